This design comes from an exercise in tuning for small area on the open sky130 flow, not from production work.
Only simulation tests tie the RTL to the original design; equivalence was not proved.
The runs stand in the order in which they began. Some may have run side by side, so a run need not build on the results above it, and the first need not be the original design.
The series may have gaps, and a smaller design here may also do less where the tests do not look.
Power figures rest on the tool's default switching activity, not on a simulated workload.

==> flow/design.v <==
module regfile #(
    parameter int XLEN      = 32,
    parameter int NREGS     = 32,
    parameter bit WR_BYPASS = 1'b0
) (
    input  logic                     clk,
    input  logic                     reset,
    input  logic                     write_en,
    input  logic [$clog2(NREGS)-1:0] A1,
    input  logic [$clog2(NREGS)-1:0] A2,
    input  logic [$clog2(NREGS)-1:0] A3,
    input  logic [XLEN-1:0]          WD3,
    output logic [XLEN-1:0]          RD1,
    output logic [XLEN-1:0]          RD2
);
    localparam int AW = $clog2(NREGS);
    logic [NREGS-1:0][XLEN-1:0] regs;
    logic            wr_active;
    assign wr_active = reset && write_en && (A3 != '0);
    always_ff @(posedge clk) begin
        if (!reset) begin
            for (int i = 0; i < NREGS; i++) begin
                regs[i] <= '0;
            end
        end else if (wr_active) begin
            regs[A3] <= WD3;
        end
    end
    always_comb begin
        RD1 = regs[A1];
        if (WR_BYPASS && wr_active && (A1 == A3)) begin
            RD1 = WD3;
        end
        if (A1 == AW'(0)) begin
            RD1 = '0;
        end
    end
    always_comb begin
        RD2 = regs[A2];
        if (WR_BYPASS && wr_active && (A2 == A3)) begin
            RD2 = WD3;
        end
        if (A2 == AW'(0)) begin
            RD2 = '0;
        end
    end
endmodule
==> flow/run.sh <==
#!/bin/bash
# synth_recipe.tcl (not shown) runs the flow's synth.tcl, then flattens the netlist and writes it again
# the make line also repeats each setting of config.mk as NAME=value (left out here)
make -C /OpenROAD-flow-scripts/flow DESIGN_CONFIG=/design/flow/config.mk WORK_HOME=/design/flow/orfs CLKGATE_MAP_FILE= SYNTH_SCRIPT=/design/flow/synth_recipe.tcl finish
==> flow/config.mk <==
export PLATFORM = sky130hd
export DESIGN_NAME = regfile
export DESIGN_NICKNAME = regfile
export VERILOG_FILES = /design/flow/design.v
export SDC_FILE = /design/flow/constraint.sdc
export NUM_CORES = 4
export LEC_CHECK = 0
export CAP_MARGIN = 20
export CORE_MARGIN = 2
export CORE_UTILIZATION = 40
export SLEW_MARGIN = 20
==> flow/constraint.sdc <==
create_clock -name core_clock -period 7.0 [get_ports {clk}]
set_input_delay 1.4000 -clock core_clock [delete_from_list [all_inputs] [get_ports {clk}]]
set_output_delay 1.4000 -clock core_clock [all_outputs]
set_load 0.01 [all_outputs]
==> results.py, run 1 <==
metrics = {
    "status": {
        "status": "finished clean",
    },
    "route": {
        "first_pass_iters": 6,
        "routed_wirelength_um": 224000,
        "post-route-drc-count": 0,
        "vias_per_cell": 6.35,
        "dr.first_iter.drc_count": 6313,
        "ant_nets": 0,
        "vias": 48100,
        "wl_per_cell_um": 29.5,
    },
    "clock_tree": {
        "post-cts-setup-buffer-count": 0,
        "cts_sinks": 1024,
        "numCtsBuffers": 112,
        "clock-root-buffer": "clkbuf_16",
        "h-tree-depth": 3,
        "cts_resized": 0,
        "hold_buffers": 0,
        "insertion_delay_ns": 0.73,
        "cts_buffer_depth": 3,
        "cts.clk_slew.worst_paths_ns": 0.06,
        "cts_tree": "built",
    },
    "logic_synthesis": {
        "mappedNetlistArea_um2": 55000,
        "yosys_warnings": 1,
        "synthSimpleGateAreaFrac": 0.161,
        "yosysUniqueCellTypes": 55,
        "ys_ff_latch": 1024,
        "synth_nets": 5916,
        "synth_top_cell_by_area": "dfxtp_1",
        "netlist.area_leader.share": 0.373,
        "synth_compound_area_frac": 0.172,
        "syn_avg_cell_area_um2": 9.38,
        "synthArstFlopShare": 0,
        "synth_mux_area_frac": 0.246,
        "yosys.area_share.adder": 0.000455,
        "syn-instance-count": 5864,
        "synth_comb_area_leader": "multiplexers",
        "synth-xor-area-share": 0.000750,
        "seq_area_frac_synth": 0.373,
        "synth_edf_count": 0,
        "synth_area_leaders": "dfxtp_1, mux4_2, nand2_1",
        "synth_flop_cell": "dfxtp_1",
    },
    "sta": {
        "worst_slack_ns": 0.799,
        "hold_slack_ns": 0.470,
        "finalSetupViolCount": 0,
        "worstMarginPinSlew_ns": 1.19,
        "fmax_mhz": 161,
        "relSlewSlack": 0.205,
        "tns_ns": 0,
        "finalClockSkew_ns": 0,
        "slew_viol_final": 0,
        "min_period_ns": 6.20,
        "finalHoldViolCount": 0,
        "fin_crit_sh": 0.886,
        "rsz0062_at_grt": "false",
    },
    "final_layout": {
        "final.fill_count": 12900,
        "largest_reg_flops": 1024,
        "utilization": 0.455,
        "final_nets": 5729,
        "top_register": "regs",
        "synthToLayoutAreaGrowth_pct": 13.2,
        "top_regs": "regs (1024)",
        "layout-drive-gt1-share": 0.175,
    },
    "worst_setup_path": {
        "cp_data_required_time_ns": 5.60,
        "worstPathArrival_ns": 4.80,
        "path_class": "in -> out",
        "end_kind": "primary output",
        "cp_max_fo": 30,
        "critPathLaunchType": "primary input",
    },
    "die": {
        "core_um2": 137000,
        "die_y_um": 375,
        "start_util": 0.402,
        "ioPinCount": 114,
        "die-area_um2": 141000,
        "fp-row-count": 136,
        "die_x_um": 375,
    },
    "grt": {
        "grt_antenna_before_repair": 6,
        "grt_max_degree": 244,
        "grt_overflow": 0,
        "grt_pass1_wl_um": 322000,
        "grt_usage": 0.309,
        "grt_pass1_vias": 45900,
    },
    "placement": {
        "hpwl_um": 132000,
        "pre_cts_ws_ns": 0.756,
        "gp_congestion": 0.896,
        "io_buffers": 113,
    },
    "worst_hold_path": {
        "min_path_type": "reg -> reg",
    },
    "job": {
        "max_cap_violations": 0,
    },
    "power_and_ir_drop": {
        "powerDensity_nw_per_um2": 220,
        "power_leakage_nw": 21.2,
        "ir_drop_uv": 223,
    },
}
## final cells by class
type / instances / area, um^2 / share of cell area
Antenna cell: 4 / 10.0 / 0.000161
Clock inverter: 54 / 782 / 0.0126
Sequential cell: 1024 / 20500 / 0.329
Timing Repair Buffer: 341 / 3260 / 0.0523
Tap cell: 1794 / 2240 / 0.0360
Clock buffer: 156 / 3210 / 0.0515
Inverter: 5 / 18.8 / 0.000301
Multi-Input combinational cell: 4193 / 32300 / 0.518
## per-stage QoR
stage               power [mW]  cell area (um^2)  instances
CTS                       13.7             62300       7566
floorplan                 6.74             55000       5864
global route              14.0             62300       7567
global placement          7.29             58300       7354
finish                    13.7             62300       7571
detailed placement        7.30             58300       7356
## worst max-delay path, stage by stage
cell	delay (ns)
buf_6	0.32
or3b_2	0.88
o221ai_1	0.39
a221oi_1	0.13
a2111oi_0	0.83
buf_4	0.27
clkdlybuf4s50_1	0.54
## final timing paths
check	from	end	slack [ns]	cells after the start
max reg2reg	regs[333]$_SDFFE_PN0P_	regs[333]$_SDFFE_PN0P_	6.15	2
min reg2reg	regs[565]$_SDFFE_PN0P_	regs[565]$_SDFFE_PN0P_	0.47	2
min	regs[565]$_SDFFE_PN0P_	regs[565]$_SDFFE_PN0P_	0.47	2
max	A1[1]	RD1[23]	0.80	7
## cells by family after synthesis
group / Yosys count
flip-flops: 1024
AO/OA/AOI/OAI: 1308
XOR/XNOR: 3
adder cells (fa/ha/maj): 2
buffers and inverters: 647
multiplexers: 860
AND/OR/NAND/NOR: 2020
## where the power goes
| group | leakage, nW | internal, mW | total [mW] | switching (mW) |
|---|---|---|---|---|
| Sequential | 8.25 | 5.85 | 5.88 | 0.0220 |
| Clock | 1.97 | 3.89 | 6.52 | 2.63 |
| Combinational | 11.0 | 0.458 | 1.33 | 0.874 |
## layer usage
layer  global-route usage  routed length, um  part of all wire  vias to the layer above
met3               0.0720              24700              0.11                      656
met2                0.474              98100              0.44                     3059
met1                0.410              88700              0.40                    23900
met4                0.149              12100             0.054                        8
met5                    0                 54           0.00024                        -
li1                     -                  -                 -                    20500
## placed cells by master (no fill, tap or decap), types with 5 or more instances in the layout
master / n
a2111oi_0: 23
a211oi_1: 72
a21boi_0: 668
a21boi_1: 164
a21oi_1: 24
a221oi_1: 41
a22o_1: 36
a22oi_1: 11
a311oi_1: 6
and2_1: 32
buf_12: 35
buf_2: 9
buf_4: 192
bufinv_16: 19
clkbuf_1: 23
clkbuf_16: 114
clkbuf_8: 20
clkdlybuf4s50_1: 96
clkinv_2: 26
dfxtp_1: 1024
mux2_2: 127
mux2i_1: 354
mux4_2: 379
nand2_1: 1453
nand2_2: 6
nand2b_1: 19
nand3_1: 133
nand4_1: 12
nor2_1: 23
nor2b_1: 218
nor3_1: 17
nor4_1: 32
nor4_2: 5
nor4_4: 15
o211ai_1: 5
o21ai_0: 131
o221ai_1: 26
o22ai_1: 92
or4_2: 7
## synthesized netlist by cell type (15+ instances only)
| cell type | n |
|---|---|
| o22ai_1 | 92 |
| nand2_1 | 1459 |
| mux2i_1 | 354 |
| a22o_1 | 36 |
| buf_1 | 26 |
| and2_1 | 36 |
| a21boi_1 | 164 |
| a21oi_1 | 25 |
| buf_2 | 114 |
| o221ai_1 | 26 |
| a2111oi_0 | 26 |
| nor4_2 | 15 |
| nor2_1 | 28 |
| nand2b_1 | 23 |
| mux2_2 | 127 |
| nor3_1 | 18 |
| o21ai_0 | 131 |
| nor4_1 | 37 |
| mux4_2 | 379 |
| nor2b_1 | 221 |
| a21boi_0 | 668 |
| dfxtp_1 | 1024 |
| nand3_1 | 138 |
| a211oi_1 | 72 |
| a221oi_1 | 41 |
| clkbuf_1 | 496 |
==> run 2, diff against run 1 <==
==> flow/design.v (replaced) <==
module regfile_wcell (
    input  logic q,
    input  logic en,
    input  logic en_n,
    input  logic wd,
    output logic d
);
    assign d = (q | en) & (wd | en_n);
endmodule
module regfile_rsel3 (
    input  logic a,
    input  logic sa,
    input  logic b,
    input  logic sb,
    input  logic c,
    input  logic sc,
    output logic y
);
    assign y = ~((a & sa) | (b & sb) | (c & sc));
endmodule
module regfile_nand2 (
    input  logic a,
    input  logic b,
    output logic y
);
    assign y = ~(a & b);
endmodule
module regfile_nand3 (
    input  logic [2:0] a,
    output logic       y
);
    assign y = ~&a;
endmodule
module regfile_nand4 (
    input  logic [3:0] a,
    output logic       y
);
    assign y = ~&a;
endmodule
module regfile_or3 (
    input  logic [2:0] a,
    output logic       y
);
    assign y = |a;
endmodule
module regfile_rbit (
    input  logic [31:1] q,
    input  logic [31:1] s,
    output logic        rd
);
    logic [10:0] y;
    logic [2:0]  z;
    for (genvar k = 0; k < 10; k++) begin : g_sel
        regfile_rsel3 u_s (
            .a(q[3*k+1]), .sa(s[3*k+1]),
            .b(q[3*k+2]), .sb(s[3*k+2]),
            .c(q[3*k+3]), .sc(s[3*k+3]),
            .y(y[k])
        );
    end
    regfile_nand2 u_s31 (.a(q[31]), .b(s[31]), .y(y[10]));
    regfile_nand4 u_n0 (.a(y[3:0]), .y(z[0]));
    regfile_nand4 u_n1 (.a(y[7:4]), .y(z[1]));
    regfile_nand3 u_n2 (.a(y[10:8]), .y(z[2]));
    regfile_or3   u_o  (.a(z), .y(rd));
endmodule
module regfile #(
    parameter int XLEN      = 32,
    parameter int NREGS     = 32,
    parameter bit WR_BYPASS = 1'b0
) (
    input  logic                     clk,
    input  logic                     reset,
    input  logic                     write_en,
    input  logic [$clog2(NREGS)-1:0] A1,
    input  logic [$clog2(NREGS)-1:0] A2,
    input  logic [$clog2(NREGS)-1:0] A3,
    input  logic [XLEN-1:0]          WD3,
    output logic [XLEN-1:0]          RD1,
    output logic [XLEN-1:0]          RD2
);
    localparam int AW = $clog2(NREGS);
    logic [31:1][XLEN-1:0] regs;
    logic [31:1][XLEN-1:0] d;
    logic [31:1]           en, en_n;
    logic [XLEN-1:0]       wdm;
    logic [31:1]           s1, s2;
    assign wdm = WD3 & {XLEN{reset}};
    always_comb begin
        for (int i = 1; i < 32; i++) begin
            en[i]   = !reset || (write_en && (A3 == AW'(i)));
            en_n[i] = !en[i];
            s1[i]   = (A1 == AW'(i));
            s2[i]   = (A2 == AW'(i));
        end
    end
    for (genvar i = 1; i < 32; i++) begin : g_reg
        for (genvar b = 0; b < XLEN; b++) begin : g_bit
            regfile_wcell u_w (.q(regs[i][b]), .en(en[i]), .en_n(en_n[i]), .wd(wdm[b]), .d(d[i][b]));
        end
    end
    always_ff @(posedge clk) begin
        regs <= d;
    end
    for (genvar b = 0; b < XLEN; b++) begin : g_rd
        logic [31:1] col;
        for (genvar i = 1; i < 32; i++) begin : g_col
            assign col[i] = regs[i][b];
        end
        regfile_rbit u_r1 (.q(col), .s(s1), .rd(RD1[b]));
        regfile_rbit u_r2 (.q(col), .s(s2), .rd(RD2[b]));
    end
endmodule
--- a/flow/config.mk
+++ b/flow/config.mk
@@ -7,2 +7,4 @@
 export LEC_CHECK = 0
+export ABC_AREA = 0
+export ABC_CLOCK_PERIOD_IN_PS = 7000
 export CAP_MARGIN = 20
@@ -11 +13,3 @@
 export SLEW_MARGIN = 20
+export SYNTH_HIERARCHICAL = 1
+export SYNTH_MINIMUM_KEEP_SIZE = 0
==> run 2 against run 1 <==
Core utilization up 4.2 points. Via count down 17%. Synthesized cell count decreased by 46%. Combinational power increased by 41%. Design area fell by 25%. Non-clock buffer count is 55 lower. Critical path type unchanged.
==> results.py, run 2 <==
metrics = {
    "grt": {
        "grt_usage": 0.382,
        "grt_pass1_vias": 38800,
        "grt_overflow": 0,
        "grt_max_degree": 50,
        "grt_antenna_before_repair": 16,
        "grt_pass1_wl_um": 273000,
    },
    "route": {
        "vias": 40000,
        "routed_wirelength_um": 196000,
        "vias_per_cell": 8.20,
        "dr.first_iter.drc_count": 9245,
        "wl_per_cell_um": 40.2,
        "first_pass_iters": 15,
        "ant_nets": 0,
        "post-route-drc-count": 0,
    },
    "worst_setup_path": {
        "reg2reg_to": "regs[81]$_DFF_P_",
        "reg2reg_slack_ns": 6.32,
        "critPathLaunchType": "primary input",
        "cp_num_cells": 7,
        "r2r-start": "regs[81]$_DFF_P_",
        "max_stage_delay_ns": 1.00,
        "crit_family": "simple AND/OR/NAND/NOR gates",
        "path_class": "in -> out",
        "cp.buffers_inverters": 2,
        "cp_max_fo": 32,
        "worstPathArrival_ns": 5.34,
        "crit_slowest_cell": "nor2_4",
        "cp_data_required_time_ns": 5.60,
        "rr_worst_depth": 1,
        "end_kind": "primary output",
        "cp_cell_sequence": "clkdlybuf4s50_1 -> or3_1 -> nor2_4 -> a222oi_1 -> nand4_1 -> or3_1 -> clkdlybuf4s50_1",
    },
    "clock_tree": {
        "cts_tree": "built",
        "hold_buffers": 0,
        "post-cts-setup-buffer-count": 0,
        "h-tree-depth": 3,
        "cts_resized": 0,
        "numCtsBuffers": 104,
        "clock-root-buffer": "clkbuf_16",
        "cts.clk_slew.worst_paths_ns": 0.06,
        "cts_sinks": 992,
        "insertion_delay_ns": 0.69,
        "cts_buffer_depth": 3,
    },
    "power_and_ir_drop": {
        "power_leakage_nw": 17.7,
        "total_power_mw": 14.5,
        "ir_drop_uv": 200,
        "powerDensity_nw_per_um2": 312,
    },
    "logic_synthesis": {
        "seq_area_frac_synth": 0.524,
        "syn-instance-count": 3161,
        "netlist.area_leader.share": 0.524,
        "synth_top_cell_by_area": "dfxtp_1",
        "synth_flop_cell": "dfxtp_1",
        "syn_avg_cell_area_um2": 12.0,
        "synthArstFlopShare": 0,
        "yosys_warnings": 7,
        "mappedNetlistArea_um2": 37900,
        "synth_nets": 3211,
        "synth_edf_count": 0,
        "ys_ff_latch": 992,
        "yosysUniqueCellTypes": 21,
        "synth_top_cells_by_count": "dfxtp_1, o22a_1, a222oi_1",
        "synth_area_leaders": "dfxtp_1, o22a_1, a222oi_1",
    },
    "worst_hold_path": {
        "whs_endpoint": "regs[963]$_DFF_P_",
        "hp-start": "regs[963]$_DFF_P_",
        "holdPathStages": 1,
        "min_path_type": "reg -> reg",
    },
    "die": {
        "die_x_um": 312,
        "fp-row-count": 112,
        "core_um2": 93600,
        "die_y_um": 312,
        "ioPinCount": 114,
        "die-area_um2": 97300,
        "start_util": 0.405,
    },
    "status": {
        "status": "finished clean",
    },
    "placement": {
        "hpwl_um": 114000,
        "io_buffers": 113,
        "gp_congestion": 0.926,
    },
    "final_layout": {
        "final_nets": 3580,
        "synthToLayoutAreaGrowth_pct": 22.7,
        "largest_reg_flops": 992,
        "final_cell_mix": "o22a_1, dfxtp_1, a222oi_1",
        "final.fill_count": 8321,
        "layout-drive-gt1-share": 0.125,
        "top_regs": "regs (992)",
        "top_register": "regs",
    },
    "sta": {
        "fmax_mhz": 148,
        "worstMarginPinSlew_ns": 1.30,
        "slew_viol_final": 0,
        "min_period_ns": 6.74,
        "tns_ns": 0,
        "relSlewSlack": 0.134,
        "rsz0062_at_grt": "false",
        "finalHoldViolCount": 0,
        "finalClockSkew_ns": 0,
        "fin_crit_sh": 0.962,
        "finalSetupViolCount": 0,
    },
    "job": {
        "max_cap_violations": 0,
    },
}
run 2: cell count changes after synthesis, moves of 164 or more:
cell      delta
nand2_1   -1390
o22a_1     +992
a21boi_0   -668
a222oi_1   +640
clkbuf_1   -475
mux4_2     -379
mux2i_1    -354
nor2b_1    -221
a21boi_1   -164
run 2: stage by stage:
stage / hold WS, ns / area (um^2) / setup slack (ns) / cells / utilization
finish: 0.498 / 46500 / 0.264 / 4874 / 0.497
global route: 0.511 / 46500 / 0.305 / 4872 / 0.497
CTS: 0.498 / 46400 / 0.460 / 4865 / 0.495
detailed placement: 0.483 / 42700 / 0.421 / 4671 / 0.456
global placement: 0.474 / 42600 / 0.494 / 4667 / 0.455
floorplan: 0.469 / 37900 / 1.56 / 3161 / -
run 2: how the worst max path moves through the flow:
stage / from / to / slack [ns]
2_1_floorplan: A1[2] / RD1[0] / 1.56
3_3_place_gp: A2[0] / RD2[11] / 0.49
3_5_place_dp: A2[0] / RD2[8] / 0.42
4_1_cts: A2[0] / RD2[8] / 0.46
5_1_grt: A2[0] / RD2[10] / 0.30
6_report: A2[0] / RD2[10] / 0.26
run 2: power breakdown:
group,internal [mW],switching (mW),leakage (nW)
Combinational,0.766,1.11,7.52
Sequential,6.24,0.479,8.36
Clock,3.48,2.42,1.82
run 2: metal layers:
metal	global-route usage	vias to the layer above	routed length, um
li1	-	15500	-
met1	0.466	19600	68800
met2	0.538	3862	78900
met3	0.160	980	32100
met4	0.266	26	15800
met5	0.0114	-	377
run 2: cells by family after synthesis:
| group | after synthesis | share of synthesized area |
|---|---|---|
| simple gates | 452 | 0.0656 |
| compound gates | 1694 | 0.408 |
| buf+inv | 23 | 0.00234 |
| flops | 992 | 0.524 |
run 2: cell type report:
class / count / area, um^2 / share of cell area
Tap cell: 1254 / 1570 / 0.0337
Multi-Input combinational cell: 2146 / 18700 / 0.403
Clock inverter: 47 / 598 / 0.0129
Timing Repair Buffer: 286 / 2710 / 0.0583
Clock buffer: 147 / 3050 / 0.0655
Sequential cell: 992 / 19900 / 0.427
Antenna cell: 2 / 5.00 / 0.000108
run 2: modules after synthesis (local to each module, per instance), excerpt:
module	times used	cells	area, um^2
regfile	1	1209	21100
regfile_rsel3	640	1	10.0
regfile_wcell	992	1	8.76
regfile_nand4	128	1	6.26
regfile_or3	64	1	6.26
regfile_nand3	64	1	5.00
regfile_nand2	64	1	3.75
==> run 3, diff against run 2 <==
--- a/flow/design.v
+++ b/flow/design.v
@@ -66,2 +66,76 @@
 endmodule
+module regfile_inv (
+    input  logic a,
+    output logic y
+);
+    assign y = ~a;
+endmodule
+module regfile_nor2 (
+    input  logic a,
+    input  logic b,
+    output logic y
+);
+    assign y = ~(a | b);
+endmodule
+module regfile_and2 (
+    input  logic a,
+    input  logic b,
+    output logic y
+);
+    assign y = a & b;
+endmodule
+module regfile_nor3 (
+    input  logic [2:0] a,
+    output logic       y
+);
+    assign y = ~|a;
+endmodule
+module regfile_rdec (
+    input  logic [4:0]  a,
+    output logic [31:1] s
+);
+    logic [4:0] an;
+    logic [3:0] hi_n;    
+    logic [7:0] lo_n;    
+    for (genvar b = 0; b < 5; b++) begin : g_inv
+        regfile_inv u_i (.a(a[b]), .y(an[b]));
+    end
+    for (genvar j = 0; j < 4; j++) begin : g_hi
+        regfile_nand2 u_h (.a(j[1] ? a[4] : an[4]), .b(j[0] ? a[3] : an[3]), .y(hi_n[j]));
+    end
+    for (genvar k = 0; k < 8; k++) begin : g_lo
+        regfile_nand3 u_l (.a({k[2] ? a[2] : an[2], k[1] ? a[1] : an[1], k[0] ? a[0] : an[0]}), .y(lo_n[k]));
+    end
+    for (genvar i = 1; i < 32; i++) begin : g_s
+        regfile_nor2 u_s (.a(hi_n[i / 8]), .b(lo_n[i % 8]), .y(s[i]));
+    end
+endmodule
+module regfile_wdec (
+    input  logic [4:0]  a,
+    input  logic        we,
+    input  logic        reset,
+    output logic [31:1] en,
+    output logic [31:1] en_n
+);
+    logic [4:0]  an;
+    logic        we_n;
+    logic [3:0]  hi;     
+    logic [7:0]  lo;     
+    logic [31:1] x;      
+    for (genvar b = 0; b < 5; b++) begin : g_inv
+        regfile_inv u_i (.a(a[b]), .y(an[b]));
+    end
+    regfile_inv u_we (.a(we), .y(we_n));
+    for (genvar j = 0; j < 4; j++) begin : g_hi
+        regfile_nor3 u_h (.a({we_n, j[1] ? an[4] : a[4], j[0] ? an[3] : a[3]}), .y(hi[j]));
+    end
+    for (genvar k = 0; k < 8; k++) begin : g_lo
+        regfile_nor3 u_l (.a({k[2] ? an[2] : a[2], k[1] ? an[1] : a[1], k[0] ? an[0] : a[0]}), .y(lo[k]));
+    end
+    for (genvar i = 1; i < 32; i++) begin : g_e
+        regfile_nand2 u_x (.a(hi[i / 8]), .b(lo[i % 8]), .y(x[i]));
+        regfile_nand2 u_e (.a(reset), .b(x[i]), .y(en[i]));
+        regfile_inv   u_n (.a(en[i]), .y(en_n[i]));
+    end
+endmodule
 module regfile #(
@@ -81,3 +155,2 @@
 );
-    localparam int AW = $clog2(NREGS);
     logic [31:1][XLEN-1:0] regs;
@@ -87,11 +160,8 @@
     logic [31:1]           s1, s2;
-    assign wdm = WD3 & {XLEN{reset}};
-    always_comb begin
-        for (int i = 1; i < 32; i++) begin
-            en[i]   = !reset || (write_en && (A3 == AW'(i)));
-            en_n[i] = !en[i];
-            s1[i]   = (A1 == AW'(i));
-            s2[i]   = (A2 == AW'(i));
-        end
+    for (genvar b = 0; b < XLEN; b++) begin : g_wdm
+        regfile_and2 u_m (.a(WD3[b]), .b(reset), .y(wdm[b]));
     end
+    regfile_wdec u_wdec (.a(A3), .we(write_en), .reset(reset), .en(en), .en_n(en_n));
+    regfile_rdec u_rdec1 (.a(A1), .s(s1));
+    regfile_rdec u_rdec2 (.a(A2), .s(s2));
     for (genvar i = 1; i < 32; i++) begin : g_reg
==> flow/flow/run.sh (new file) <==
#!/bin/bash
# The standard layout with two changes: the smallest buffer (buf_1) as the port
# buffer, and clock tree synthesis with clkbuf_8 leaf clusters of at most 16 sinks
# within 60 um and no dummy balancing loads.
set -euo pipefail
bash standard.sh 'BUFFER_PORTS_ARGS=-buffer_cell sky130_fd_sc_hd__buf_1' \
  'CTS_ARGS=-sink_clustering_enable -repair_clock_nets -dont_use_dummy_load -buf_list sky130_fd_sc_hd__clkbuf_8 -sink_clustering_size 16 -sink_clustering_max_diameter 60' \
  finish > standard_flow.log 2>&1
==> flow/standard.sh (new file) <==
#!/bin/bash
# synth_recipe.tcl (not shown) runs the flow's synth.tcl, then flattens the netlist and writes it again
# the make line also repeats each setting of config.mk as NAME=value (left out here)
make -C /OpenROAD-flow-scripts/flow DESIGN_CONFIG=/design/flow/config.mk WORK_HOME=/design/flow/orfs CLKGATE_MAP_FILE= SYNTH_SCRIPT=/design/flow/synth_recipe.tcl "${@:-finish}"
--- a/flow/config.mk
+++ b/flow/config.mk
@@ -9,6 +9,6 @@
 export ABC_CLOCK_PERIOD_IN_PS = 7000
-export CAP_MARGIN = 20
+export CAP_MARGIN = 10
 export CORE_MARGIN = 2
 export CORE_UTILIZATION = 40
-export SLEW_MARGIN = 20
+export SLEW_MARGIN = 10
 export SYNTH_HIERARCHICAL = 1
removed: flow/run.sh
==> run 3 against run 2 <==
Still clean on timing, DRC and antenna. Design area decreased by 8.4%. First-iteration DRC count shrank 8.4%. Clock skew unchanged. Worst setup slack improved by 0.80 ns. Hold slack improved by 0.00083 ns. Combinational power decreased by 11%. Synthesized area fell by 0.34%. Sequential power is essentially flat. Via count is 5.6% lower. Count of clock-buffer cells in the layout down 63. Register-to-register slack about the same. Maximum frequency rose by 13%. Critical endpoint is now RD1[21]. Largest cell class unchanged.
==> results.py, run 3 <==
metrics = {
    "grt": {
        "grt_pass1_vias": 35300,
        "grt_max_degree": 34,
        "use_met1": 0.455,
        "grt_antenna_before_repair": 10,
        "grt_use_met3": 0.104,
        "grt_pass1_wl_um": 252000,
        "grt_usage": 0.349,
        "grt_overflow": 0,
        "met2_usage": 0.508,
        "top_usage_layer": "met2",
    },
    "route": {
        "vias": 37700,
        "first_pass_iters": 13,
        "dr.first_iter.drc_count": 8470,
        "routed_wirelength_um": 178000,
        "wl_per_cell_um": 37.2,
        "ant_nets": 0,
        "vias_per_cell": 7.88,
        "post-route-drc-count": 0,
    },
    "sta": {
        "fmax_mhz": 168,
        "finalHoldViolCount": 0,
        "worstMarginPinSlew_ns": 1.32,
        "tns_ns": 0,
        "rsz0062_at_grt": "false",
        "finalSetupViolCount": 0,
        "hold_slack_ns": 0.499,
        "finalClockSkew_ns": 0,
        "relSlewSlack": 0.115,
        "fin_crit_sh": 0.848,
        "slew_viol_final": 0,
        "min_period_ns": 5.94,
    },
    "power_and_ir_drop": {
        "swShare": 0.300,
        "power_leakage_nw": 16.2,
        "clkPwrFrac": 0.263,
        "p_sw_mw": 3.41,
        "internal_power_mw": 7.94,
        "combPwrFrac": 0.147,
        "p_seq_frac": 0.590,
        "ir_drop_uv": 145,
        "powerDensity_nw_per_um2": 266,
    },
    "die": {
        "die-area_um2": 96900,
        "start_util": 0.404,
        "die_x_um": 311,
        "core_um2": 93500,
        "ioPinCount": 114,
        "fp-row-count": 112,
        "die_y_um": 311,
    },
    "final_layout": {
        "final_nets": 3587,
        "top_regs": "regs (992)",
        "synthToLayoutAreaGrowth_pct": 12.8,
        "multi_input_comb_area_um2": 18300,
        "utilization": 0.456,
        "top_register": "regs",
        "register_area_um2": 19900,
        "final.fill_count": 9000,
        "largest_reg_flops": 992,
        "layout-drive-gt1-share": 0.0959,
        "final_cell_mix": "o22a_1, dfxtp_1, a222oi_1",
        "finish.instance_area_um2": 42600,
    },
    "placement": {
        "io_buffers": 113,
        "hpwl_um": 106000,
        "placed_area_um2": 41500,
        "gp_congestion": 0.886,
    },
    "worst_hold_path": {
        "min_path_type": "reg -> reg",
        "holdPathStages": 1,
        "whs_endpoint": "regs[967]$_DFF_P_",
        "hp-start": "regs[967]$_DFF_P_",
    },
    "worst_setup_path": {
        "r2r-start": "regs[150]$_DFF_P_",
        "path_class": "in -> out",
        "cp_max_fo": 32,
        "critPathLaunchType": "primary input",
        "rr_worst_depth": 1,
        "cp_data_required_time_ns": 5.60,
        "end_kind": "primary output",
        "worstPathArrival_ns": 4.54,
        "reg2reg_slack_ns": 6.32,
        "reg2reg_to": "regs[150]$_DFF_P_",
    },
    "clock_tree": {
        "cts_buffer_depth": 3,
        "insertion_delay_ns": 0.72,
        "clock-root-buffer": "clkbuf_8",
        "numCtsBuffers": 84,
        "cts_resized": 0,
        "cts_sinks": 992,
        "hold_buffers": 0,
        "cts.clk_slew.worst_paths_ns": 0.06,
        "cts_tree": "built",
        "h-tree-depth": 3,
        "post-cts-setup-buffer-count": 0,
    },
    "logic_synthesis": {
        "synthArstFlopShare": 0,
        "yosys_warnings": 7,
        "synth_flop_cell": "dfxtp_1",
        "yosysUniqueCellTypes": 11,
        "synth_top_cell_by_area": "dfxtp_1",
        "synth_area_leaders": "dfxtp_1, o22a_1, a222oi_1",
        "mappedNetlistArea_um2": 37800,
        "synth_top_cells_by_count": "dfxtp_1, o22a_1, a222oi_1",
        "synth_edf_count": 0,
        "ys_ff_latch": 992,
        "syn_avg_cell_area_um2": 11.9,
        "netlist.area_leader.share": 0.526,
        "seq_area_frac_synth": 0.526,
        "syn-instance-count": 3183,
        "synth_nets": 3233,
    },
    "job": {
        "max_cap_violations": 0,
    },
    "status": {
        "status": "finished clean",
    },
}
## run 3: cell types whose count changed after synthesis, sizes merged, moves of 14 or more
cell	previous run	this run
o21ai	31	0
clkbuf	21	0
o21a	31	0
nand2	69	134
inv	0	47
nor2	42	62
nand3	66	80
## run 3: metrics by stage
| step | setup WS, ns | total power, mW | cells |
|---|---|---|---|
| 6_report | 1.06 | 11.3 | 4793 |
| 5_1_grt | 1.12 | 11.7 | 4790 |
| 4_1_cts | 1.39 | 11.3 | 4789 |
| 3_5_place_dp | 1.39 | 8.42 | 4705 |
| 3_3_place_gp | 1.39 | 8.37 | 4705 |
| 2_1_floorplan | 2.45 | 7.63 | 3183 |
## run 3: logic make-up (layout without fill, tap and decap cells)
logic type | Yosys count | count (layout) | share of synthesized area
compound gates | 1632 | 1632 | 0.399
buf+inv | 47 | 399 | 0.00467
simple gates | 512 | 512 | 0.0703
other cells | 0 | 4 | 0
flops | 992 | 992 | 0.526
## run 3: layout make-up
class | count | share of cell area
flip-flops and latches | 992 | 0.466
well taps | 1254 | 0.0368
inverters | 47 | 0.00414
clock buffers | 84 | 0.0271
diodes | 4 | 0.000235
multi-input cells | 2144 | 0.429
repair buffers | 268 | 0.0373
## run 3: power by group through the flow
stage / clock network, mW / logic [mW] / registers [mW]
2_1_floorplan: 0 / 0.944 / 6.69
3_3_place_gp: 0 / 1.59 / 6.79
3_5_place_dp: 0 / 1.61 / 6.81
4_1_cts: 3.00 / 1.61 / 6.67
5_1_grt: 3.19 / 1.72 / 6.77
6_report: 2.98 / 1.67 / 6.69
## run 3: worst max-delay path, cell delays in order
cell	delay (ns)
buf_1	0.18
inv_1	0.08
nand2_1	0.56
nor2_4	0.37
a222oi_1	0.70
nand4_1	0.53
or3_1	0.53
buf_1	0.14
## run 3: routing by layer
layer	part of all wire	up-vias
met5	0.00034	-
met4	0.064	10
met3	0.14	556
met2	0.42	3013
met1	0.38	18900
li1	-	15300
## run 3: worst max-delay path by stage
stage | from | endpoint | slack (ns) | depth (start not counted)
2_1_floorplan | A1[2] | RD1[0] | 2.45 | 6
3_3_place_gp | A1[4] | RD1[21] | 1.39 | 8
3_5_place_dp | A1[4] | RD1[21] | 1.39 | 8
4_1_cts | A1[4] | RD1[21] | 1.39 | 8
5_1_grt | A1[3] | RD1[22] | 1.12 | 9
6_report | A1[4] | RD1[21] | 1.06 | 8
## run 3: per-module statistics from Yosys, one instance, submodules excluded, excerpt
module / cells inside / times used / flops+latches / area (um^2)
regfile: 992 / 1 / 992 / 19900
regfile_and2: 1 / 32 / 0 / 6.26
regfile_inv: 1 / 47 / 0 / 3.75
regfile_nand2: 1 / 134 / 0 / 3.75
regfile_nand3: 1 / 80 / 0 / 5.00
regfile_nand4: 1 / 128 / 0 / 6.26
regfile_nor2: 1 / 62 / 0 / 3.75
regfile_nor3: 1 / 12 / 0 / 10.0
regfile_rsel3: 1 / 640 / 0 / 10.0
regfile_wcell: 1 / 992 / 0 / 8.76
==> run 4, diff against run 3 <==
==> flow/flow/run.sh (replaced) <==
#!/bin/bash
# The standard layout with two changes: the smallest buffer (buf_1) as the port
# buffer, and clock tree synthesis with clkbuf_8 leaf clusters of at most 12 sinks
# within 50 um and no dummy balancing loads.
set -euo pipefail
bash standard.sh 'BUFFER_PORTS_ARGS=-buffer_cell sky130_fd_sc_hd__buf_1' \
  'CTS_ARGS=-sink_clustering_enable -repair_clock_nets -dont_use_dummy_load -buf_list sky130_fd_sc_hd__clkbuf_8 -sink_clustering_size 12 -sink_clustering_max_diameter 50' \
  finish > standard_flow.log 2>&1
==> run 4 against run 3 <==
Still clean. Sequential share of layout area shrank 0.41 points. Combinational power is essentially flat. Via count grew 0.81%. Largest cell class unchanged. Largest power group unchanged. Highest routed layer unchanged.
==> results.py, run 4 <==
metrics = {
    "logic_synthesis": {
        "synth_top_cells_by_count": "dfxtp_1, o22a_1, a222oi_1",
        "syn-instance-count": 3183,
        "synth_nets": 3233,
        "synth_top_cell_by_area": "dfxtp_1",
        "netlist.area_leader.share": 0.526,
        "synth_area_leaders": "dfxtp_1, o22a_1, a222oi_1",
        "yosys_warnings": 7,
        "seq_area_frac_synth": 0.526,
        "mappedNetlistArea_um2": 37800,
        "synthArstFlopShare": 0,
        "synth_edf_count": 0,
        "syn_avg_cell_area_um2": 11.9,
        "yosysUniqueCellTypes": 11,
        "ys_ff_latch": 992,
        "synth_flop_cell": "dfxtp_1",
    },
    "final_layout": {
        "synthToLayoutAreaGrowth_pct": 13.8,
        "layout-drive-gt1-share": 0.103,
        "top_register": "regs",
        "fin_cells": 4821,
        "final_nets": 3614,
        "largest_reg_flops": 992,
        "top_regs": "regs (992)",
        "final_cell_mix": "o22a_1, dfxtp_1, a222oi_1",
    },
    "route": {
        "ant_nets": 0,
        "wl_per_cell_um": 37.0,
        "vias_per_cell": 7.89,
        "post-route-drc-count": 0,
        "vias": 38100,
        "first_pass_iters": 14,
        "routed_wirelength_um": 179000,
        "dr.first_iter.drc_count": 8304,
    },
    "placement": {
        "io_buffers": 113,
        "place_inst": 4705,
        "hpwl_um": 106000,
        "gp_congestion": 0.886,
        "pre_cts_ws_ns": 1.39,
    },
    "power_and_ir_drop": {
        "power_leakage_nw": 16.4,
        "ir_drop_uv": 144,
        "powerDensity_nw_per_um2": 273,
    },
    "worst_setup_path": {
        "cp_cell_sequence": "buf_1 -> inv_1 -> nand2_1 -> nor2_4 -> a222oi_1 -> nand4_1 -> or3_1 -> buf_1",
        "cp_data_required_time_ns": 5.60,
        "end_kind": "primary output",
        "crit_family": "simple AND/OR/NAND/NOR gates",
        "critPathLaunchType": "primary input",
        "worstPathArrival_ns": 4.56,
        "cp_max_fo": 32,
        "cp.buffers_inverters": 3,
        "crit_slowest_cell": "a222oi_1",
        "r2r-start": "regs[150]$_DFF_P_",
        "path_class": "in -> out",
        "cp_num_cells": 8,
        "worstSetupEndpoint": "RD1[21]",
        "cpMostUsedCell": "buf_1",
        "rr_worst_depth": 1,
        "max_stage_delay_ns": 0.70,
        "reg2reg_to": "regs[150]$_DFF_P_",
        "startpoint": "A1[4]",
        "reg2reg_slack_ns": 6.32,
    },
    "die": {
        "die_y_um": 311,
        "start_util": 0.404,
        "core_um2": 93500,
        "ioPinCount": 114,
        "fp-row-count": 112,
        "die-area_um2": 96900,
        "die_x_um": 311,
    },
    "grt": {
        "grt_pass1_vias": 35400,
        "grt_overflow": 0,
        "grt_max_degree": 34,
        "grt_usage": 0.350,
        "grt_pass1_wl_um": 252000,
        "grt_antenna_before_repair": 8,
    },
    "sta": {
        "rsz0062_at_grt": "false",
        "finalClockSkew_ns": 0,
        "worstMarginPinSlew_ns": 1.28,
        "slew_viol_final": 0,
        "relSlewSlack": 0.144,
        "fmax_mhz": 168,
        "min_period_ns": 5.96,
        "tns_ns": 0,
        "worst_slack_ns": 1.04,
        "finalSetupViolCount": 0,
        "finalHoldViolCount": 0,
        "fin_crit_sh": 0.852,
    },
    "clock_tree": {
        "numCtsBuffers": 111,
        "post-cts-setup-buffer-count": 0,
        "cts_buffer_depth": 3,
        "cts.clk_slew.worst_paths_ns": 0.05,
        "clock-root-buffer": "clkbuf_8",
        "cts_sinks": 992,
        "h-tree-depth": 3,
        "insertion_delay_ns": 0.72,
        "cts_resized": 0,
        "cts_tree": "built",
        "hold_buffers": 0,
    },
    "worst_hold_path": {
        "min_path_type": "reg -> reg",
    },
    "job": {
        "max_cap_violations": 0,
    },
    "status": {
        "status": "finished clean",
    },
}
-- run 4: layer usage --
layer	global-route usage	wire, um	vias up
met5	0	57	-
met4	0.219	12500	10
met3	0.105	24600	618
met2	0.505	73600	3016
met1	0.455	67800	19000
li1	-	-	15400
-- run 4: worst min-delay path by stage --
stage                                 start                 to  slack [ns]  cells after the start
final                     regs[967]$_DFF_P_  regs[967]$_DFF_P_        0.49                      1
after global routing       regs[60]$_DFF_P_   regs[60]$_DFF_P_        0.51                      1
after CTS                 regs[967]$_DFF_P_  regs[967]$_DFF_P_        0.50                      1
after detailed placement  regs[697]$_DFF_P_  regs[697]$_DFF_P_        0.48                      1
after global placement    regs[200]$_DFF_P_  regs[200]$_DFF_P_        0.47                      1
after floorplan             regs[0]$_DFF_P_    regs[0]$_DFF_P_        0.47                      1
-- run 4: logic make-up (layout without fill, tap and decap cells) --
kind of cell | after synthesis | after routing | synth area share
compound gates | 1632 | 1632 | 0.399
buf+inv | 47 | 426 | 0.00467
flops | 992 | 992 | 0.526
other cells | 0 | 5 | 0
simple gates | 512 | 512 | 0.0703
-- run 4: report_power, final --
| group | internal, mW | switching (mW) |
|---|---|---|
| combinational | 0.632 | 1.04 |
| sequential | 6.23 | 0.463 |
| clock | 1.40 | 1.99 |
-- run 4: per-module statistics from Yosys (local to each module, per instance), excerpt --
module         cells inside  copies in the design  area, um^2
regfile                 992                     1       19900
regfile_rsel3             1                   640        10.0
regfile_wcell             1                   992        8.76
regfile_nand4             1                   128        6.26
regfile_and2              1                    32        6.26
regfile_nand3             1                    80        5.00
regfile_nand2             1                   134        3.75
regfile_inv               1                    47        3.75
-- run 4: cell type report --
class,count,area (um^2)
flip-flops and latches,992,19900
inverters,47,176
multi-input cells,2144,18300
fillers,8960,50500
clock buffers,111,1530
diodes,5,12.5
well taps,1254,1570
repair buffers,268,1590
-- run 4: per-stage QoR --
stage                util  hold slack, ns  total power [mW]  instance area (um^2)
floorplan               -           0.469              7.63                 37800
global placement    0.444           0.474              8.37                 41500
detailed placement  0.444           0.483              8.42                 41500
CTS                 0.460           0.496              11.7                 43000
global route        0.460           0.512              12.1                 43000
finish              0.460           0.494              11.8                 43000
==> run 5, diff against run 4 <==
--- a/flow/design.v
+++ b/flow/design.v
@@ -79,10 +79,3 @@
 endmodule
-module regfile_and2 (
-    input  logic a,
-    input  logic b,
-    output logic y
-);
-    assign y = a & b;
-endmodule
-module regfile_nor3 (
+module regfile_and3 (
     input  logic [2:0] a,
@@ -90,3 +83,3 @@
 );
-    assign y = ~|a;
+    assign y = &a;
 endmodule
@@ -94,7 +87,9 @@
     input  logic [4:0]  a,
-    output logic [31:1] s
+    output logic [31:1] s_a,
+    output logic [31:1] s_b
 );
-    logic [4:0] an;
-    logic [3:0] hi_n;    
-    logic [7:0] lo_n;    
+    logic [4:0]  an;
+    logic [3:0]  hi;     
+    logic [7:0]  lo;     
+    logic [31:1] s_n;
     for (genvar b = 0; b < 5; b++) begin : g_inv
@@ -103,9 +98,11 @@
     for (genvar j = 0; j < 4; j++) begin : g_hi
-        regfile_nand2 u_h (.a(j[1] ? a[4] : an[4]), .b(j[0] ? a[3] : an[3]), .y(hi_n[j]));
+        regfile_nor2 u_h (.a(j[1] ? an[4] : a[4]), .b(j[0] ? an[3] : a[3]), .y(hi[j]));
     end
     for (genvar k = 0; k < 8; k++) begin : g_lo
-        regfile_nand3 u_l (.a({k[2] ? a[2] : an[2], k[1] ? a[1] : an[1], k[0] ? a[0] : an[0]}), .y(lo_n[k]));
+        regfile_and3 u_l (.a({k[2] ? a[2] : an[2], k[1] ? a[1] : an[1], k[0] ? a[0] : an[0]}), .y(lo[k]));
     end
     for (genvar i = 1; i < 32; i++) begin : g_s
-        regfile_nor2 u_s (.a(hi_n[i / 8]), .b(lo_n[i % 8]), .y(s[i]));
+        regfile_nand2 u_n (.a(hi[i / 8]), .b(lo[i % 8]), .y(s_n[i]));
+        regfile_inv   u_sa (.a(s_n[i]), .y(s_a[i]));
+        regfile_inv   u_sb (.a(s_n[i]), .y(s_b[i]));
     end
@@ -116,7 +113,8 @@
     input  logic        reset,
-    output logic [31:1] en,
-    output logic [31:1] en_n
+    output logic [31:1] en_a,
+    output logic [31:1] en_n_a,
+    output logic [31:1] en_b,
+    output logic [31:1] en_n_b
 );
     logic [4:0]  an;
-    logic        we_n;
     logic [3:0]  hi;     
@@ -124,2 +122,3 @@
     logic [31:1] x;      
+    logic [31:1] e;      
     for (genvar b = 0; b < 5; b++) begin : g_inv
@@ -127,8 +126,7 @@
     end
-    regfile_inv u_we (.a(we), .y(we_n));
     for (genvar j = 0; j < 4; j++) begin : g_hi
-        regfile_nor3 u_h (.a({we_n, j[1] ? an[4] : a[4], j[0] ? an[3] : a[3]}), .y(hi[j]));
+        regfile_and3 u_h (.a({we, j[1] ? a[4] : an[4], j[0] ? a[3] : an[3]}), .y(hi[j]));
     end
     for (genvar k = 0; k < 8; k++) begin : g_lo
-        regfile_nor3 u_l (.a({k[2] ? an[2] : a[2], k[1] ? an[1] : a[1], k[0] ? an[0] : a[0]}), .y(lo[k]));
+        regfile_and3 u_l (.a({k[2] ? a[2] : an[2], k[1] ? a[1] : an[1], k[0] ? a[0] : an[0]}), .y(lo[k]));
     end
@@ -136,4 +134,7 @@
         regfile_nand2 u_x (.a(hi[i / 8]), .b(lo[i % 8]), .y(x[i]));
-        regfile_nand2 u_e (.a(reset), .b(x[i]), .y(en[i]));
-        regfile_inv   u_n (.a(en[i]), .y(en_n[i]));
+        regfile_nand2 u_e (.a(reset), .b(x[i]), .y(e[i]));
+        regfile_inv   u_na (.a(e[i]), .y(en_n_a[i]));
+        regfile_inv   u_pa (.a(en_n_a[i]), .y(en_a[i]));
+        regfile_inv   u_nb (.a(e[i]), .y(en_n_b[i]));
+        regfile_inv   u_pb (.a(en_n_b[i]), .y(en_b[i]));
     end
@@ -157,14 +158,24 @@
     logic [31:1][XLEN-1:0] d;
-    logic [31:1]           en, en_n;
-    logic [XLEN-1:0]       wdm;
-    logic [31:1]           s1, s2;
+    logic [31:1]           en_a, en_n_a, en_b, en_n_b;
+    logic [XLEN-1:0]       wdm_a, wdm_b;    
+    logic [31:1]           s1_a, s1_b, s2_a, s2_b;
     for (genvar b = 0; b < XLEN; b++) begin : g_wdm
-        regfile_and2 u_m (.a(WD3[b]), .b(reset), .y(wdm[b]));
+        logic wdm_n;
+        regfile_nand2 u_m (.a(WD3[b]), .b(reset), .y(wdm_n));
+        regfile_inv   u_ia (.a(wdm_n), .y(wdm_a[b]));
+        regfile_inv   u_ib (.a(wdm_n), .y(wdm_b[b]));
     end
-    regfile_wdec u_wdec (.a(A3), .we(write_en), .reset(reset), .en(en), .en_n(en_n));
-    regfile_rdec u_rdec1 (.a(A1), .s(s1));
-    regfile_rdec u_rdec2 (.a(A2), .s(s2));
+    regfile_wdec u_wdec (.a(A3), .we(write_en), .reset(reset),
+                         .en_a(en_a), .en_n_a(en_n_a), .en_b(en_b), .en_n_b(en_n_b));
+    regfile_rdec u_rdec1 (.a(A1), .s_a(s1_a), .s_b(s1_b));
+    regfile_rdec u_rdec2 (.a(A2), .s_a(s2_a), .s_b(s2_b));
     for (genvar i = 1; i < 32; i++) begin : g_reg
+        logic [XLEN-1:0] q_r, d_r, wd_r, en_r, en_n_r;
+        assign q_r    = regs[i];
+        assign d[i]   = d_r;
+        assign wd_r   = (i < 16) ? wdm_a : wdm_b;
+        assign en_r   = {{(XLEN - XLEN / 2){en_b[i]}}, {(XLEN / 2){en_a[i]}}};
+        assign en_n_r = {{(XLEN - XLEN / 2){en_n_b[i]}}, {(XLEN / 2){en_n_a[i]}}};
         for (genvar b = 0; b < XLEN; b++) begin : g_bit
-            regfile_wcell u_w (.q(regs[i][b]), .en(en[i]), .en_n(en_n[i]), .wd(wdm[b]), .d(d[i][b]));
+            regfile_wcell u_w (.q(q_r[b]), .en(en_r[b]), .en_n(en_n_r[b]), .wd(wd_r[b]), .d(d_r[b]));
         end
@@ -179,4 +190,7 @@
         end
-        regfile_rbit u_r1 (.q(col), .s(s1), .rd(RD1[b]));
-        regfile_rbit u_r2 (.q(col), .s(s2), .rd(RD2[b]));
+        logic [31:1] sel1, sel2;
+        assign sel1 = (b < XLEN / 2) ? s1_a : s1_b;
+        assign sel2 = (b < XLEN / 2) ? s2_a : s2_b;
+        regfile_rbit u_r1 (.q(col), .s(sel1), .rd(RD1[b]));
+        regfile_rbit u_r2 (.q(col), .s(sel2), .rd(RD2[b]));
     end
==> flow/flow/run.sh (replaced) <==
#!/bin/bash
# The standard layout with two changes: the smallest buffer (buf_1) as the port
# buffer, and clock tree synthesis with clkbuf_8 leaf clusters of at most 16 sinks
# within 60 um and no dummy balancing loads.
set -euo pipefail
bash standard.sh 'BUFFER_PORTS_ARGS=-buffer_cell sky130_fd_sc_hd__buf_1' \
  'CTS_ARGS=-sink_clustering_enable -repair_clock_nets -dont_use_dummy_load -buf_list sky130_fd_sc_hd__clkbuf_8 -sink_clustering_size 16 -sink_clustering_max_diameter 60' \
  finish > standard_flow.log 2>&1
==> run 5 against run 4 <==
Combinational power is 8% lower. Design area is 2.5% lower. Hold slack better by 0.0076 ns. Synthesized area is 2.5% higher. Flip-flop and latch count stayed put. Core utilization is 2.5 points lower. Sequential share of layout area is 1.2 points higher.
==> results.py, run 5 <==
metrics = {
    "logic_synthesis": {
        "ys_ff_latch": 992,
        "netlist.area_leader.share": 0.513,
        "synth_nets": 3513,
        "synth_top_cells_by_count": "dfxtp_1, o22a_1, a222oi_1",
        "synthArstFlopShare": 0,
        "synth_flop_cell": "dfxtp_1",
        "syn-instance-count": 3463,
        "seq_area_frac_synth": 0.513,
        "syn_avg_cell_area_um2": 11.2,
        "synth_top_cell_by_area": "dfxtp_1",
        "yosysUniqueCellTypes": 10,
        "yosys_warnings": 7,
        "synth_edf_count": 0,
        "mappedNetlistArea_um2": 38700,
        "synth_area_leaders": "dfxtp_1, o22a_1, a222oi_1",
    },
    "die": {
        "die_x_um": 315,
        "die-area_um2": 99300,
        "start_util": 0.402,
        "ioPinCount": 114,
        "fp-row-count": 114,
        "die_y_um": 315,
        "core_um2": 96300,
    },
    "clock_tree": {
        "clock-root-buffer": "clkbuf_8",
        "cts.clk_slew.worst_paths_ns": 0.07,
        "h-tree-depth": 3,
        "cts_sinks": 992,
        "cts_tree": "built",
        "numCtsBuffers": 79,
        "cts_buffer_depth": 3,
        "insertion_delay_ns": 0.75,
        "hold_buffers": 0,
        "cts_resized": 0,
        "post-cts-setup-buffer-count": 0,
    },
    "power_and_ir_drop": {
        "swShare": 0.294,
        "combPwrFrac": 0.139,
        "p_seq_frac": 0.604,
        "internal_power_mw": 7.84,
        "ir_drop_uv": 175,
        "clkPwrFrac": 0.258,
        "powerDensity_nw_per_um2": 265,
        "p_sw_mw": 3.26,
        "power_leakage_nw": 17.7,
        "total_power_mw": 11.1,
    },
    "route": {
        "post-route-drc-count": 0,
        "routed_wirelength_um": 159000,
        "vias": 36800,
        "ant_nets": 0,
        "dr.first_iter.drc_count": 8136,
        "wl_per_cell_um": 32.1,
        "vias_per_cell": 7.44,
        "first_pass_iters": 15,
    },
    "sta": {
        "min_period_ns": 5.73,
        "tns_ns": 0,
        "rsz0062_at_grt": "false",
        "worstMarginPinSlew_ns": 0.940,
        "finalSetupViolCount": 0,
        "slew_viol_final": 0,
        "relSlewSlack": 0.373,
        "finalClockSkew_ns": 0,
        "finalHoldViolCount": 0,
        "fin_crit_sh": 0.819,
        "fmax_mhz": 174,
    },
    "worst_setup_path": {
        "crit_family": "simple AND/OR/NAND/NOR gates",
        "end_kind": "primary output",
        "worstPathArrival_ns": 4.33,
        "max_stage_delay_ns": 0.69,
        "cp_data_required_time_ns": 5.60,
        "cp_max_fo": 16,
        "crit_slowest_cell": "inv_1",
        "cp.buffers_inverters": 4,
        "critPathLaunchType": "primary input",
        "cp_cell_sequence": "buf_1 -> inv_1 -> nor2_1 -> nand2_1 -> inv_1 -> a222oi_1 -> nand3_1 -> or3_1 -> buf_1",
        "path_class": "in -> out",
    },
    "worst_hold_path": {
        "min_path_type": "reg -> reg",
    },
    "grt": {
        "grt_usage": 0.306,
        "grt_pass1_vias": 33300,
        "grt_antenna_before_repair": 12,
        "grt_pass1_wl_um": 230000,
        "grt_overflow": 0,
        "grt_max_degree": 48,
    },
    "final_layout": {
        "layout-drive-gt1-share": 0.0248,
        "final.fill_count": 9545,
        "top_regs": "regs (992)",
        "synthToLayoutAreaGrowth_pct": 8.28,
        "final_nets": 3718,
        "final_cell_mix": "o22a_1, dfxtp_1, a222oi_1",
        "top_register": "regs",
        "finish.instance_area_um2": 41900,
        "largest_reg_flops": 992,
    },
    "status": {
        "status": "finished clean",
    },
    "placement": {
        "io_buffers": 113,
        "hpwl_um": 107000,
        "gp_congestion": 0.993,
        "placed_area_um2": 40800,
    },
    "job": {
        "max_cap_violations": 0,
    },
}
## run 5: changes by cell type after synthesis
cell | before | now
and3_1 | 0 | 28
and2_1 | 32 | 0
nand3_1 | 80 | 64
nand2_1 | 134 | 220
inv_1 | 47 | 327
nor3_2 | 12 | 0
nor2_1 | 62 | 8
## run 5: cell families after synthesis
family / synth area share
flops: 0.513
compound gates: 0.390
simple gates: 0.0659
buf+inv: 0.0317
## run 5: per-stage QoR
stage | utilization | cells | worst slack (ns) | hold slack [ns]
after CTS | 0.435 | 4942 | 1.52 | 0.503
after floorplan | - | 3463 | 2.88 | 0.469
after detailed placement | 0.424 | 4863 | 1.52 | 0.483
final | 0.436 | 4948 | 1.27 | 0.502
after global routing | 0.435 | 4943 | 1.16 | 0.517
after global placement | 0.424 | 4863 | 1.51 | 0.474
## run 5: final timing paths
kind                     start                 to  slack (ns)  cells after the start
max                      A1[3]            RD1[14]        1.27                      9
min           regs[56]$_DFF_P_   regs[56]$_DFF_P_        0.50                      1
max reg2reg  regs[380]$_DFF_P_  regs[380]$_DFF_P_        6.33                      1
min reg2reg   regs[56]$_DFF_P_   regs[56]$_DFF_P_        0.50                      1
## run 5: modules after synthesis, one instance, submodules excluded, a selection
module | cells inside | cell area, um^2 | flip-flops and latches | times used
regfile_nand3 | 1 | 5.00 | 0 | 64
regfile_and3 | 1 | 6.26 | 0 | 28
regfile | 992 | 19900 | 992 | 1
regfile_nor2 | 1 | 3.75 | 0 | 8
regfile_or3 | 1 | 6.26 | 0 | 64
regfile_inv | 1 | 3.75 | 0 | 327
regfile_nand2 | 1 | 3.75 | 0 | 220
regfile_wcell | 1 | 8.76 | 0 | 992
regfile_rsel3 | 1 | 10.0 | 0 | 640
## run 5: area by class of cell
class / count / area (um^2) / area share
antenna: 6 / 15.0 / 0.000358
clock buffer: 79 / 1090 / 0.0259
inverter: 327 / 1230 / 0.0293
multi-input combinational: 2144 / 17600 / 0.421
sequential: 992 / 19900 / 0.474
tap: 1276 / 1600 / 0.0381
timing repair buffer: 124 / 508 / 0.0121
## run 5: layer usage
metal  up-vias  track usage  share of wire
met5         -            0        0.00029
met4        10        0.159          0.062
met3       405       0.0620           0.11
met2      2484        0.457           0.43
met1     18400        0.417           0.40
li1      15500            -              -
## run 5: power by group through the flow
stage / registers (mW) / logic [mW] / clock network [mW]
2_1_floorplan: 6.69 / 0.953 / 0
3_3_place_gp: 6.79 / 1.48 / 0
3_5_place_dp: 6.81 / 1.50 / 0
4_1_cts: 6.68 / 1.50 / 2.92
5_1_grt: 6.77 / 1.62 / 3.13
6_report: 6.70 / 1.54 / 2.86
==> run 6, diff against run 5 <==
--- a/flow/config.mk
+++ b/flow/config.mk
@@ -11,3 +11,3 @@
 export CORE_MARGIN = 2
-export CORE_UTILIZATION = 40
+export CORE_UTILIZATION = 50
 export SLEW_MARGIN = 10
==> run 6 against run 5 <==
Largest cell class unchanged. Wire length rose by 6.6%. Sequential power about the same. First-iteration DRC count grew 13%. Combinational power increased by 3%. Worst setup slack got worse by 0.23 ns. Maximum frequency down 3.8%. Synthesized area unchanged. Still clean on timing, DRC and antenna. Die area is 20% lower. Clock skew unchanged.
==> results.py, run 6 <==
metrics = {
    "worst_hold_path": {
        "min_path_type": "reg -> reg",
    },
    "sta": {
        "worstMarginPinSlew_ns": 1.15,
        "relSlewSlack": 0.234,
        "min_period_ns": 5.96,
        "rsz0062_at_grt": "false",
        "slew_viol_final": 0,
        "finalClockSkew_ns": 0,
        "worst_slack_ns": 1.04,
        "fin_crit_sh": 0.852,
        "finalSetupViolCount": 0,
        "tns_ns": 0,
        "finalHoldViolCount": 0,
        "fmax_mhz": 168,
    },
    "die": {
        "core_um2": 77100,
        "die-area_um2": 79700,
        "fp-row-count": 102,
        "die_x_um": 282,
        "start_util": 0.502,
        "die_y_um": 282,
        "ioPinCount": 114,
    },
    "clock_tree": {
        "h-tree-depth": 3,
        "cts.clk_slew.worst_paths_ns": 0.05,
        "cts_resized": 0,
        "clock-root-buffer": "clkbuf_8",
        "insertion_delay_ns": 0.69,
        "cts_sinks": 992,
        "hold_buffers": 0,
        "post-cts-setup-buffer-count": 0,
        "cts_buffer_depth": 3,
        "cts_tree": "built",
        "numCtsBuffers": 80,
    },
    "job": {
        "max_cap_violations": 0,
    },
    "route": {
        "vias": 38300,
        "post-route-drc-count": 0,
        "vias_per_cell": 8.13,
        "dr.first_iter.drc_count": 9208,
        "first_pass_iters": 15,
        "wl_per_cell_um": 35.9,
        "routed_wirelength_um": 169000,
        "ant_nets": 0,
    },
    "logic_synthesis": {
        "ys_ff_latch": 992,
        "synthArstFlopShare": 0,
        "mappedNetlistArea_um2": 38700,
        "yosys_warnings": 7,
        "syn-instance-count": 3463,
        "synth_top_cells_by_count": "dfxtp_1, o22a_1, a222oi_1",
        "synth_area_leaders": "dfxtp_1, o22a_1, a222oi_1",
        "netlist.area_leader.share": 0.513,
        "synth_nets": 3513,
        "synth_flop_cell": "dfxtp_1",
        "synth_edf_count": 0,
        "yosysUniqueCellTypes": 10,
        "syn_avg_cell_area_um2": 11.2,
        "seq_area_frac_synth": 0.513,
        "synth_top_cell_by_area": "dfxtp_1",
    },
    "grt": {
        "grt_pass1_wl_um": 242000,
        "grt_usage": 0.408,
        "grt_max_degree": 49,
        "grt_antenna_before_repair": 17,
        "grt_overflow": 0,
        "grt_pass1_vias": 35000,
    },
    "final_layout": {
        "fin_cells": 4713,
        "final.fill_count": 6924,
        "multi_input_comb_area_um2": 17600,
        "synthToLayoutAreaGrowth_pct": 7.49,
        "layout-drive-gt1-share": 0.0238,
        "largest_reg_flops": 992,
        "top_regs": "regs (992)",
        "final_nets": 3714,
        "final_cell_mix": "o22a_1, dfxtp_1, a222oi_1",
        "utilization": 0.540,
        "register_area_um2": 19900,
        "top_register": "regs",
    },
    "worst_setup_path": {
        "cp.buffers_inverters": 4,
        "path_class": "in -> out",
        "cp_cell_sequence": "buf_1 -> inv_1 -> and3_1 -> nand2_1 -> inv_1 -> a222oi_1 -> nand4_1 -> or3_1 -> buf_1",
        "crit_family": "simple AND/OR/NAND/NOR gates",
        "max_stage_delay_ns": 0.61,
        "worstPathArrival_ns": 4.56,
        "end_kind": "primary output",
        "critPathLaunchType": "primary input",
        "crit_slowest_cell": "a222oi_1",
        "cp_max_fo": 16,
        "cp_data_required_time_ns": 5.60,
    },
    "status": {
        "status": "finished clean",
    },
    "power_and_ir_drop": {
        "power_leakage_nw": 17.7,
        "total_power_mw": 11.2,
        "ir_drop_uv": 175,
        "powerDensity_nw_per_um2": 268,
    },
    "placement": {
        "hpwl_um": 114000,
        "place_inst": 4622,
        "gp_congestion": 1.14,
        "pre_cts_ws_ns": 1.45,
        "io_buffers": 113,
    },
}
## run 6: changes by cell type in the layout (fill, tap and decap cells not counted)
cell,change
clkbuf_8,+1
diode_2,+5
buf_4,-5
## run 6: worst paths after layout
| kind | start | to | slack [ns] | cells past startpoint |
|---|---|---|---|---|
| worst max register to register | regs[188]$_DFF_P_ | regs[188]$_DFF_P_ | 6.31 | 1 |
| worst min-delay path | regs[429]$_DFF_P_ | regs[429]$_DFF_P_ | 0.50 | 1 |
| worst min register to register | regs[429]$_DFF_P_ | regs[429]$_DFF_P_ | 0.50 | 1 |
| worst max-delay path | A2[0] | RD2[1] | 1.04 | 9 |
## run 6: area by class of cell
class / count / area share
antenna: 11 / 0.000661
clock buffer: 80 / 0.0264
inverter: 327 / 0.0295
multi-input combinational: 2144 / 0.424
sequential: 992 / 0.477
tap: 1040 / 0.0313
timing repair buffer: 119 / 0.0113
## run 6: kinds of logic after synthesis
| group | count (synthesis) | synth area share |
|---|---|---|
| simple gates | 512 | 0.0659 |
| flops | 992 | 0.513 |
| compound gates | 1632 | 0.390 |
| buf+inv | 327 | 0.0317 |
## run 6: layer usage
layer | share of wire | track usage | up-vias
li1 | - | - | 15600
met1 | 0.37 | 0.533 | 19000
met2 | 0.43 | 0.610 | 3178
met3 | 0.13 | 0.101 | 551
met4 | 0.072 | 0.244 | 10
met5 | 0.00038 | 0 | -
## run 6: metrics by stage
stage,hold slack (ns),instance area (um^2)
final,0.504,41600
after global routing,0.516,41600
after CTS,0.505,41600
after detailed placement,0.483,40500
after global placement,0.475,40500
after floorplan,0.469,38700
## run 6: power by group
| part | switching, mW | leakage, nW | total, mW | internal [mW] |
|---|---|---|---|---|
| combinational | 0.990 | 8.79 | 1.58 | 0.593 |
| clock | 1.85 | 0.575 | 2.88 | 1.02 |
| sequential | 0.486 | 8.36 | 6.72 | 6.23 |
## run 6: Yosys stat by module, one instance, submodules excluded, a selection
| module | cells | flip-flops and latches | copies in the design |
|---|---|---|---|
| regfile_nand3 | 1 | 0 | 64 |
| regfile | 992 | 992 | 1 |
| regfile_and3 | 1 | 0 | 28 |
| regfile_nand2 | 1 | 0 | 220 |
| regfile_nor2 | 1 | 0 | 8 |
| regfile_or3 | 1 | 0 | 64 |
| regfile_nand4 | 1 | 0 | 128 |
| regfile_rsel3 | 1 | 0 | 640 |
| regfile_wcell | 1 | 0 | 992 |
| regfile_inv | 1 | 0 | 327 |
==> run 7, diff against run 6 <==
--- a/flow/design.v
+++ b/flow/design.v
@@ -122,3 +122,2 @@
     logic [31:1] x;      
-    logic [31:1] e;      
     for (genvar b = 0; b < 5; b++) begin : g_inv
@@ -134,7 +133,6 @@
         regfile_nand2 u_x (.a(hi[i / 8]), .b(lo[i % 8]), .y(x[i]));
-        regfile_nand2 u_e (.a(reset), .b(x[i]), .y(e[i]));
-        regfile_inv   u_na (.a(e[i]), .y(en_n_a[i]));
-        regfile_inv   u_pa (.a(en_n_a[i]), .y(en_a[i]));
-        regfile_inv   u_nb (.a(e[i]), .y(en_n_b[i]));
-        regfile_inv   u_pb (.a(en_n_b[i]), .y(en_b[i]));
+        regfile_nand2 u_ea (.a(reset), .b(x[i]), .y(en_a[i]));
+        regfile_nand2 u_eb (.a(reset), .b(x[i]), .y(en_b[i]));
+        regfile_inv   u_na (.a(en_a[i]), .y(en_n_a[i]));
+        regfile_inv   u_nb (.a(en_b[i]), .y(en_n_b[i]));
     end
--- a/flow/config.mk
+++ b/flow/config.mk
@@ -11,3 +11,3 @@
 export CORE_MARGIN = 2
-export CORE_UTILIZATION = 50
+export CORE_UTILIZATION = 40
 export SLEW_MARGIN = 10
==> run 7 against run 6 <==
Highest routed layer unchanged. Combinational power is 3% lower. Largest cell class unchanged. Synthesized cell count decreased by 0.90%. Global-route usage shrank 10 points. Sequential power is essentially flat. Critical path type unchanged. Sequential share of layout area is 0.14 points lower. Total power shrank 1.2%.
==> results.py, run 7 <==
metrics = {
    "status": {
        "status": "finished clean",
    },
    "final_layout": {
        "top_register": "regs",
        "fin_cells": 4900,
        "final.fill_count": 9284,
        "layout-drive-gt1-share": 0.0242,
        "largest_reg_flops": 992,
        "top_regs": "regs (992)",
        "finish.instance_area_um2": 41800,
        "synthToLayoutAreaGrowth_pct": 8.13,
        "final_cell_mix": "o22a_1, dfxtp_1, a222oi_1",
        "final_nets": 3684,
    },
    "sta": {
        "slew_viol_final": 0,
        "worst_slack_ns": 1.21,
        "worstMarginPinSlew_ns": 0.997,
        "relSlewSlack": 0.334,
        "min_period_ns": 5.79,
        "finalClockSkew_ns": 0,
        "fin_crit_sh": 0.827,
        "rsz0062_at_grt": "false",
        "hold_slack_ns": 0.502,
        "finalHoldViolCount": 0,
        "finalSetupViolCount": 0,
        "fmax_mhz": 173,
        "tns_ns": 0,
    },
    "placement": {
        "place_inst": 4822,
        "placed_area_um2": 40700,
        "hpwl_um": 107000,
        "gp_congestion": 1.01,
        "io_buffers": 113,
        "pre_cts_ws_ns": 1.50,
    },
    "clock_tree": {
        "clock-root-buffer": "clkbuf_8",
        "cts_buffer_depth": 3,
        "cts_sinks": 992,
        "insertion_delay_ns": 0.72,
        "post-cts-setup-buffer-count": 0,
        "cts.clk_slew.worst_paths_ns": 0.07,
        "numCtsBuffers": 75,
        "cts_resized": 0,
        "h-tree-depth": 3,
        "hold_buffers": 0,
        "cts_tree": "built",
    },
    "logic_synthesis": {
        "yosysUniqueCellTypes": 10,
        "synth_edf_count": 0,
        "synth_flop_cell": "dfxtp_1",
        "synth_top_cell_by_area": "dfxtp_1",
        "ys_ff_latch": 992,
        "netlist.area_leader.share": 0.514,
        "seq_area_frac_synth": 0.514,
        "syn_avg_cell_area_um2": 11.3,
        "synthArstFlopShare": 0,
        "syn-instance-count": 3432,
        "mappedNetlistArea_um2": 38600,
        "synth_top_cells_by_count": "dfxtp_1, o22a_1, a222oi_1",
        "synth_area_leaders": "dfxtp_1, o22a_1, a222oi_1",
        "yosys_warnings": 7,
        "synth_nets": 3482,
    },
    "worst_setup_path": {
        "path_class": "in -> out",
        "end_kind": "primary output",
        "cp_data_required_time_ns": 5.60,
        "critPathLaunchType": "primary input",
        "r2r-start": "regs[51]$_DFF_P_",
        "worstPathArrival_ns": 4.39,
        "rr_worst_depth": 1,
        "reg2reg_to": "regs[51]$_DFF_P_",
        "reg2reg_slack_ns": 6.32,
        "cp_max_fo": 16,
    },
    "worst_hold_path": {
        "min_path_type": "reg -> reg",
        "holdPathStages": 1,
        "hp-start": "regs[983]$_DFF_P_",
        "whs_endpoint": "regs[983]$_DFF_P_",
    },
    "job": {
        "max_cap_violations": 0,
    },
    "die": {
        "fp-row-count": 113,
        "die_x_um": 315,
        "core_um2": 95300,
        "ioPinCount": 114,
        "die-area_um2": 99000,
        "die_y_um": 315,
        "start_util": 0.405,
    },
    "route": {
        "ant_nets": 0,
        "wl_per_cell_um": 32.4,
        "vias": 37100,
        "first_pass_iters": 17,
        "routed_wirelength_um": 159000,
        "vias_per_cell": 7.57,
        "dr.first_iter.drc_count": 8136,
        "post-route-drc-count": 0,
    },
    "power_and_ir_drop": {
        "powerDensity_nw_per_um2": 264,
        "ir_drop_uv": 167,
        "power_leakage_nw": 17.5,
    },
    "grt": {
        "grt_antenna_before_repair": 12,
        "grt_max_degree": 62,
        "grt_pass1_wl_um": 228000,
        "grt_usage": 0.303,
        "grt_overflow": 0,
        "grt_pass1_vias": 33500,
    },
}
## run 7: changes by cell type in the layout (fill, tap and decap cells not counted), sizes merged
| cell | previous run | this run |
|---|---|---|
| nand2 | 220 | 251 |
| diode | 11 | 3 |
| buf | 118 | 124 |
| inv | 327 | 265 |
| clkbuf | 81 | 76 |
## run 7: power by group
group	leakage (nW)	internal (mW)	total [mW]	switching, mW
sequential	8.36	6.23	6.70	0.471
clock	0.539	0.965	2.81	1.84
combinational	8.62	0.593	1.53	0.936
## run 7: kinds of logic after synthesis
logic type | count (synthesis) | share of synthesized area
simple gates | 543 | 0.0691
flops | 992 | 0.514
buf+inv | 265 | 0.0258
compound gates | 1632 | 0.391
## run 7: how the worst max path moves through the flow
stage	cells after the start	slack [ns]	endpoint	startpoint
floorplan	7	2.88	RD1[0]	A1[2]
global placement	8	1.51	RD2[3]	A2[4]
detailed placement	9	1.50	RD2[3]	A2[0]
CTS	9	1.49	RD2[3]	A2[0]
global route	8	1.17	RD2[31]	A2[3]
finish	8	1.21	RD2[31]	A2[3]
## run 7: per-module statistics from Yosys, one instance, submodules excluded, excerpt
module | cell area [um^2] | flops+latches | copies in the design
regfile_nand4 | 6.26 | 0 | 128
regfile_and3 | 6.26 | 0 | 28
regfile_or3 | 6.26 | 0 | 64
regfile_inv | 3.75 | 0 | 265
regfile_nand2 | 3.75 | 0 | 251
regfile | 19900 | 992 | 1
regfile_nor2 | 3.75 | 0 | 8
regfile_wcell | 8.76 | 0 | 992
regfile_nand3 | 5.00 | 0 | 64
regfile_rsel3 | 10.0 | 0 | 640
## run 7: cell type report
class                           count  area (um^2)  share of cell area
Sequential cell                   992        19900               0.476
Tap cell                         1265         1580              0.0379
Clock buffer                       75         1030              0.0247
Timing Repair Buffer              125          518              0.0124
Inverter                          265          995              0.0238
Multi-Input combinational cell   2175        17800               0.425
Antenna cell                        3         7.51            0.000180
## run 7: metrics by stage
step,util,total power [mW]
floorplan,-,7.63
CTS,0.438,11.0
global placement,0.427,8.27
global route,0.438,11.4
detailed placement,0.427,8.31
finish,0.438,11.0
## run 7: layer usage
layer	routed length [um]	GRT usage	vias up
met1	62300	0.409	18600
met3	17400	0.0579	459
li1	-	-	15500
met2	67800	0.450	2515
met4	10900	0.181	20
met5	117	0	-
## run 7: worst max-delay path: stages
cell	delay (ns)
buf_1	0.38
nor2_1	0.28
nand2_1	0.16
inv_1	0.31
a222oi_1	0.61
nand4_1	0.52
or3_1	0.57
buf_1	0.16
==> run 8, diff against run 7 <==
--- a/flow/config.mk
+++ b/flow/config.mk
@@ -11,3 +11,3 @@
 export CORE_MARGIN = 2
-export CORE_UTILIZATION = 40
+export CORE_UTILIZATION = 50
 export SLEW_MARGIN = 10
==> run 8 against run 7 <==
Critical endpoint is now RD1[19]. Combinational power about the same. Sequential power barely moved. Global-route usage grew 8.4 points. Worst setup slack lost 0.25 ns. Critical path type unchanged.
==> results.py, run 8 <==
metrics = {
    "final_layout": {
        "synthToLayoutAreaGrowth_pct": 7.59,
        "largest_reg_flops": 992,
        "top_register": "regs",
        "layout-drive-gt1-share": 0.0253,
        "final_cell_mix": "o22a_1, dfxtp_1, a222oi_1",
        "fin_cells": 4673,
        "final_nets": 3688,
        "top_regs": "regs (992)",
    },
    "clock_tree": {
        "clock-root-buffer": "clkbuf_8",
        "post-cts-setup-buffer-count": 0,
        "numCtsBuffers": 82,
        "cts_sinks": 992,
        "h-tree-depth": 3,
        "cts_buffer_depth": 3,
        "cts_resized": 0,
        "cts.clk_slew.worst_paths_ns": 0.06,
        "hold_buffers": 0,
        "cts_tree": "built",
        "insertion_delay_ns": 0.65,
    },
    "grt": {
        "grt_pass1_wl_um": 232000,
        "use_met1": 0.539,
        "grt_max_degree": 61,
        "met2_usage": 0.585,
        "grt_antenna_before_repair": 11,
        "grt_pass1_vias": 35100,
        "top_usage_layer": "met2",
        "grt_usage": 0.387,
        "grt_overflow": 0,
        "grt_use_met3": 0.120,
    },
    "route": {
        "wl_per_cell_um": 34.4,
        "ant_nets": 0,
        "vias_per_cell": 8.06,
        "routed_wirelength_um": 161000,
        "post-route-drc-count": 0,
        "first_pass_iters": 13,
        "dr.first_iter.drc_count": 8717,
        "vias": 37700,
    },
    "logic_synthesis": {
        "synthArstFlopShare": 0,
        "ys_ff_latch": 992,
        "netlist.area_leader.share": 0.514,
        "syn_avg_cell_area_um2": 11.3,
        "yosys_warnings": 7,
        "synth_nets": 3482,
        "synth_top_cells_by_count": "dfxtp_1, o22a_1, a222oi_1",
        "seq_area_frac_synth": 0.514,
        "synth_flop_cell": "dfxtp_1",
        "syn-instance-count": 3432,
        "synth_edf_count": 0,
        "mappedNetlistArea_um2": 38600,
        "synth_top_cell_by_area": "dfxtp_1",
        "synth_area_leaders": "dfxtp_1, o22a_1, a222oi_1",
        "yosysUniqueCellTypes": 10,
    },
    "sta": {
        "worst_slack_ns": 0.964,
        "tns_ns": 0,
        "finalClockSkew_ns": 0,
        "fmax_mhz": 166,
        "fin_crit_sh": 0.862,
        "rsz0062_at_grt": "false",
        "finalSetupViolCount": 0,
        "slew_viol_final": 0,
        "min_period_ns": 6.04,
        "hold_slack_ns": 0.501,
        "finalHoldViolCount": 0,
        "relSlewSlack": 0.0903,
        "worstMarginPinSlew_ns": 1.36,
    },
    "die": {
        "start_util": 0.507,
        "core_um2": 76200,
        "fp-row-count": 101,
        "die-area_um2": 79500,
        "ioPinCount": 114,
        "die_y_um": 282,
        "die_x_um": 282,
    },
    "worst_setup_path": {
        "startpoint": "A1[3]",
        "r2r-start": "regs[873]$_DFF_P_",
        "cp_data_required_time_ns": 5.60,
        "cp_cell_sequence": "buf_1 -> inv_1 -> nor2_1 -> nand2_1 -> inv_1 -> a222oi_1 -> nand3_1 -> or3_1 -> buf_1",
        "reg2reg_slack_ns": 6.32,
        "worstSetupEndpoint": "RD1[19]",
        "worstPathArrival_ns": 4.64,
        "path_class": "in -> out",
        "end_kind": "primary output",
        "cp_max_fo": 16,
        "max_stage_delay_ns": 1.02,
        "crit_family": "simple AND/OR/NAND/NOR gates",
        "crit_slowest_cell": "nor2_1",
        "reg2reg_to": "regs[873]$_DFF_P_",
        "cp_num_cells": 9,
        "cp.buffers_inverters": 4,
        "rr_worst_depth": 1,
        "critPathLaunchType": "primary input",
    },
    "placement": {
        "place_inst": 4584,
        "pre_cts_ws_ns": 1.39,
        "io_buffers": 113,
        "gp_congestion": 0.976,
        "hpwl_um": 109000,
    },
    "status": {
        "status": "finished clean",
    },
    "power_and_ir_drop": {
        "power_leakage_nw": 17.6,
        "total_power_mw": 11.2,
        "powerDensity_nw_per_um2": 269,
        "ir_drop_uv": 194,
    },
    "job": {
        "max_cap_violations": 0,
    },
    "worst_hold_path": {
        "min_path_type": "reg -> reg",
    },
}
## run 8: where the power goes
| part | switching (mW) | internal, mW |
|---|---|---|
| clock network | 1.85 | 1.05 |
| registers | 0.476 | 6.23 |
| logic | 0.965 | 0.593 |
| total | 3.29 | 7.87 |
## run 8: routing by layer
metal,share of wire,wire (um)
met4,0.025,3960
met3,0.14,23300
met2,0.43,69400
met1,0.40,64200
met5,0.00019,31
## run 8: kinds of logic after synthesis
group / count (synthesis) / synth area share
buf+inv: 265 / 0.0258
flops: 992 / 0.514
compound gates: 1632 / 0.391
simple gates: 543 / 0.0691
## run 8: final cells by class
| cell class | instances | area (um^2) |
|---|---|---|
| inverter | 265 | 995 |
| multi-input combinational | 2175 | 17800 |
| clock buffer | 82 | 1130 |
| timing repair buffer | 122 | 495 |
| tap | 1030 | 1290 |
| antenna | 7 | 17.5 |
| sequential | 992 | 19900 |
| fill | 6779 | 34700 |
## run 8: worst min path at each step
stage                       from                 to  slack [ns]  depth (start not counted)
2_1_floorplan    regs[0]$_DFF_P_    regs[0]$_DFF_P_        0.47                          1
3_3_place_gp   regs[672]$_DFF_P_  regs[672]$_DFF_P_        0.47                          1
3_5_place_dp   regs[288]$_DFF_P_  regs[288]$_DFF_P_        0.48                          1
4_1_cts        regs[345]$_DFF_P_  regs[345]$_DFF_P_        0.50                          1
5_1_grt        regs[156]$_DFF_P_  regs[156]$_DFF_P_        0.51                          1
6_report       regs[345]$_DFF_P_  regs[345]$_DFF_P_        0.50                          1
## run 8: per-module statistics from Yosys, one instance, submodules excluded, a selection
module / copies in the design / area, um^2 / cells
regfile_nand2: 251 / 3.75 / 1
regfile_wcell: 992 / 8.76 / 1
regfile_nor2: 8 / 3.75 / 1
regfile_inv: 265 / 3.75 / 1
regfile_rsel3: 640 / 10.0 / 1
regfile_and3: 28 / 6.26 / 1
regfile_nand4: 128 / 6.26 / 1
## run 8: per-stage QoR
step	util	cell area, um^2
3_3_place_gp	0.530	40400
3_5_place_dp	0.530	40400
5_1_grt	0.545	41500
4_1_cts	0.545	41500
2_1_floorplan	-	38600
6_report	0.545	41500

[what the ideal ports hide]
Ports are ideal in the flow. The routed layouts listed here were re-timed in OpenROAD.
Step 1, drivers: a clkbuf_16 drives clk and a buf_2 each remaining input, both assumed.
Step 2 also shifts input and output timing later by t, the mid clock arrival at the registers, as if the neighbouring blocks saw the same clock.
a / b / c = ideal ports / drivers / drivers and shift; a / b = the first two.
run	t, ns	slack for setup (ns)	latest minus earliest clock arrival (ns)	pins driven straight from the clock port
run 1	0.823	0.799 / 0.753 / 0.753	0.032 / 0.032	1
run 2	0.745	0.264 / 0.237 / 0.237	0.032 / 0.032	1
run 3	0.770	1.061 / 1.028 / 1.028	0.108 / 0.109	1
run 4	0.807	1.037 / 1.005 / 1.005	0.106 / 0.106	1
run 5	0.786	1.266 / 1.241 / 1.241	0.070 / 0.070	1
run 6	0.777	1.036 / 0.966 / 0.966	0.084 / 0.084	1
run 7	0.788	1.213 / 1.127 / 1.127	0.050 / 0.051	1
run 8	0.758	0.964 / 0.934 / 0.934	0.091 / 0.092	1
After both steps every run listed still meets setup and hold. The setup slack of run 7, which loses most, moves by -0.086 ns with the drivers and by -0.086 ns with both steps.
